From an optimization exercise on the open Yosys and OpenROAD flow, aimed at a short achievable clock period and few clock cycles; shortcuts taken in it are not production practice.
The RTL was checked by simulation tests, not by an equivalence proof against the original design.
Runs are listed by start time; runs that overlapped did not see each other's results, and the first one shown may already differ from the original design.
The series may have gaps, and a smaller design here may also do less where the tests do not look.
Power figures rest on the tool's default switching activity, not on a simulated workload.

$ cat flow/config.mk
export PLATFORM = sky130hd
export DESIGN_NAME = cpuTop
export DESIGN_NICKNAME = cpuTop
export VERILOG_FILES = /design/flow/design.v
export SDC_FILE = /design/flow/constraint.sdc
export NUM_CORES = 4
export LEC_CHECK = 0
export CAP_MARGIN = 20
export CORE_MARGIN = 2
export CORE_UTILIZATION = 40
export SLEW_MARGIN = 20
$ cat flow/constraint.sdc
create_clock -name core_clock -period 10.0 [get_ports {clk}]
set_input_delay 2.0000 -clock core_clock [delete_from_list [all_inputs] [get_ports {clk}]]
set_output_delay 2.0000 -clock core_clock [all_outputs]
set_load 0.01 [all_outputs]
$ cat flow/design.v
`default_nettype none
package busPkg;
  localparam int ApbAddrWidth = 8;    
  typedef enum logic [1:0] {
    RegionCtrl   = 2'b00,
    RegionReg    = 2'b01,
    RegionImemLo = 2'b10,
    RegionImemHi = 2'b11
  } regionT;
  localparam logic [ApbAddrWidth-1:0] CtrlAddr = 8'h00;   
  localparam logic [ApbAddrWidth-1:0] PcAddr = 8'h01;
  typedef enum logic [1:0] {
    StIdle,
    StFetch,
    StExecute,
    StHalted
  } stateT;
endpackage
`default_nettype wire
`default_nettype none
package isaPkg;
  localparam int DataWidth = 16;    
  localparam int RegAddrWidth = 4;
  typedef enum logic [3:0] {
    OpAdd    = 4'b0000,
    OpSub    = 4'b0001,
    OpRed    = 4'b0010,
    OpXor    = 4'b0011,
    OpSll    = 4'b0100,
    OpSra    = 4'b0101,
    OpRor    = 4'b0110,
    OpPaddsb = 4'b0111,
    OpLw     = 4'b1000,
    OpSw     = 4'b1001,
    OpLhb    = 4'b1010,
    OpLlb    = 4'b1011,
    OpB      = 4'b1100,
    OpBr     = 4'b1101,
    OpPcs    = 4'b1110,
    OpHlt    = 4'b1111
  } opcodeT;
  typedef enum logic [2:0] {
    CondNe     = 3'b000,
    CondEq     = 3'b001,
    CondGt     = 3'b010,
    CondLt     = 3'b011,
    CondGte    = 3'b100,
    CondLte    = 3'b101,
    CondOv     = 3'b110,
    CondUncond = 3'b111
  } condT;
  localparam int FlagN = 2;
  localparam int FlagV = 1;
  localparam int FlagZ = 0;
endpackage
`default_nettype wire
`timescale 1ns/100ps
`default_nettype none
module instrMem #(
  parameter int ImemDepth = 64
) (
  input  logic                         clk,
  input  logic                         wrEn,
  input  logic [$clog2(ImemDepth)-1:0] wrIndex,
  input  logic [isaPkg::DataWidth-1:0] wrData,
  input  logic                         rdEn,
  input  logic [$clog2(ImemDepth)-1:0] rdIndex,
  output logic [isaPkg::DataWidth-1:0] instr
);
  logic [isaPkg::DataWidth-1:0] mem [ImemDepth];
  always_ff @(posedge clk) begin
    if (wrEn) begin
      mem[wrIndex] <= wrData;
    end
  end
  always_ff @(posedge clk) begin
    if (rdEn) begin
      instr <= mem[rdIndex];
    end
  end
endmodule
`default_nettype wire
`timescale 1ns/100ps
`default_nettype none
module regFile (
  input  logic                            clk,
  input  logic                            rstN,
  input  logic [isaPkg::RegAddrWidth-1:0] rdAddr1,
  input  logic [isaPkg::RegAddrWidth-1:0] rdAddr2,
  output logic [isaPkg::DataWidth-1:0]    rdData1,
  output logic [isaPkg::DataWidth-1:0]    rdData2,
  input  logic                            wrEn,
  input  logic [isaPkg::RegAddrWidth-1:0] wrAddr,
  input  logic [isaPkg::DataWidth-1:0]    wrData
);
  localparam int NumRegs = 2 ** isaPkg::RegAddrWidth;
  logic [isaPkg::DataWidth-1:0] regs [1:NumRegs-1];
  always_ff @(posedge clk or negedge rstN) begin
    if (!rstN) begin
      for (int i = 1; i < NumRegs; i++) begin
        regs[i] <= '0;
      end
    end else if (wrEn && (wrAddr != '0)) begin
      regs[wrAddr] <= wrData;   
    end
  end
  assign rdData1 = (rdAddr1 == '0) ? '0 : regs[rdAddr1];
  assign rdData2 = (rdAddr2 == '0) ? '0 : regs[rdAddr2];
endmodule
`default_nettype wire
`timescale 1ns/100ps
`default_nettype none
module aluFlags (
  input  logic                         clk,
  input  logic                         rstN,
  input  logic [3:0]                   opcode,
  input  logic [isaPkg::DataWidth-1:0] operandA,
  input  logic [isaPkg::DataWidth-1:0] operandB,
  input  logic [7:0]                   imm8,
  input  logic [2:0]                   cond,
  input  logic                         update,
  input  logic                         clearFlags,
  output logic [isaPkg::DataWidth-1:0] result,
  output logic                         taken,
  output logic [2:0]                   flags
);
  localparam logic [isaPkg::DataWidth-1:0] MaxPos = {1'b0, {(isaPkg::DataWidth-1){1'b1}}};
  localparam logic [isaPkg::DataWidth-1:0] MaxNeg = {1'b1, {(isaPkg::DataWidth-1){1'b0}}};
  logic                 isSub;
  logic [isaPkg::DataWidth-1:0] addB;
  logic [isaPkg::DataWidth-1:0] rawSum;
  logic [isaPkg::DataWidth-1:0] satSum;
  logic                 overflow;
  assign isSub = (opcode == isaPkg::OpSub);
  assign addB = isSub ? ~operandB : operandB;
  assign rawSum = operandA + addB + {{(isaPkg::DataWidth-1){1'b0}}, isSub};
  assign overflow = (operandA[isaPkg::DataWidth-1] == addB[isaPkg::DataWidth-1]) &&
                    (rawSum[isaPkg::DataWidth-1] != operandA[isaPkg::DataWidth-1]);
  assign satSum = !overflow ? rawSum : (operandA[isaPkg::DataWidth-1] ? MaxNeg : MaxPos);
  always_comb begin
    case (opcode)
      isaPkg::OpAdd, isaPkg::OpSub: result = satSum;
      isaPkg::OpXor:        result = operandA ^ operandB;
      isaPkg::OpLlb:        result = {operandA[isaPkg::DataWidth-1:8], imm8};   
      isaPkg::OpLhb:        result = {imm8, operandA[7:0]};              
      default:      result = '0;
    endcase
  end
  always_ff @(posedge clk or negedge rstN) begin
    if (!rstN) begin
      flags <= '0;
    end else if (clearFlags) begin
      flags <= '0;
    end else if (update) begin
      case (opcode)
        isaPkg::OpAdd, isaPkg::OpSub: begin
          flags[isaPkg::FlagN] <= result[isaPkg::DataWidth-1];
          flags[isaPkg::FlagV] <= overflow;
          flags[isaPkg::FlagZ] <= (result == '0);
        end
        isaPkg::OpXor: flags[isaPkg::FlagZ] <= (result == '0);   
        default: ;
      endcase
    end
  end
  always_comb begin
    case (cond)
      isaPkg::CondNe:     taken = !flags[isaPkg::FlagZ];
      isaPkg::CondEq:     taken = flags[isaPkg::FlagZ];
      isaPkg::CondGt:     taken = !flags[isaPkg::FlagZ] && !flags[isaPkg::FlagN];
      isaPkg::CondLt:     taken = flags[isaPkg::FlagN];
      isaPkg::CondGte:    taken = flags[isaPkg::FlagZ] || !flags[isaPkg::FlagN];
      isaPkg::CondLte:    taken = flags[isaPkg::FlagN] || flags[isaPkg::FlagZ];
      isaPkg::CondOv:     taken = flags[isaPkg::FlagV];
      isaPkg::CondUncond: taken = 1'b1;
    endcase
  end
endmodule
`default_nettype wire
`timescale 1ns/100ps
`default_nettype none
module pcCounter (
  input  logic                         clk,
  input  logic                         rstN,
  input  logic                         step,
  input  logic                         load,
  input  logic                         clear,
  input  logic [8:0]                   offset,
  output logic [isaPkg::DataWidth-1:0] pc
);
  logic [isaPkg::DataWidth-1:0] pcPlus2;
  logic [isaPkg::DataWidth-1:0] branchDisp;
  assign pcPlus2 = pc + isaPkg::DataWidth'(2);
  assign branchDisp = {{(isaPkg::DataWidth-10){offset[8]}}, offset, 1'b0};
  always_ff @(posedge clk or negedge rstN) begin
    if (!rstN) begin
      pc <= '0;
    end else if (clear) begin
      pc <= '0;                        
    end else if (load) begin
      pc <= pcPlus2 + branchDisp;
    end else if (step) begin
      pc <= pcPlus2;
    end
  end
endmodule
`default_nettype wire
`timescale 1ns/100ps
`default_nettype none
module coreFsm #(
  parameter int ImemDepth = 64
) (
  input  logic                            clk,
  input  logic                            rstN,
  input  logic                            psel,
  input  logic                            penable,
  input  logic                            pwrite,
  input  logic [busPkg::ApbAddrWidth-1:0] paddr,
  input  logic [isaPkg::DataWidth-1:0]    pwdata,
  output logic [isaPkg::DataWidth-1:0]    prdata,
  input  logic [isaPkg::DataWidth-1:0]    instr,
  input  logic [isaPkg::DataWidth-1:0]    rdData1,
  input  logic [isaPkg::DataWidth-1:0]    pc,
  input  logic                            taken,
  output logic                            wrEn,
  output logic [$clog2(ImemDepth)-1:0]    wrIndex,
  output logic                            rdEn,
  output logic [$clog2(ImemDepth)-1:0]    rdIndex,
  output logic [isaPkg::RegAddrWidth-1:0] rdAddr1,
  output logic [isaPkg::RegAddrWidth-1:0] rdAddr2,
  output logic                            regWrEn,
  output logic [isaPkg::RegAddrWidth-1:0] wrAddr,
  output logic [3:0]                      opcode,
  output logic [2:0]                      cond,
  output logic [7:0]                      imm8,
  output logic                            update,
  output logic                            clearFlags,
  output logic                            step,
  output logic                            load,
  output logic                            clear,
  output logic [8:0]                      offset,
  output logic                            hlt
);
  localparam int IdxWidth = $clog2(ImemDepth);
  busPkg::stateT  state;
  busPkg::stateT  stateNext;
  busPkg::regionT region;
  logic   apbWrite;
  logic   apbRead;
  logic   busy;
  logic   startReq;
  logic   inExecute;
  logic   writesReg;
  assign apbWrite = psel && penable && pwrite;
  assign apbRead = psel && penable && !pwrite;
  assign region = busPkg::regionT'(paddr[busPkg::ApbAddrWidth-1 -: 2]);
  assign busy = (state == busPkg::StFetch) || (state == busPkg::StExecute);
  assign inExecute = (state == busPkg::StExecute);
  assign hlt = (state == busPkg::StHalted);
  assign startReq = apbWrite && (paddr == busPkg::CtrlAddr) && pwdata[0] && !busy;
  always_ff @(posedge clk or negedge rstN) begin
    if (!rstN) begin
      state <= busPkg::StIdle;
    end else begin
      state <= stateNext;
    end
  end
  always_comb begin
    stateNext = state;
    case (state)
      busPkg::StIdle, busPkg::StHalted: if (startReq) stateNext = busPkg::StFetch;
      busPkg::StFetch:          stateNext = busPkg::StExecute;
      busPkg::StExecute:        stateNext = (opcode == isaPkg::OpHlt) ? busPkg::StHalted : busPkg::StFetch;
    endcase
  end
  assign opcode = isaPkg::opcodeT'(instr[15:12]);
  assign cond = isaPkg::condT'(instr[11:9]);
  assign imm8 = instr[7:0];
  assign offset = instr[8:0];
  assign wrAddr = instr[11:8];
  assign rdAddr2 = instr[3:0];
  always_comb begin
    if (!busy) begin
      rdAddr1 = paddr[isaPkg::RegAddrWidth-1:0];   
    end else if (instr[15:13] == 3'b101) begin
      rdAddr1 = instr[11:8];               
    end else begin
      rdAddr1 = instr[7:4];
    end
  end
  always_comb begin
    case (opcode)
      isaPkg::OpAdd, isaPkg::OpSub, isaPkg::OpXor, isaPkg::OpLlb, isaPkg::OpLhb: writesReg = 1'b1;
      default:                           writesReg = 1'b0;   
    endcase
  end
  assign regWrEn = inExecute && writesReg;
  assign update = inExecute;
  assign load = inExecute && (opcode == isaPkg::OpB) && taken;
  assign step = inExecute && !load && (opcode != isaPkg::OpHlt);   
  assign clear = startReq;
  assign clearFlags = startReq;
  assign rdEn = (state == busPkg::StFetch);
  assign rdIndex = pc[IdxWidth:1];
  assign wrEn = apbWrite && !busy &&
                ((region == busPkg::RegionImemLo) || (region == busPkg::RegionImemHi));
  assign wrIndex = paddr[IdxWidth-1:0];
  always_comb begin
    prdata = '0;
    if (apbRead) begin
      case (region)
        busPkg::RegionCtrl: begin
          if (paddr == busPkg::CtrlAddr) begin
            prdata = {{(isaPkg::DataWidth-2){1'b0}}, hlt, busy};
          end else if (paddr == busPkg::PcAddr) begin
            prdata = pc;
          end
        end
        busPkg::RegionReg: if (!busy) prdata = rdData1;
        default: ;
      endcase
    end
  end
endmodule
`default_nettype wire
`timescale 1ns/100ps
`default_nettype none
module cpuTop #(
  parameter int ImemDepth = 64
) (
  input  logic                            clk,
  input  logic                            rstN,
  input  logic                            psel,
  input  logic                            penable,
  input  logic                            pwrite,
  input  logic [busPkg::ApbAddrWidth-1:0] paddr,
  input  logic [isaPkg::DataWidth-1:0]    pwdata,
  output logic [isaPkg::DataWidth-1:0]    prdata,
  output logic [isaPkg::DataWidth-1:0]    pc,
  output logic                            hlt
);
  localparam int IdxWidth = $clog2(ImemDepth);
  logic [isaPkg::DataWidth-1:0]    instr;
  logic [isaPkg::DataWidth-1:0]    rdData1;
  logic [isaPkg::DataWidth-1:0]    rdData2;
  logic [isaPkg::DataWidth-1:0]    result;
  logic                    taken;
  logic                    memWrEn;
  logic [IdxWidth-1:0]     memWrIndex;
  logic                    memRdEn;
  logic [IdxWidth-1:0]     memRdIndex;
  logic [isaPkg::RegAddrWidth-1:0] rdAddr1;
  logic [isaPkg::RegAddrWidth-1:0] rdAddr2;
  logic                    regWrEn;
  logic [isaPkg::RegAddrWidth-1:0] wrAddr;
  isaPkg::opcodeT                  opcode;
  isaPkg::condT                    cond;
  logic [7:0]              imm8;
  logic                    update;
  logic                    clearFlags;
  logic                    step;
  logic                    load;
  logic                    clear;
  logic [8:0]              offset;
  coreFsm #(
    .ImemDepth(ImemDepth)
  ) i_coreFsm (
    .clk       (clk),
    .rstN      (rstN),
    .psel      (psel),
    .penable   (penable),
    .pwrite    (pwrite),
    .paddr     (paddr),
    .pwdata    (pwdata),
    .prdata    (prdata),
    .instr     (instr),
    .rdData1   (rdData1),
    .pc        (pc),
    .taken     (taken),
    .wrEn      (memWrEn),
    .wrIndex   (memWrIndex),
    .rdEn      (memRdEn),
    .rdIndex   (memRdIndex),
    .rdAddr1   (rdAddr1),
    .rdAddr2   (rdAddr2),
    .regWrEn   (regWrEn),
    .wrAddr    (wrAddr),
    .opcode    (opcode),
    .cond      (cond),
    .imm8      (imm8),
    .update    (update),
    .clearFlags(clearFlags),
    .step      (step),
    .load      (load),
    .clear     (clear),
    .offset    (offset),
    .hlt       (hlt)
  );
  instrMem #(
    .ImemDepth(ImemDepth)
  ) i_instrMem (
    .clk    (clk),
    .wrEn   (memWrEn),
    .wrIndex(memWrIndex),
    .wrData (pwdata),        
    .rdEn   (memRdEn),
    .rdIndex(memRdIndex),
    .instr  (instr)
  );
  regFile i_regFile (
    .clk    (clk),
    .rstN   (rstN),
    .rdAddr1(rdAddr1),
    .rdAddr2(rdAddr2),
    .rdData1(rdData1),
    .rdData2(rdData2),
    .wrEn   (regWrEn),
    .wrAddr (wrAddr),
    .wrData (result)
  );
  aluFlags i_aluFlags (
    .clk       (clk),
    .rstN      (rstN),
    .opcode    (opcode),
    .operandA  (rdData1),
    .operandB  (rdData2),
    .imm8      (imm8),
    .cond      (cond),
    .update    (update),
    .clearFlags(clearFlags),
    .result    (result),
    .taken     (taken),
    .flags     ()
  );
  pcCounter i_pcCounter (
    .clk   (clk),
    .rstN  (rstN),
    .step  (step),
    .load  (load),
    .clear (clear),
    .offset(offset),
    .pc    (pc)
  );
endmodule
`default_nettype wire
$ cat flow/run.sh
#!/bin/bash
# synth_recipe.tcl (not shown) runs the flow's synth.tcl, then flattens the netlist and writes it again
# the make line also repeats each setting of config.mk as NAME=value (left out here)
make -C /OpenROAD-flow-scripts/flow DESIGN_CONFIG=/design/flow/config.mk WORK_HOME=/design/flow/orfs CLKGATE_MAP_FILE= SYNTH_SCRIPT=/design/flow/synth_recipe.tcl finish
==> results.json, run 1 <==
{
  "worstHoldPathCells": 2,
  "antenna_found_initial": 5,
  "drt_iter0_markers": 4792,
  "hold_path.class": "reg2reg",
  "start_kind": "input pin",
  "timing.fmax_mhz": 120,
  "synth_fp_nets": 4215,
  "clk_pin_slew_ns": 0.05,
  "holdBufCountCts": 0,
  "cts_htree_levels": 4,
  "netlist_instances": 4152,
  "gr-total-overflow": 0,
  "finalCritPeriodShare_pct": 83.2,
  "synth.ff_latch_count": 1300,
  "max-cap-violations": 0,
  "final_util_pct": 45.6,
  "cts_tree": "done",
  "coreArea_sq_um": 143000,
  "slowest_delay_ns": 1.00,
  "async_flop_share_pct": 20.0,
  "die_width_um": 383,
  "cts_setup_buffers": 0,
  "cp-startpoint": "paddr[1]",
  "cp.required_ns": 8.00,
  "worst-r2r-cell-count": 21,
  "area.growth.synth_to_final_pct": 13.6,
  "start_util_pct": 40.2,
  "gp_congestion": 1.03,
  "grt.total_usage_pct": 23.6,
  "netlist_area_sq_um": 57400,
  "tns_ns": 0,
  "grt_setup_unrepaired": "no",
  "cpMaxStageDelayCell": "o21a_1",
  "syn_avg_cell_area_sq_um": 13.8,
  "hold_violations": 0,
  "synth-main-ff-cell": "edfxtp_1",
  "cp.arrival_ns": 6.32,
  "drt_first_pass_iters": 9,
  "status": "timing/DRC/antenna clean",
  "tightest_slew_ns": 1.22,
  "num_vias": 37300,
  "r2r_start": "i_coreFsm.state[0]",
  "nFillCells": 12600,
  "root_buffer": "clkbuf_16",
  "synth.area.top_cells": "edfxtp_1 54%, dfrtp_1 11%, mux4_2 5.1%",
  "regArea_sq_um": 37700,
  "worstPathMaxFanout": 25,
  "first_global_vias": 36100,
  "multi_input_area_sq_um": 18500,
  "layout-drive-gt1-share_pct": 15.8,
  "synth.top_cell.area_share_pct": 54.4,
  "worstSkewPairLatency_ns": 0.77,
  "synth_edf_count": 1040,
  "setup_viol": 0,
  "via_per_inst": 5.98,
  "clockBufferDepth": 3,
  "yosysWarnings": 6,
  "yosys.area.top_type": "edfxtp_1",
  "grt_pass1_wl_um": 254000,
  "reg2reg_to": "i_regFile.regs[14][5]",
  "rows": 139,
  "endpoint_kind": "output pin",
  "post-dp-hpwl_um": 110000,
  "crit_path_cell_trace": "clkdlybuf4s50_1, nor2b_1, nand2b_1, o21a_1, a22oi_1, o221a_2, a32oi_1, a22oi_1, nor2_1, clkdlybuf4s50_1",
  "cts_resized": 0,
  "fp.dieArea_sq_um": 147000,
  "final-max-slew-violation-count": 0,
  "fin_worst_skew_ns": 0.0458,
  "synth_cell_types": 95,
  "rrSetupSlack_ns": 2.30,
  "routedWlPerCell_um": 28.2,
  "relSlewSlack_pct": 18.9,
  "drt_wl_total_um": 176000,
  "cts_buffers": 137,
  "drc": 0,
  "num-nets-final": 4282,
  "crit_type": "in2out",
  "clock-sinks": 1300,
  "io_buffers": 60,
  "ant_nets": 0,
  "grt_max_degree": 126,
  "die_height_um": 383,
  "cp-endpoint": "prdata[0]",
  "min_period_ns": 8.32,
  "pin_count": 62,
  "ys_seq_area_share_pct": 65.7
}
## through the flow
step	area, sq um	setup slack (ns)	hold slack [ns]	std cells
after floorplan	57400	3.18	0.456	4152
after global placement	60600	1.44	0.488	5981
after detailed placement	60600	1.37	0.514	5981
after CTS	65100	1.83	0.527	6231
after global routing	65200	1.56	0.548	6233
final	65200	1.68	0.530	6235
## worst max-delay path, delay by kind of cell
| family | cells | cell delay (ns) |
|---|---|---|
| AO/OA/AOI/OAI | 5 | 2.33 |
| AND/OR/NAND/NOR | 3 | 0.73 |
| buffers and inverters | 2 | 1.22 |
## cell families after synthesis
logic type,share of synthesized area [%]
xor gates and xnor gates,0.870
muxes,11.1
and+or+nand+nor,7.17
AOI/OAI and AO/OA,12.0
buffers and inverters,2.32
DFF,65.7
adders and majority gates,0.785
other,0.00653
## flip-flops by register name, indices dropped and copies added, names as in the netlist
| name | flops |
|---|---|
| i_instrMem.mem | 1024 |
| i_aluFlags.flags | 3 |
| i_instrMem.instr | 16 |
| i_coreFsm.state | 2 |
| i_regFile.regs | 240 |
| i_pcCounter.pc | 15 |
## how the worst min path moves through the flow
| stage | slack, ns | start | end |
|---|---|---|---|
| after floorplan | 0.46 | i_regFile.regs[13][0] | i_regFile.regs[13][0] |
| after CTS | 0.53 | i_regFile.regs[14][14] | i_regFile.regs[14][14] |
| after global placement | 0.49 | i_regFile.regs[6][14] | i_regFile.regs[6][14] |
| after detailed placement | 0.51 | i_regFile.regs[12][14] | i_regFile.regs[12][14] |
| after global routing | 0.55 | i_regFile.regs[6][0] | i_regFile.regs[6][0] |
| final | 0.53 | i_regFile.regs[7][8] | i_regFile.regs[7][8] |
## cell usage after synthesis, drive strengths merged, types with 66 or more instances
cell,instances
edfxtp,1040
a21oi,358
nor2,302
dfrtp,260
nand2,244
o21ai,244
clkbuf,226
mux2i,223
mux4,129
mux2,111
nand3,99
a22oi,96
buf,73
o22ai,73
o221ai,66
## cells in the final DEF (no fill, tap or decap), types with 13 or more instances in the layout
| cell type | netlist | final |
|---|---|---|
| edfxtp_1 | 1040 | 1040 |
| a21oi_1 | 358 | 358 |
| nor2_1 | 301 | 291 |
| dfrtp_1 | 260 | 256 |
| nand2_1 | 244 | 237 |
| o21ai_0 | 232 | 231 |
| mux2i_1 | 222 | 222 |
| buf_4 | 5 | 160 |
| clkbuf_16 | 0 | 139 |
| mux4_2 | 129 | 129 |
| mux2_2 | 110 | 110 |
| nand3_1 | 99 | 99 |
| a22oi_1 | 95 | 94 |
| o22ai_1 | 73 | 73 |
| o221ai_1 | 66 | 66 |
| nor3_1 | 58 | 55 |
| clkdlybuf4s50_1 | 0 | 43 |
| xnor2_1 | 40 | 40 |
| clkbuf_1 | 226 | 39 |
| inv_1 | 35 | 34 |
| ha_1 | 32 | 32 |
| and3_1 | 31 | 31 |
| a211oi_1 | 29 | 29 |
| clkinv_1 | 1 | 23 |
| nand2b_1 | 22 | 21 |
| nor2b_1 | 20 | 20 |
| nand4_1 | 19 | 19 |
| a222oi_1 | 19 | 19 |
| a22o_1 | 18 | 18 |
| xor2_1 | 17 | 17 |
| o211ai_1 | 17 | 17 |
| buf_2 | 20 | 17 |
| a221oi_1 | 16 | 16 |
| a31oi_1 | 14 | 14 |
| and2_1 | 15 | 14 |
| a21o_1 | 14 | 14 |
| clkinv_2 | 0 | 13 |
## metal layers
layer / vias up / track usage [%] / routed length [um] / part of all wire (%)
met4: 4 / 9.51 / 7490 / 4.3
li1: 16300 / - / - / -
met1: 18800 / 33.2 / 74600 / 43
met2: 1723 / 36.1 / 79500 / 45
met3: 407 / 4.50 / 13900 / 7.9
met5: - / 0 / 31 / 0.018
## final cells by class
cell class | count | share of cell area [%]
Multi-Input combinational cell | 2517 | 28.4
Clock inverter | 64 | 1.26
Antenna cell | 2 | 0.00768
Tap cell | 1903 | 3.65
Clock buffer | 186 | 5.73
Timing Repair Buffer | 227 | 2.84
Sequential cell | 1300 | 57.9
Inverter | 36 | 0.207
Testbench counts, summed over its fixed seeds: cycles 83,688.
Power of run 1 is not shown: the default activity estimate is doubtful for this run.
==> run 2, diff against run 1 <==
==> flow/design.v (replaced) <==
`default_nettype none
package busPkg;
  localparam int ApbAddrWidth = 8;    
  typedef enum logic [1:0] {
    RegionCtrl   = 2'b00,
    RegionReg    = 2'b01,
    RegionImemLo = 2'b10,
    RegionImemHi = 2'b11
  } regionT;
  localparam logic [ApbAddrWidth-1:0] CtrlAddr = 8'h00;   
  localparam logic [ApbAddrWidth-1:0] PcAddr = 8'h01;
  typedef enum logic [1:0] {
    StIdle,
    StFetch,
    StExecute,
    StHalted
  } stateT;
endpackage
`default_nettype wire
`default_nettype none
package isaPkg;
  localparam int DataWidth = 16;    
  localparam int RegAddrWidth = 4;
  typedef enum logic [3:0] {
    OpAdd    = 4'b0000,
    OpSub    = 4'b0001,
    OpRed    = 4'b0010,
    OpXor    = 4'b0011,
    OpSll    = 4'b0100,
    OpSra    = 4'b0101,
    OpRor    = 4'b0110,
    OpPaddsb = 4'b0111,
    OpLw     = 4'b1000,
    OpSw     = 4'b1001,
    OpLhb    = 4'b1010,
    OpLlb    = 4'b1011,
    OpB      = 4'b1100,
    OpBr     = 4'b1101,
    OpPcs    = 4'b1110,
    OpHlt    = 4'b1111
  } opcodeT;
  typedef enum logic [2:0] {
    CondNe     = 3'b000,
    CondEq     = 3'b001,
    CondGt     = 3'b010,
    CondLt     = 3'b011,
    CondGte    = 3'b100,
    CondLte    = 3'b101,
    CondOv     = 3'b110,
    CondUncond = 3'b111
  } condT;
  localparam int FlagN = 2;
  localparam int FlagV = 1;
  localparam int FlagZ = 0;
endpackage
`default_nettype wire
`timescale 1ns/100ps
`default_nettype none
module cpuTop #(
  parameter int ImemDepth = 64
) (
  input  logic                            clk,
  input  logic                            rstN,
  input  logic                            psel,
  input  logic                            penable,
  input  logic                            pwrite,
  input  logic [busPkg::ApbAddrWidth-1:0] paddr,
  input  logic [isaPkg::DataWidth-1:0]    pwdata,
  output logic [isaPkg::DataWidth-1:0]    prdata,
  output logic [isaPkg::DataWidth-1:0]    pc,
  output logic                            hlt
);
  function automatic logic isNop(input logic [3:0] op);
    case (op)
      4'h0, 4'h1, 4'h3, 4'ha, 4'hb, 4'hc, 4'hf: isNop = 1'b0;
      default:                                  isNop = 1'b1;
    endcase
  endfunction
  function automatic logic isReal(input logic [3:0] op);
    case (op)
      4'h0, 4'h1, 4'h3, 4'ha, 4'hb: isReal = 1'b1;
      default:                      isReal = 1'b0;
    endcase
  endfunction
  function automatic logic [16:0] addPP(input logic [15:0] a, input logic [15:0] b, input logic cin);
    logic [15:0] g0, p0, g1, p1, g2, p2, g3, p3, g4;
    logic [15:0] x;
    x  = a ^ b;
    g0 = a & b;
    g0[0] = g0[0] | (x[0] & cin);
    p0 = x;
    for (int i = 0; i < 16; i++) begin
      g1[i] = (i >= 1) ? (g0[i] | (p0[i] & g0[i-1])) : g0[i];
      p1[i] = (i >= 1) ? (p0[i] & p0[i-1]) : p0[i];
    end
    for (int i = 0; i < 16; i++) begin
      g2[i] = (i >= 2) ? (g1[i] | (p1[i] & g1[i-2])) : g1[i];
      p2[i] = (i >= 2) ? (p1[i] & p1[i-2]) : p1[i];
    end
    for (int i = 0; i < 16; i++) begin
      g3[i] = (i >= 4) ? (g2[i] | (p2[i] & g2[i-4])) : g2[i];
      p3[i] = (i >= 4) ? (p2[i] & p2[i-4]) : p2[i];
    end
    for (int i = 0; i < 16; i++) begin
      g4[i] = (i >= 8) ? (g3[i] | (p3[i] & g3[i-8])) : g3[i];
    end
    addPP[0] = x[0] ^ cin;
    for (int i = 1; i < 16; i++) addPP[i] = x[i] ^ g4[i-1];
    addPP[16] = g4[15];
  endfunction
  logic        running;
  logic        hltR;
  logic        startPulse;
  logic [15:0] pcR;
  logic [2:0]  flg;       
  logic        haltNow;
  wire startNow = psel && penable && pwrite && (paddr == 8'h00) && pwdata[0] && !running;
  logic [63:0][15:0] memw;
  logic [63:0][15:0] memNext;    
  wire               memWr = psel && penable && pwrite && paddr[7] && !running;
  for (genvar k = 0; k < 64; k++) begin : g_mem
    always_ff @(posedge clk) begin
      if (memWr && (paddr[5:0] == 6'(k))) memw[k] <= pwdata;
    end
    assign memNext[k] = memw[(k + 1) % 64];
  end
  logic [63:0]      s1Nop;
  logic [63:0]      s1Br;
  logic [63:0]      s1Pair;
  logic [63:0][2:0] s1Cond;
  logic [63:0][8:0] s1Off;
  for (genvar k = 0; k < 64; k++) begin : g_pre
    wire [15:0] w0   = memw[k];
    wire [15:0] w1   = memw[(k + 1) % 64];
    wire [3:0]  rd0  = w0[11:8];
    wire        wr0  = isReal(w0[15:12]) && (rd0 != 4'h0);
    wire        imm1 = (w1[15:12] == 4'ha) || (w1[15:12] == 4'hb);
    wire        dep  = wr0 && (imm1 ? (w1[11:8] == rd0) : ((w1[7:4] == rd0) || (w1[3:0] == rd0)));
    always_ff @(posedge clk) begin
      s1Nop[k]  <= isNop(w0[15:12]);
      s1Br[k]   <= (w0[15:12] == 4'hc);
      s1Pair[k] <= isReal(w0[15:12]) && isReal(w1[15:12]) && !dep;
      s1Cond[k] <= w0[11:9];
      s1Off[k]  <= w0[8:0];
    end
  end
  localparam int TW = 29;
  logic [63:0][TW-1:0] tab;
  for (genvar k = 0; k < 64; k++) begin : g_tab
    wire       pair = s1Pair[k];
    wire [4:0] nv;    
    wire [2:0] bv;    
    wire [2:0] cv0, cv1, cv2;
    wire [8:0] ov0, ov1, ov2;
    for (genvar j = 0; j < 5; j++) begin : g_v
      assign nv[j] = pair ? s1Nop[(k + 2 + j) % 64] : s1Nop[(k + 1 + j) % 64];
    end
    for (genvar j = 0; j < 3; j++) begin : g_b
      assign bv[j] = pair ? s1Br[(k + 2 + j) % 64] : s1Br[(k + 1 + j) % 64];
    end
    assign cv0 = pair ? s1Cond[(k + 2) % 64] : s1Cond[(k + 1) % 64];
    assign cv1 = pair ? s1Cond[(k + 3) % 64] : s1Cond[(k + 2) % 64];
    assign cv2 = pair ? s1Cond[(k + 4) % 64] : s1Cond[(k + 3) % 64];
    assign ov0 = pair ? s1Off[(k + 2) % 64]  : s1Off[(k + 1) % 64];
    assign ov1 = pair ? s1Off[(k + 3) % 64]  : s1Off[(k + 2) % 64];
    assign ov2 = pair ? s1Off[(k + 4) % 64]  : s1Off[(k + 3) % 64];
    wire [1:0] s1 = nv[0] ? (nv[1] ? 2'd2 : 2'd1) : 2'd0;
    wire       bp  = (s1 == 2'd0) ? bv[0] : (s1 == 2'd1) ? bv[1] : bv[2];
    wire [2:0] cp  = (s1 == 2'd0) ? cv0 : (s1 == 2'd1) ? cv1 : cv2;
    wire [8:0] op  = (s1 == 2'd0) ? ov0 : (s1 == 2'd1) ? ov1 : ov2;
    wire       nq1 = (s1 == 2'd0) ? nv[1] : (s1 == 2'd1) ? nv[2] : nv[3];
    wire       nq2 = (s1 == 2'd0) ? nv[2] : (s1 == 2'd1) ? nv[3] : nv[4];
    wire [1:0] s2  = nq1 ? (nq2 ? 2'd2 : 2'd1) : 2'd0;
    wire       b0  = s1Br[k];
    wire [2:0] base = pair ? 3'd2 : 3'd1;
    logic [2:0] cond;
    logic [2:0] dNt;
    logic [9:0] dTk;
    logic [5:0] ntIdx;
    logic [5:0] tkIdx;
    always_comb begin
      if (b0) begin
        cond = s1Cond[k];
        dNt  = 3'd1 + 3'(s1);
        dTk  = 10'd1 + {s1Off[k][8], s1Off[k]};
      end else if (bp) begin
        cond = cp;
        dNt  = base + 3'd1 + 3'(s1) + 3'(s2);
        dTk  = 10'(base) + 10'd1 + 10'(s1) + {op[8], op};
      end else begin
        cond = 3'd7;
        dNt  = base + 3'(s1);
        dTk  = 10'(base) + 10'(s1);
      end
      ntIdx = 6'(k) + 6'(dNt);
      tkIdx = 6'(k) + dTk[5:0];
    end
    always_ff @(posedge clk) begin
      tab[k] <= {pair, cond, ntIdx, tkIdx, dNt, dTk};
    end
  end
  logic [15:1][15:0] rf;
  wire  [15:0][15:0] rfv = {rf, 16'h0000};
  logic [1:0][15:0] dWord;
  logic [1:0][15:0] dWord2;
  logic [1:0]       dPair;
  logic [1:0][2:0]  dCond;
  logic [1:0][5:0]  dNtIdx;
  logic [1:0][5:0]  dTkIdx;
  logic [1:0][2:0]  dDNt;
  logic [1:0][9:0]  dDTk;
  logic [1:0][9:0]  dDIn;
  logic [1:0]       dValid;
  logic        eValid;
  logic [1:0][15:0] eOpA;
  logic [1:0][15:0] eOpB;
  logic [1:0]  eCin;
  logic [1:0]  eIsXor;
  logic [1:0]  eIsLlb;
  logic [1:0]  eIsLhb;
  logic [1:0]  eSetsNV;
  logic [1:0]  eSetsZ;
  logic [1:0]  eWrEn;
  logic [1:0][3:0] eRd;
  logic [2:0]  eCond;
  logic        eHlt;
  logic [9:0]  eDIn;
  logic [1:0][15:0] aluRes;
  logic [1:0]       laneZ;
  logic [1:0]       laneN;
  logic [1:0]       laneV;
  for (genvar l = 0; l < 2; l++) begin : g_alu
    wire [15:0] a     = eOpA[l];
    wire [15:0] b     = eOpB[l];
    wire [16:0] sum   = addPP(a, b, eCin[l]);
    wire        agree = (a[15] == b[15]);
    wire        ovf   = agree && (sum[15] != a[15]);
    wire [15:0] sat   = ovf ? {a[15], {15{!a[15]}}} : sum[15:0];
    wire [15:0] pBits   = a ^ b;
    wire [15:0] carryIf = {a[14:0] | b[14:0], eCin[l]};
    wire        zeroRaw = (pBits == carryIf);
    wire        zAS     = zeroRaw && !(a[15] && b[15] && !eCin[l]);
    wire        zX      = (a == b);
    assign laneZ[l] = eIsXor[l] ? zX : zAS;
    assign laneN[l] = agree ? a[15] : sum[15];
    assign laneV[l] = ovf;
    always_comb begin
      if (eIsXor[l])      aluRes[l] = a ^ b;
      else if (eIsLlb[l]) aluRes[l] = {a[15:8], b[7:0]};
      else if (eIsLhb[l]) aluRes[l] = {b[15:8], a[7:0]};
      else                aluRes[l] = sat;
    end
  end
  wire zA = eSetsZ[1]  ? laneZ[1] : eSetsZ[0]  ? laneZ[0] : flg[0];
  wire nA = eSetsNV[1] ? laneN[1] : eSetsNV[0] ? laneN[0] : flg[2];
  wire vA = eSetsNV[1] ? laneV[1] : eSetsNV[0] ? laneV[0] : flg[1];
  logic taken;
  always_comb begin
    case (eCond)
      3'd0:    taken = !zA;
      3'd1:    taken = zA;
      3'd2:    taken = !zA && !nA;
      3'd3:    taken = nA;
      3'd4:    taken = zA || !nA;
      3'd5:    taken = nA || zA;
      3'd6:    taken = vA;
      default: taken = 1'b1;
    endcase
  end
  assign haltNow = eValid && eHlt;
  logic [1:0][1:0][15:0] cOpA;      
  logic [1:0][1:0][15:0] cOpB;
  logic [1:0][1:0]       cCin;
  logic [1:0][1:0]       cIsXor;
  logic [1:0][1:0]       cIsLlb;
  logic [1:0][1:0]       cIsLhb;
  logic [1:0][1:0]       cAS;
  logic [1:0][1:0]       cWrites;
  logic [1:0][1:0][3:0]  cRd;
  logic [1:0]            cHlt;
  for (genvar i = 0; i < 2; i++) begin : g_cand
    for (genvar l = 0; l < 2; l++) begin : g_lane
      wire [15:0] w     = l ? dWord2[i] : dWord[i];
      wire        on    = l ? dPair[i] : 1'b1;
      wire [3:0]  op    = w[15:12];
      wire        isImm = (op == 4'ha) || (op == 4'hb);
      wire [3:0]  ra    = isImm ? w[11:8] : w[7:4];
      wire [3:0]  rb    = w[3:0];
      wire        fA1   = eWrEn[1] && (eRd[1] == ra);
      wire        fA0   = eWrEn[0] && (eRd[0] == ra);
      wire        fB1   = eWrEn[1] && (eRd[1] == rb);
      wire        fB0   = eWrEn[0] && (eRd[0] == rb);
      wire [15:0] aV    = fA1 ? aluRes[1] : fA0 ? aluRes[0] : rfv[ra];
      wire [15:0] bV    = fB1 ? aluRes[1] : fB0 ? aluRes[0] : rfv[rb];
      assign cOpA[i][l]    = aV;
      assign cOpB[i][l]    = isImm ? {w[7:0], w[7:0]} : ((op == 4'h1) ? ~bV : bV);
      assign cCin[i][l]    = (op == 4'h1);
      assign cIsXor[i][l]  = (op == 4'h3);
      assign cIsLlb[i][l]  = (op == 4'hb);
      assign cIsLhb[i][l]  = (op == 4'ha);
      assign cAS[i][l]     = on && ((op == 4'h0) || (op == 4'h1));
      assign cWrites[i][l] = on && isReal(op) && (w[11:8] != 4'h0);
      assign cRd[i][l]     = w[11:8];
    end
    assign cHlt[i] = (dWord[i][15:12] == 4'hf);
  end
  logic [1:0][1:0][15:0]   fWord;
  logic [1:0][1:0][15:0]   fWord2;
  logic [1:0][1:0][TW-1:0] fTab;
  logic [1:0][1:0][9:0]    fDIn;
  for (genvar i = 0; i < 2; i++) begin : g_fi
    for (genvar j = 0; j < 2; j++) begin : g_fj
      wire [5:0] idx = j ? dTkIdx[i] : dNtIdx[i];
      assign fWord[i][j]  = memw[idx];
      assign fWord2[i][j] = memNext[idx];
      assign fTab[i][j]   = tab[idx];
      assign fDIn[i][j]   = j ? dDTk[i] : {7'b0, dDNt[i]};
    end
  end
  wire advance = running && !haltNow;
  wire y       = taken;
  wire goE     = advance && dValid[y];
  always_ff @(posedge clk or negedge rstN) begin
    if (!rstN) begin
      eValid  <= 1'b0;
      eWrEn   <= 2'b00;
      eSetsNV <= 2'b00;
      eSetsZ  <= 2'b00;
    end else begin
      eValid     <= goE;
      eWrEn[1]   <= goE && cWrites[y][1];
      eWrEn[0]   <= goE && cWrites[y][0] && !(cWrites[y][1] && (cRd[y][1] == cRd[y][0]));
      eSetsNV[0] <= goE && cAS[y][0];
      eSetsNV[1] <= goE && cAS[y][1];
      eSetsZ[0]  <= goE && (cAS[y][0] || (cIsXor[y][0]));
      eSetsZ[1]  <= goE && (cAS[y][1] || (cIsXor[y][1] && dPair[y]));
    end
  end
  always_ff @(posedge clk) begin
    eOpA   <= cOpA[y];
    eOpB   <= cOpB[y];
    eCin   <= cCin[y];
    eIsXor <= cIsXor[y];
    eIsLlb <= cIsLlb[y];
    eIsLhb <= cIsLhb[y];
    eRd    <= cRd[y];
    eCond  <= dCond[y];
    eHlt   <= cHlt[y];
    eDIn   <= dDIn[y];
  end
  for (genvar j = 0; j < 2; j++) begin : g_dnext
    always_ff @(posedge clk) begin
      if (!advance) begin
        dWord[j]  <= 16'h2000;
        dWord2[j] <= 16'h2000;
        dPair[j]  <= 1'b0;
        dCond[j]  <= 3'd7;
        dNtIdx[j] <= 6'd0;
        dTkIdx[j] <= 6'd0;
        dDNt[j]   <= 3'd0;
        dDTk[j]   <= 10'd0;
        dDIn[j]   <= 10'd0;
        dValid[j] <= 1'b0;
      end else begin
        dWord[j]  <= fWord[y][j];
        dWord2[j] <= fWord2[y][j];
        {dPair[j], dCond[j], dNtIdx[j], dTkIdx[j], dDNt[j], dDTk[j]} <= fTab[y][j];
        dDIn[j]   <= fDIn[y][j];
        dValid[j] <= 1'b1;
      end
    end
  end
  for (genvar r = 1; r < 16; r++) begin : g_rf
    always_ff @(posedge clk or negedge rstN) begin
      if (!rstN)                             rf[r] <= 16'h0000;
      else if (eWrEn[1] && (eRd[1] == 4'(r))) rf[r] <= aluRes[1];
      else if (eWrEn[0] && (eRd[0] == 4'(r))) rf[r] <= aluRes[0];
    end
  end
  always_ff @(posedge clk or negedge rstN) begin
    if (!rstN)           flg <= 3'b000;
    else if (startPulse) flg <= 3'b000;
    else                 flg <= {nA, vA, zA};
  end
  always_ff @(posedge clk or negedge rstN) begin
    if (!rstN)           pcR <= 16'h0000;
    else if (startPulse) pcR <= 16'h0000;
    else if (eValid)     pcR <= pcR + {{5{eDIn[9]}}, eDIn, 1'b0};
  end
  always_ff @(posedge clk or negedge rstN) begin
    if (!rstN) begin
      running    <= 1'b0;
      hltR       <= 1'b0;
      startPulse <= 1'b0;
    end else begin
      startPulse <= startNow;
      if (startNow) begin
        running <= 1'b1;
        hltR    <= 1'b0;
      end else if (haltNow) begin
        running <= 1'b0;
        hltR    <= 1'b1;
      end
    end
  end
  assign pc  = pcR;
  assign hlt = hltR;
  logic [15:0] rdata;
  always_comb begin
    rdata = 16'h0000;
    if (paddr == 8'h00)            rdata = {14'b0, hltR || haltNow, running && !haltNow};
    else if (paddr == 8'h01)       rdata = pcR;
    else if (paddr[7:6] == 2'b01)  rdata = rfv[paddr[3:0]];
  end
  always_ff @(posedge clk or negedge rstN) begin
    if (!rstN)                            prdata <= 16'h0000;
    else if (psel && !penable && !pwrite) prdata <= rdata;
    else                                  prdata <= 16'h0000;
  end
endmodule
`default_nettype wire
--- a/flow/config.mk
+++ b/flow/config.mk
@@ -7,5 +7,8 @@
 export LEC_CHECK = 0
 export CAP_MARGIN = 20
 export CORE_MARGIN = 2
-export CORE_UTILIZATION = 40
+export CORE_UTILIZATION = 30
+export MIN_ROUTING_LAYER = met2
+export PLACE_DENSITY = 0.4
+export SETUP_SLACK_MARGIN = 5
 export SLEW_MARGIN = 20
==> results.json, run 2 <==
{
  "grt_max_degree": 151,
  "async_flop_share_pct": 6.90,
  "synth.ff_latch_count": 4117,
  "gr-total-overflow": 12600,
  "yosysWarnings": 1,
  "synth-main-ff-cell": "dfxtp_1",
  "netlist_instances": 34300,
  "first_global_vias": 574000,
  "holdBufCountCts": 0,
  "pre_cts_slack_ns": 2.89,
  "place_area_sq_um": 380000,
  "pin_count": 62,
  "status": "did not finish",
  "post-dp-hpwl_um": 2480000,
  "syn_avg_cell_area_sq_um": 10.3,
  "synth_edf_count": 1024,
  "error_line": "[ERROR GRT-0116] Global routing finished with congestion. Check the congestion regions in the DRC Viewer.",
  "cts_buffers": 570,
  "ys_seq_area_share_pct": 26.6,
  "clock-sinks": 4117,
  "cts_htree_levels": 6,
  "lastStage": "global routing (5_1_grt)",
  "synth_fp_nets": 35300,
  "rows": 399,
  "root_buffer": "clkbuf_16",
  "start_util_pct": 30.1,
  "gp_congestion": 1.36,
  "die_width_um": 1090,
  "die_height_um": 1090,
  "synth_cell_types": 98,
  "yosys.area.top_type": "mux4_2",
  "synth.area.top_cells": "mux4_2 30%, dfxtp_1 16%, edfxtp_1 8.7%",
  "synth.top_cell.area_share_pct": 30.3,
  "grt_pass1_wl_um": 4990000,
  "io_buffers": 60,
  "synthTopCellsByCount": "4764 x mux4_2, 2809 x dfxtp_1, 2781 x nand2_1",
  "netlist_area_sq_um": 354000,
  "clockBufferDepth": 5,
  "grt.total_usage_pct": 90.5,
  "synth_most_common_cell": "mux4_2"
}
run 2: worst max path at each step:
stage | to | slack, ns | cells after the start
detailed placement | dWord2[14] | 2.89 | 21
floorplan | rf[105] | 5.15 | 19
CTS | dWord[3] | 4.63 | 23
global placement | dWord[31] | 2.65 | 22
run 2: logic make-up after synthesis:
kind of cell	count (synthesis)	share of synthesized area, %
buf+inv	5194	5.61
compound gates	7459	13.7
xor+xnor	1973	4.88
flops	4117	26.6
other cells	1	0.00106
mux	6210	34.5
fa+ha+maj	973	4.13
simple gates	8382	10.6
run 2: repair_timing:
action                                 in CTS
cloned                                     25
pin swaps                                  86
setup buffers                              88
endpoints found under the hold margin       0
resized for setup                         390
setup endpoints to repair                 627
run 2: through the flow:
stage,hold slack (ns),util (%),cells
after floorplan,0.390,-,34300
after global placement,0.367,32.1,48100
after detailed placement,0.381,32.2,48100
after CTS,0.385,34.1,49300
run 2: layer usage:
layer  overflow  GRT usage [%]
met4        985           79.1
met1          -              -
met3       8941           97.6
met2       1371           90.8
met5       1262           85.6
Testbench counts for the RTL of run 2, summed over its fixed seeds: cycles 26,371.
==> run 3, diff against run 2 <==
==> flow/design.v (replaced) <==
`default_nettype none
package busPkg;
  localparam int ApbAddrWidth = 8;    
  typedef enum logic [1:0] {
    RegionCtrl   = 2'b00,
    RegionReg    = 2'b01,
    RegionImemLo = 2'b10,
    RegionImemHi = 2'b11
  } regionT;
  localparam logic [ApbAddrWidth-1:0] CtrlAddr = 8'h00;   
  localparam logic [ApbAddrWidth-1:0] PcAddr = 8'h01;
  typedef enum logic [1:0] {
    StIdle,
    StFetch,
    StExecute,
    StHalted
  } stateT;
endpackage
`default_nettype wire
`default_nettype none
package isaPkg;
  localparam int DataWidth = 16;    
  localparam int RegAddrWidth = 4;
  typedef enum logic [3:0] {
    OpAdd    = 4'b0000,
    OpSub    = 4'b0001,
    OpRed    = 4'b0010,
    OpXor    = 4'b0011,
    OpSll    = 4'b0100,
    OpSra    = 4'b0101,
    OpRor    = 4'b0110,
    OpPaddsb = 4'b0111,
    OpLw     = 4'b1000,
    OpSw     = 4'b1001,
    OpLhb    = 4'b1010,
    OpLlb    = 4'b1011,
    OpB      = 4'b1100,
    OpBr     = 4'b1101,
    OpPcs    = 4'b1110,
    OpHlt    = 4'b1111
  } opcodeT;
  typedef enum logic [2:0] {
    CondNe     = 3'b000,
    CondEq     = 3'b001,
    CondGt     = 3'b010,
    CondLt     = 3'b011,
    CondGte    = 3'b100,
    CondLte    = 3'b101,
    CondOv     = 3'b110,
    CondUncond = 3'b111
  } condT;
  localparam int FlagN = 2;
  localparam int FlagV = 1;
  localparam int FlagZ = 0;
endpackage
`default_nettype wire
`timescale 1ns/100ps
`default_nettype none
module cpuTop #(
  parameter int ImemDepth = 64
) (
  input  logic                            clk,
  input  logic                            rstN,
  input  logic                            psel,
  input  logic                            penable,
  input  logic                            pwrite,
  input  logic [busPkg::ApbAddrWidth-1:0] paddr,
  input  logic [isaPkg::DataWidth-1:0]    pwdata,
  output logic [isaPkg::DataWidth-1:0]    prdata,
  output logic [isaPkg::DataWidth-1:0]    pc,
  output logic                            hlt
);
  function automatic logic isNop(input logic [3:0] op);
    case (op)
      4'h0, 4'h1, 4'h3, 4'ha, 4'hb, 4'hc, 4'hf: isNop = 1'b0;
      default:                                  isNop = 1'b1;
    endcase
  endfunction
  function automatic logic [3:0] regA(input logic [15:0] w);
    regA = ((w[15:12] == 4'ha) || (w[15:12] == 4'hb)) ? w[11:8] : w[7:4];
  endfunction
  function automatic logic isReal(input logic [3:0] op);
    case (op)
      4'h0, 4'h1, 4'h3, 4'ha, 4'hb: isReal = 1'b1;
      default:                      isReal = 1'b0;
    endcase
  endfunction
  function automatic logic carry15(input logic [15:0] a, input logic [15:0] b, input logic cin);
    logic [14:0] g0, p0, g1, p1, g2, p2, g3, p3, g4;
    g0 = a[14:0] & b[14:0];
    p0 = a[14:0] | b[14:0];
    g0[0] = g0[0] | (p0[0] & cin);
    for (int i = 0; i < 15; i++) begin
      g1[i] = (i >= 1) ? (g0[i] | (p0[i] & g0[i-1])) : g0[i];
      p1[i] = (i >= 1) ? (p0[i] & p0[i-1]) : p0[i];
    end
    for (int i = 0; i < 15; i++) begin
      g2[i] = (i >= 2) ? (g1[i] | (p1[i] & g1[i-2])) : g1[i];
      p2[i] = (i >= 2) ? (p1[i] & p1[i-2]) : p1[i];
    end
    for (int i = 0; i < 15; i++) begin
      g3[i] = (i >= 4) ? (g2[i] | (p2[i] & g2[i-4])) : g2[i];
      p3[i] = (i >= 4) ? (p2[i] & p2[i-4]) : p2[i];
    end
    for (int i = 0; i < 15; i++) begin
      g4[i] = (i >= 8) ? (g3[i] | (p3[i] & g3[i-8])) : g3[i];
    end
    carry15 = g4[14];
  endfunction
  function automatic logic condHolds(input logic [2:0] cond, input logic z, input logic n,
                                     input logic v);
    case (cond)
      3'd0:    condHolds = !z;
      3'd1:    condHolds = z;
      3'd2:    condHolds = !z && !n;
      3'd3:    condHolds = n;
      3'd4:    condHolds = z || !n;
      3'd5:    condHolds = n || z;
      3'd6:    condHolds = v;
      default: condHolds = 1'b1;
    endcase
  endfunction
  logic        running;
  logic        hltR;
  logic        startPulse;
  logic [15:0] pcR;
  logic [2:0]  flg;       
  logic        haltNow;
  wire startNow = psel && penable && pwrite && (paddr == 8'h00) && pwdata[0] && !running;
  logic [63:0][15:0] memw;
  logic [63:0][15:0] memNext;    
  logic              wrR;
  logic [5:0]        waddrR;
  logic [15:0]       wdataR;
  always_ff @(posedge clk or negedge rstN) begin
    if (!rstN) wrR <= 1'b0;
    else       wrR <= psel && penable && pwrite && paddr[7] && !running;
  end
  always_ff @(posedge clk) begin
    waddrR <= paddr[5:0];
    wdataR <= pwdata;
  end
  for (genvar k = 0; k < 64; k++) begin : g_mem
    always_ff @(posedge clk) begin
      if (wrR && (waddrR == 6'(k))) memw[k] <= wdataR;
    end
    assign memNext[k] = memw[(k + 1) % 64];
  end
  logic [63:0]      s1Nop;
  logic [63:0]      s1Br;
  logic [63:0]      s1Pair;
  for (genvar k = 0; k < 64; k++) begin : g_pre
    wire [15:0] w0   = memw[k];
    wire [15:0] w1   = memw[(k + 1) % 64];
    wire [3:0]  rd0  = w0[11:8];
    wire        wr0  = isReal(w0[15:12]) && (rd0 != 4'h0);
    wire        imm1 = (w1[15:12] == 4'ha) || (w1[15:12] == 4'hb);
    wire        dep  = wr0 && (imm1 ? (w1[11:8] == rd0) : ((w1[7:4] == rd0) || (w1[3:0] == rd0)));
    always_ff @(posedge clk) begin
      s1Nop[k]  <= isNop(w0[15:12]);
      s1Br[k]   <= (w0[15:12] == 4'hc);
      s1Pair[k] <= isReal(w0[15:12]) && isReal(w1[15:12]) && !dep;
    end
  end
  logic [63:0][2:0] memCond;
  logic [63:0][8:0] memOff;
  for (genvar k = 0; k < 64; k++) begin : g_fields
    assign memCond[k] = memw[k][11:9];
    assign memOff[k]  = memw[k][8:0];
  end
  localparam int TW = 21;
  logic [63:0][TW-1:0] tab;
  logic [63:0][1:0] sk;         
  logic [63:0]      cBr;        
  logic [63:0][2:0] cCond;      
  logic [63:0][5:0] cNtAbs;     
  logic [63:0][5:0] cTkAbs;     
  logic [63:0][9:0] cTkRel;     
  logic [63:0]      cSame;      
  logic [63:0]      cBack;      
  for (genvar j = 0; j < 64; j++) begin : g_cont
    assign sk[j] = s1Nop[j] ? (s1Nop[(j + 1) % 64] ? 2'd2 : 2'd1) : 2'd0;
  end
  for (genvar j = 0; j < 64; j++) begin : g_cont2
    wire [1:0] s  = sk[j];
    wire       bq = (s == 2'd0) ? s1Br[j] : (s == 2'd1) ? s1Br[(j + 1) % 64] : s1Br[(j + 2) % 64];
    wire [2:0] cq = (s == 2'd0) ? memCond[j] : (s == 2'd1) ? memCond[(j + 1) % 64] : memCond[(j + 2) % 64];
    wire [8:0] oq = (s == 2'd0) ? memOff[j] : (s == 2'd1) ? memOff[(j + 1) % 64] : memOff[(j + 2) % 64];
    wire [1:0] s2 = (s == 2'd0) ? sk[(j + 1) % 64] : (s == 2'd1) ? sk[(j + 2) % 64] : sk[(j + 3) % 64];
    wire [2:0] ntRel = 3'(s) + 3'd1 + 3'(s2);
    wire [9:0] tkRel = 10'(s) + 10'd1 + {oq[8], oq};
    assign cBr[j]    = bq;
    assign cCond[j]  = bq ? cq : 3'd7;
    assign cNtAbs[j] = bq ? (6'(j) + 6'(ntRel)) : (6'(j) + 6'(s));
    assign cTkAbs[j] = bq ? (6'(j) + tkRel[5:0]) : (6'(j) + 6'(s));
    assign cTkRel[j] = bq ? tkRel : 10'(s);
    assign cSame[j]  = !bq || (tkRel == 10'(ntRel));
    assign cBack[j]  = oq[8];
  end
  for (genvar k = 0; k < 64; k++) begin : g_tab
    localparam int J1 = (k + 1) % 64;
    localparam int J2 = (k + 2) % 64;
    wire       pair = s1Pair[k];
    wire       b0   = s1Br[k];
    wire [9:0] bTk    = 10'd1 + {memOff[k][8], memOff[k]};
    wire       bSame  = (bTk == 10'd1 + 10'(sk[J1]));
    wire [2:0] bCond  = bSame ? 3'd7 : memCond[k];
    wire [5:0] bNt    = 6'(k + 1) + 6'(sk[J1]);
    wire [5:0] bTkIdx = 6'(k) + bTk[5:0];
    wire       bPred  = (bCond == 3'd7) || memOff[k][8];
    wire [2:0] c1Cond = cSame[J1] ? 3'd7 : cCond[J1];
    wire [2:0] c2Cond = cSame[J2] ? 3'd7 : cCond[J2];
    wire [9:0] d1Tk   = 10'd1 + cTkRel[J1];
    wire [9:0] d2Tk   = 10'd2 + cTkRel[J2];
    wire       c1Pred = (c1Cond == 3'd7) || cBack[J1];
    wire       c2Pred = (c2Cond == 3'd7) || cBack[J2];
    always_ff @(posedge clk) begin
      if (b0)
        tab[k] <= {bPred, 1'b0, bCond, bNt, bTkIdx, bTk[9:6]};
      else if (pair)
        tab[k] <= {c2Pred, 1'b1, c2Cond, cNtAbs[J2], cTkAbs[J2], d2Tk[9:6]};
      else
        tab[k] <= {c1Pred, 1'b0, c1Cond, cNtAbs[J1], cTkAbs[J1], d1Tk[9:6]};
    end
  end
  logic [15:1][15:0] rf;
  wire  [15:0][15:0] rfv = {rf, 16'h0000};
  localparam int RW = 16 + 16 + TW + 6 + 4;
  logic [RW-1:0] dRecR;
  logic [RW-1:0] aRec;
  logic [RW-1:0] aOld;
  logic          missR;
  logic          dValid;
  wire  [RW-1:0] dRec = missR ? aOld : dRecR;
  logic          xPredTk;
  logic [5:0]    xNt;
  logic [5:0]    xTk;
  logic [3:0]    xTkHi;
  logic [5:0]    xIdx;
  logic [1:0][3:0] xRa;
  logic [1:0][3:0] xRb;
  wire [15:0] dWord  = dRec[RW-1 -: 16];
  wire [15:0] dWord2 = dRec[RW-17 -: 16];
  wire        dPredTk, dPair;
  wire [2:0]  dCond;
  wire [5:0]  dNtIdx, dTkIdx;
  wire [3:0]  dTkHi;
  wire [5:0]  dIdx;      
  wire [3:0]  dHi;       
  assign {dPredTk, dPair, dCond, dNtIdx, dTkIdx, dTkHi} = dRec[RW-33 -: TW];
  assign dIdx = dRec[9:4];
  assign dHi  = dRec[3:0];
  logic        eValid;
  logic        ePred;
  logic [1:0][15:0] eOpA;
  logic [1:0][15:0] eOpB;
  logic [1:0]  eCin;
  logic [1:0]  eIsXor;
  logic [1:0]  eIsLlb;
  logic [1:0]  eIsLhb;
  logic [1:0]  eSetsNV;
  logic [1:0]  eSetsZ;
  logic [1:0]  eWrEn;
  logic [1:0][3:0] eRd;
  logic [2:0]  eCond;
  logic        eHlt;
  logic [5:0]  eIdx;
  logic [3:0]  eHi;
  logic [1:0][15:0] aluRes;
  logic [1:0]       laneZ;
  logic [1:0] c15;       
  logic [1:0] agreeL;
  logic [1:0] a15L;
  for (genvar l = 0; l < 2; l++) begin : g_alu
    wire [15:0] a     = eOpA[l];
    wire [15:0] b     = eOpB[l];
    wire [15:0] sum   = a + b + {15'b0, eCin[l]};
    wire        agree = (a[15] == b[15]);
    wire        ovf   = agree && (c15[l] != a[15]);
    wire [15:0] sat   = ovf ? {a[15], {15{!a[15]}}} : sum;
    assign c15[l]    = carry15(a, b, eCin[l]);
    assign agreeL[l] = agree;
    assign a15L[l]   = a[15];
    wire [15:0] pBits   = a ^ b;
    wire [15:0] carryIf = {a[14:0] | b[14:0], eCin[l]};
    wire        zeroRaw = (pBits == carryIf);
    wire        zAS     = zeroRaw && !(a[15] && b[15] && !eCin[l]);
    wire        zX      = (a == b);
    assign laneZ[l] = eIsXor[l] ? zX : zAS;
    always_comb begin
      if (eIsXor[l])      aluRes[l] = a ^ b;
      else if (eIsLlb[l]) aluRes[l] = {a[15:8], b[7:0]};
      else if (eIsLhb[l]) aluRes[l] = {b[15:8], a[7:0]};
      else                aluRes[l] = sat;
    end
  end
  wire zA = eSetsZ[1] ? laneZ[1] : eSetsZ[0] ? laneZ[0] : flg[0];
  logic [3:0] takenIf;    
  for (genvar c = 0; c < 4; c++) begin : g_takenIf
    wire n0 = agreeL[0] ? a15L[0] : !c[0];
    wire v0 = agreeL[0] && (c[0] != a15L[0]);
    wire n1 = agreeL[1] ? a15L[1] : !c[1];
    wire v1 = agreeL[1] && (c[1] != a15L[1]);
    wire nA = eSetsNV[1] ? n1 : eSetsNV[0] ? n0 : flg[2];
    wire vA = eSetsNV[1] ? v1 : eSetsNV[0] ? v0 : flg[1];
    assign takenIf[c] = condHolds(eCond, zA, nA, vA);
  end
  wire taken = takenIf[{c15[1], c15[0]}];
  wire nA    = eSetsNV[1] ? (agreeL[1] ? a15L[1] : !c15[1]) :
               eSetsNV[0] ? (agreeL[0] ? a15L[0] : !c15[0]) : flg[2];
  wire vA    = eSetsNV[1] ? (agreeL[1] && (c15[1] != a15L[1])) :
               eSetsNV[0] ? (agreeL[0] && (c15[0] != a15L[0])) : flg[1];
  assign haltNow = eValid && eHlt;
  logic [1:0][15:0] cOpA;      
  logic [1:0][15:0] cOpB;
  logic [1:0]       cCin;
  logic [1:0]       cIsXor;
  logic [1:0]       cIsLlb;
  logic [1:0]       cIsLhb;
  logic [1:0]       cAS;
  logic [1:0]       cWrites;
  logic [1:0][3:0]  cRd;
  wire              cHlt = (dWord[15:12] == 4'hf);
  for (genvar l = 0; l < 2; l++) begin : g_lane
    wire [15:0] w     = l ? dWord2 : dWord;
    wire        on    = l ? dPair : 1'b1;
    wire [3:0]  op    = w[15:12];
    wire        isImm = (op == 4'ha) || (op == 4'hb);
    wire [3:0]  ra    = xRa[l];
    wire [3:0]  rb    = xRb[l];
    wire        fA1   = eWrEn[1] && (eRd[1] == ra);
    wire        fA0   = eWrEn[0] && (eRd[0] == ra);
    wire        fB1   = eWrEn[1] && (eRd[1] == rb);
    wire        fB0   = eWrEn[0] && (eRd[0] == rb);
    wire [15:0] aV    = fA1 ? aluRes[1] : fA0 ? aluRes[0] : rfv[ra];
    wire [15:0] bV    = fB1 ? aluRes[1] : fB0 ? aluRes[0] : rfv[rb];
    assign cOpA[l]    = aV;
    assign cOpB[l]    = isImm ? {w[7:0], w[7:0]} : ((op == 4'h1) ? ~bV : bV);
    assign cCin[l]    = (op == 4'h1);
    assign cIsXor[l]  = (op == 4'h3);
    assign cIsLlb[l]  = (op == 4'hb);
    assign cIsLhb[l]  = (op == 4'ha);
    assign cAS[l]     = on && ((op == 4'h0) || (op == 4'h1));
    assign cWrites[l] = on && isReal(op) && (w[11:8] != 4'h0);
    assign cRd[l]     = w[11:8];
  end
  logic [1:0][RW-1:0] fRec;    
  for (genvar j = 0; j < 2; j++) begin : g_f
    wire [5:0] idx = j ? xTk : xNt;
    assign fRec[j] = {memw[idx], memNext[idx], tab[idx], idx, (j ? xTkHi : 4'd0)};
  end
  logic [63:0] flip;
  logic [5:0]  eIdxR;
  wire         dGuessTk = xPredTk ^ flip[xIdx];
  wire [RW-1:0] fGuess = dGuessTk ? fRec[1] : fRec[0];
  wire [RW-1:0] fOther = dGuessTk ? fRec[0] : fRec[1];
  wire advance = running && !haltNow && !startPulse;
  wire miss    = eValid && (taken != ePred);
  wire goE     = advance && dValid && !miss;
  always_ff @(posedge clk or negedge rstN) begin
    if (!rstN) begin
      eValid  <= 1'b0;
      eWrEn   <= 2'b00;
      eSetsNV <= 2'b00;
      eSetsZ  <= 2'b00;
    end else begin
      eValid     <= goE;
      eWrEn[1]   <= goE && cWrites[1];
      eWrEn[0]   <= goE && cWrites[0] && !(cWrites[1] && (cRd[1] == cRd[0]));
      eSetsNV[0] <= goE && cAS[0];
      eSetsNV[1] <= goE && cAS[1];
      eSetsZ[0]  <= goE && (cAS[0] || cIsXor[0]);
      eSetsZ[1]  <= goE && (cAS[1] || (cIsXor[1] && dPair));
    end
  end
  always_ff @(posedge clk) begin
    eOpA   <= cOpA;
    eOpB   <= cOpB;
    eCin   <= cCin;
    eIsXor <= cIsXor;
    eIsLlb <= cIsLlb;
    eIsLhb <= cIsLhb;
    eRd    <= cRd;
    eCond  <= dCond;
    ePred  <= dGuessTk;
    eIdxR  <= eIdx;
    eHlt   <= cHlt;
    eIdx   <= dIdx;
    eHi    <= dHi;
  end
  localparam logic [RW-1:0] VirtRec = {16'h2000, 16'h2000, 1'b1, 1'b0, 3'd7, 6'd0, 6'd0, 4'd0, 6'd0, 4'd0};
  always_ff @(posedge clk) begin
    if (!advance) begin
      dRecR  <= VirtRec;
      aRec   <= VirtRec;
      dValid <= 1'b0;
    end else begin
      dRecR  <= fGuess;
      aRec   <= fOther;
      dValid <= 1'b1;
    end
    aOld <= aRec;
  end
  wire [RW-1:0] xSrc = !advance ? VirtRec : miss ? aRec : fGuess;
  wire [15:0]   xW0  = xSrc[RW-1 -: 16];
  wire [15:0]   xW1  = xSrc[RW-17 -: 16];
  always_ff @(posedge clk) begin
    {xPredTk, xNt, xTk, xTkHi} <= {xSrc[RW-33], xSrc[RW-38 -: 16]};
    xIdx   <= xSrc[9:4];
    xRa[0] <= regA(xW0);
    xRb[0] <= xW0[3:0];
    xRa[1] <= regA(xW1);
    xRb[1] <= xW1[3:0];
  end
  always_ff @(posedge clk or negedge rstN) begin
    if (!rstN) missR <= 1'b0;
    else       missR <= advance && miss;
  end
  for (genvar k = 0; k < 64; k++) begin : g_flip
    always_ff @(posedge clk) begin
      if (startPulse)                         flip[k] <= 1'b0;
      else if (missR && (eIdxR == 6'(k)))     flip[k] <= !flip[k];
    end
  end
  for (genvar r = 1; r < 16; r++) begin : g_rf
    always_ff @(posedge clk or negedge rstN) begin
      if (!rstN)                             rf[r] <= 16'h0000;
      else if (eWrEn[1] && (eRd[1] == 4'(r))) rf[r] <= aluRes[1];
      else if (eWrEn[0] && (eRd[0] == 4'(r))) rf[r] <= aluRes[0];
    end
  end
  always_ff @(posedge clk or negedge rstN) begin
    if (!rstN)           flg <= 3'b000;
    else if (startPulse) flg <= 3'b000;
    else                 flg <= {nA, vA, zA};
  end
  wire [15:0] pcNext = {pcR[15:7] + {{5{eHi[3]}}, eHi} + {8'b0, (eIdx < pcR[6:1])}, eIdx, 1'b0};
  always_ff @(posedge clk or negedge rstN) begin
    if (!rstN)           pcR <= 16'h0000;
    else if (startPulse) pcR <= 16'h0000;
    else if (eValid)     pcR <= pcNext;
  end
  logic [15:0] pcOut;
  always_ff @(posedge clk or negedge rstN) begin
    if (!rstN)        pcOut <= 16'h0000;
    else if (haltNow) pcOut <= pcNext;
  end
  always_ff @(posedge clk or negedge rstN) begin
    if (!rstN) begin
      running    <= 1'b0;
      hltR       <= 1'b0;
      startPulse <= 1'b0;
    end else begin
      startPulse <= startNow;
      if (startNow) begin
        running <= 1'b1;
        hltR    <= 1'b0;
      end else if (haltNow) begin
        running <= 1'b0;
        hltR    <= 1'b1;
      end
    end
  end
  assign pc  = pcOut;
  assign hlt = hltR;
  logic [15:0] rdata;
  always_comb begin
    rdata = 16'h0000;
    if (paddr == 8'h00)            rdata = {14'b0, hltR || haltNow, running && !haltNow};
    else if (paddr == 8'h01)       rdata = pcR;
    else if (paddr[7:6] == 2'b01)  rdata = rfv[paddr[3:0]];
  end
  always_ff @(posedge clk or negedge rstN) begin
    if (!rstN)                            prdata <= 16'h0000;
    else if (psel && !penable && !pwrite) prdata <= rdata;
    else                                  prdata <= 16'h0000;
  end
endmodule
`default_nettype wire
==> flow/flow/run.sh (new file) <==
#!/bin/bash
# The standard layout (standard.sh) with these changes to how it is
# made; the SDC and the design are unchanged:
#  - the port buffers are buf_4 cells instead of the default choice (a slow
#    delay buffer), every port still gets its buffer;
#  - global routing is offered less of met1/met2 (flow/fastroute.tcl), which
#    eases detailed routing of this mux-heavy design.
set -euo pipefail
bash standard.sh SETUP_SLACK_MARGIN=6.5 TNS_END_PERCENT=20 \
  "BUFFER_PORTS_ARGS=-buffer_cell sky130_fd_sc_hd__buf_4" \
  "FASTROUTE_TCL=$PWD/flow/fastroute.tcl" finish > standard_flow.log 2>&1
==> flow/flow/fastroute.tcl (new file) <==
# Global routing layers as the platform sets them, with less of met1 and met2
# offered to global routing, so that more wires go up to met3/met4 and the
# detailed router finds room for pin access on the lower layers.
set_global_routing_layer_adjustment met1 0.6
set_global_routing_layer_adjustment met2 0.4
set_global_routing_layer_adjustment met3-$::env(MAX_ROUTING_LAYER) 0.2

set_routing_layers -clock $::env(MIN_CLK_ROUTING_LAYER)-$::env(MAX_ROUTING_LAYER)
set_routing_layers -signal $::env(MIN_ROUTING_LAYER)-$::env(MAX_ROUTING_LAYER)
==> flow/standard.sh (new file) <==
#!/bin/bash
# synth_recipe.tcl (not shown) runs the flow's synth.tcl, then flattens the netlist and writes it again
# the make line also repeats each setting of config.mk as NAME=value (left out here)
make -C /OpenROAD-flow-scripts/flow DESIGN_CONFIG=/design/flow/config.mk WORK_HOME=/design/flow/orfs CLKGATE_MAP_FILE= SYNTH_SCRIPT=/design/flow/synth_recipe.tcl "${@:-finish}"
--- a/flow/config.mk
+++ b/flow/config.mk
@@ -6,9 +6,12 @@
 export NUM_CORES = 4
 export LEC_CHECK = 0
 export CAP_MARGIN = 20
+export CELL_PAD_IN_SITES_DETAIL_PLACEMENT = 1
+export CELL_PAD_IN_SITES_GLOBAL_PLACEMENT = 1
 export CORE_MARGIN = 2
-export CORE_UTILIZATION = 30
-export MIN_ROUTING_LAYER = met2
-export PLACE_DENSITY = 0.4
+export CORE_UTILIZATION = 25
+export CTS_CLUSTER_DIAMETER = 100
+export CTS_CLUSTER_SIZE = 30
+export PLACE_DENSITY = 0.35
 export SETUP_SLACK_MARGIN = 5
 export SLEW_MARGIN = 20
removed: flow/run.sh
==> results.json, run 3 <==
{
  "powerDensity_nw_per_um2": 81.7,
  "path_buf_inv": 2,
  "start_util_pct": 25.1,
  "grt.total_usage_pct": 52.1,
  "worstPathMaxFanout": 4,
  "min_period_ns": 4.06,
  "hold_path.class": "reg2reg",
  "drc": 0,
  "synth_most_common_cell": "nand2_1",
  "cts_htree_levels": 5,
  "gr-total-overflow": 0,
  "met2WireLength_um": 856000,
  "num-nets-final": 31600,
  "wl_met3_um": 391000,
  "coreArea_sq_um": 1090000,
  "io_buffers": 60,
  "p_comb_share_pct": 4.3,
  "antenna_found_initial": 519,
  "gp_congestion": 1.07,
  "yosysWarnings": 1,
  "async_flop_share_pct": 9.54,
  "root_buffer": "clkbuf_16",
  "ys_seq_area_share_pct": 27.5,
  "drt_first_pass_iters": 5,
  "cp_top_family": "compound AO/OA/AOI/OAI gates",
  "ant_nets": 0,
  "clock-sinks": 3155,
  "grt_pass1_wl_um": 2850000,
  "yosys.area.top_type": "mux4_2",
  "synth.area.top_cells": "mux4_2 20%, dfxtp_1 13%, edfxtp_1 11%",
  "crit_top_cell": "o21ai_2",
  "ir_drop_uv": 142,
  "synth.ff_latch_count": 3155,
  "leakage_uw": 0.127,
  "worstSkewPairLatency_ns": 1.18,
  "cp.arrival_ns": 5.11,
  "netlist_instances": 29100,
  "num_vias": 269000,
  "slowest_delay_ns": 0.44,
  "nFillCells": 120000,
  "place_area_sq_um": 298000,
  "endpoint_kind": "flop",
  "die_height_um": 1050,
  "crit_path_cell_trace": "nand2b_4, inv_4, buf_12, mux2i_4, o21ai_2, ha_2, fa_2, a21o_1, a31oi_1, o21ai_2, nor3b_4, nor2b_4, a21oi_4, a221oi_4, a21oi_1",
  "max-cap-violations": 0,
  "status": "timing/DRC/antenna clean",
  "cpMaxStageDelayCell": "mux2i_4",
  "crit_type": "reg2reg",
  "routedWlPerCell_um": 47.1,
  "synth_fp_nets": 30000,
  "p_int_uw": 20600,
  "grt_max_degree": 124,
  "setup_viol": 0,
  "top_regs": "tab (1256), memw (1024), rf (240)",
  "synth_edf_count": 1024,
  "design_area_sq_um": 358000,
  "drt_iter0_markers": 13300,
  "grt_setup_unrepaired": "yes",
  "largest_reg_flops": 1256,
  "start_kind": "flop",
  "post-dp-hpwl_um": 1610000,
  "wirelength_met1_um": 653000,
  "power.switching_uw": 8630,
  "clockBufferDepth": 5,
  "fin_worst_skew_ns": 0.0964,
  "mostFrequentLayoutCell": "buf_4",
  "switching_share_pct": 29.5,
  "tightest_slew_ns": 1.34,
  "synth_cell_types": 108,
  "relSlewSlack_pct": 10.0,
  "fp.dieArea_sq_um": 1100000,
  "clk_pin_slew_ns": 0.12,
  "first_global_vias": 291000,
  "rows": 383,
  "synth.top_cell.area_share_pct": 19.6,
  "drt_wl_total_um": 2190000,
  "finalCritPeriodShare_pct": 40.6,
  "layout-drive-gt1-share_pct": 34.1,
  "die_width_um": 1050,
  "p_seq_share_pct": 45.6,
  "cts_buffers": 321,
  "syn_avg_cell_area_sq_um": 9.36,
  "top_register": "tab",
  "netlist_area_sq_um": 273000,
  "highest_layer": "met5",
  "synthTopCellsByCount": "2952 x nand2_1, 2376 x mux4_2, 2072 x nor2_1",
  "pin_count": 62,
  "via_per_inst": 5.81,
  "clkPwrFrac_pct": 50.1,
  "layout_common_cells": "2811 x buf_4, 2735 x nand2_1, 2376 x mux4_2",
  "tns_ns": 0,
  "synth-main-ff-cell": "dfxtp_1",
  "hold_violations": 0,
  "area.growth.synth_to_final_pct": 31.1,
  "final-max-slew-violation-count": 0,
  "timing.fmax_mhz": 246,
  "cts_tree": "done",
  "cp.required_ns": 11.05
}
[run 3: final cells by class]
type,count,area [sq um],area share [%]
Multi-Input combinational cell,22600,208000,58.0
Inverter,846,3740,1.05
Tap cell,14400,18100,5.05
Clock inverter,224,3130,0.876
Clock buffer,362,8590,2.40
Timing Repair Buffer,3770,38500,10.8
Antenna cell,1025,2560,0.717
Sequential cell,3155,75400,21.1
[run 3: path summary, 6_finish.rpt]
kind	start	to	slack, ns	cells after the start
max	s1Nop[1]	tab[1326]	5.94	15
min	aRec[3]	aOld[3]	0.32	0
max reg2reg	s1Nop[1]	tab[1326]	5.94	15
min reg2reg	aRec[3]	aOld[3]	0.32	0
max in group asynchronous	rstN	rf[237]	7.21	3
min in group asynchronous	rstN	flg[0]	0.78	1
[run 3: kinds of logic after synthesis]
| kind of cell | after synthesis | synth area share (%) |
|---|---|---|
| mux | 3744 | 24.8 |
| buf+inv | 3452 | 4.84 |
| other cells | 1 | 0.00138 |
| flops | 3155 | 27.5 |
| compound gates | 6712 | 15.4 |
| fa+ha+maj | 848 | 4.26 |
| simple gates | 8575 | 14.8 |
| xor+xnor | 2647 | 8.50 |
[run 3: power groups by stage]
stage | sequential (uW) | clock (uW) | combinational (uW)
3_5_place_dp | 13600 | 0 | 1030
3_3_place_gp | 13600 | 0 | 1030
4_1_cts | 13300 | 15000 | 1180
2_1_floorplan | 13600 | 0 | 457
5_1_grt | 13300 | 15300 | 1310
6_report | 13300 | 14600 | 1260
[run 3: per-layer routing]
layer,track usage (%),vias up
met5,6.41,-
met4,43.0,344
met3,36.3,7343
met2,68.8,17900
met1,67.1,131000
li1,-,113000
[run 3: metrics by stage]
step	worst slack, ns	hold slack (ns)	power (uW)	instances	util (%)
2_1_floorplan	5.90	0.310	14000	29100	-
3_3_place_gp	2.46	0.315	14600	42400	27.3
3_5_place_dp	4.26	0.313	14600	42400	27.4
4_1_cts	6.00	0.321	29500	44600	31.2
5_1_grt	5.82	0.333	29900	46000	32.8
6_report	5.94	0.316	29200	46400	32.9
[run 3: repair_timing]
action                     4_1_cts  5_1_grt
setup endpoints to repair     1622     1329
gates cloned                   211       14
resized for setup             2725     1862
pin swaps                      693      813
hold buffers                     0        0
setup buffers                 1434      755
Testbench counts for the RTL of run 3, summed over its fixed seeds: cycles 26,778.
==> run 4, diff against run 3 <==
==> flow/design.v: back to that of run 1 <==
==> flow/run.sh (new file) <==
#!/bin/bash
# synth_recipe.tcl (not shown) runs the flow's synth.tcl, then flattens the netlist and writes it again
# the make line also repeats each setting of config.mk as NAME=value (left out here)
make -C /OpenROAD-flow-scripts/flow DESIGN_CONFIG=/design/flow/config.mk WORK_HOME=/design/flow/orfs CLKGATE_MAP_FILE= SYNTH_SCRIPT=/design/flow/synth_recipe.tcl finish
==> flow/config.mk (replaced) <==
export PLATFORM = sky130hd
export DESIGN_NAME = cpuTop
export DESIGN_NICKNAME = cpuTop
export VERILOG_FILES = /design/flow/design.v
export SDC_FILE = /design/flow/constraint.sdc
export NUM_CORES = 4
export LEC_CHECK = 0
export CAP_MARGIN = 20
export CORE_MARGIN = 2
export CORE_UTILIZATION = 40
export SETUP_SLACK_MARGIN = 5
export SLEW_MARGIN = 20
removed: flow/flow/run.sh
removed: flow/flow/fastroute.tcl
removed: flow/standard.sh
==> results.json, run 4 <==
{
  "crit_top_cell": "buf_4",
  "drc": 0,
  "drt_wl_total_um": 188000,
  "layout-drive-gt1-share_pct": 28.8,
  "first_global_vias": 37800,
  "grt.total_usage_pct": 24.9,
  "grt_setup_unrepaired": "yes",
  "yosys.area.top_type": "edfxtp_1",
  "hold_violations": 0,
  "synthTopCellsByCount": "1040 x edfxtp_1, 358 x a21oi_1, 301 x nor2_1",
  "via_per_inst": 6.16,
  "synth_edf_count": 1040,
  "cp.required_ns": 8.00,
  "rows": 139,
  "largest_reg_flops": 1024,
  "synth.top_cell.area_share_pct": 54.4,
  "grt_max_degree": 170,
  "final-max-slew-violation-count": 0,
  "clock-sinks": 1300,
  "hold_path.class": "reg2reg",
  "die_width_um": 383,
  "drt_iter0_markers": 5423,
  "synth_most_common_cell": "edfxtp_1",
  "multi_input_area_sq_um": 20600,
  "num_vias": 40100,
  "crit_path_cell_trace": "buf_12, nor2b_4, buf_4, nor2_4, buf_12, buf_4, nand2_2, o211a_1, nand4_1, buf_4, a21oi_4, inv_2, a22oi_2, nor2_1, buf_2",
  "synth-main-ff-cell": "edfxtp_1",
  "cp_top_family": "buffers and inverters",
  "worstPathMaxFanout": 10,
  "cts_tree": "done",
  "yosysWarnings": 6,
  "slowest_delay_ns": 0.27,
  "drt_first_pass_iters": 12,
  "synth_cell_types": 95,
  "netlist_area_sq_um": 57400,
  "start_kind": "input pin",
  "synth.ff_latch_count": 1300,
  "post-dp-hpwl_um": 108000,
  "antenna_found_initial": 4,
  "gr-total-overflow": 0,
  "start_util_pct": 40.2,
  "routedWlPerCell_um": 28.9,
  "coreArea_sq_um": 143000,
  "min_period_ns": 6.43,
  "setup_viol": 0,
  "area.growth.synth_to_final_pct": 22.3,
  "clockBufferDepth": 3,
  "tightest_slew_ns": 1.27,
  "layout_common_cells": "1040 x edfxtp_1, 291 x buf_4, 279 x a21oi_1",
  "num-nets-final": 4551,
  "cts_htree_levels": 4,
  "status": "timing/DRC/antenna clean",
  "worstSkewPairLatency_ns": 0.77,
  "async_flop_share_pct": 20.0,
  "regArea_sq_um": 37700,
  "io_buffers": 60,
  "timing.fmax_mhz": 155,
  "netlist_instances": 4152,
  "gp_congestion": 0.963,
  "ys_seq_area_share_pct": 65.7,
  "top_register": "i_instrMem.mem",
  "top_regs": "i_instrMem.mem (1024), i_regFile.regs (240), i_instrMem.instr (16)",
  "setup_ws_ns": 3.57,
  "syn_avg_cell_area_sq_um": 13.8,
  "cts_buffers": 140,
  "max-cap-violations": 0,
  "pin_count": 62,
  "finalCritPeriodShare_pct": 64.3,
  "fp.dieArea_sq_um": 147000,
  "synth_fp_nets": 4215,
  "die_height_um": 383,
  "grt_pass1_wl_um": 267000,
  "cp.arrival_ns": 4.43,
  "cpMaxStageDelayCell": "o211a_1",
  "endpoint_kind": "output pin",
  "fin_worst_skew_ns": 0.0460,
  "pre_cts_slack_ns": 1.03,
  "mostFrequentLayoutCell": "edfxtp_1",
  "crit_type": "in2out",
  "path_buf_inv": 7,
  "rrSetupSlack_ns": 3.72,
  "root_buffer": "clkbuf_16",
  "ant_nets": 0,
  "relSlewSlack_pct": 15.4,
  "clk_pin_slew_ns": 0.06,
  "synth.area.top_cells": "edfxtp_1 54%, dfrtp_1 11%, mux4_2 5.1%",
  "tns_ns": 0,
  "nFillCells": 12200
}
## run 4: cell types whose count changed in the layout (fill, tap and decap cells not counted), sizes merged, moves of 817 or more
cell	delta
dfxtp	-1830
nand2	-2707
o21ai	-1683
inv	-817
xnor2	-1103
a21oi	-1506
buf	-3248
mux4	-2247
xor2	-1487
mux2i	-899
nor2	-1770
diode	-1022
## run 4: per-layer routing
layer  up-vias  share of wire, %  wire length [um]  GRT usage [%]
li1      16900                 -                 -              -
met1     20100                40             75800           34.7
met2      2417                44             83000           37.0
met3       611                10             19000           6.02
met4         0               5.3              9850           10.9
met5         -                 0                 0              0
## run 4: metrics by stage
step / area (sq um) / hold slack, ns / cells / utilization, %
2_1_floorplan: 57800 / 0.456 / 4152 / -
3_3_place_gp: 60700 / 0.481 / 5970 / 42.4
3_5_place_dp: 60700 / 0.494 / 5970 / 42.4
4_1_cts: 68600 / 0.507 / 6427 / 48.0
5_1_grt: 70200 / 0.528 / 6499 / 49.1
6_report: 70200 / 0.514 / 6502 / 49.1
## run 4: timing repair
action	4_1_cts	5_1_grt
hold endpoints to repair	0	0
hold buffers	0	0
pin swaps	114	128
gates resized for setup	441	277
cloned	13	9
setup buffers	194	63
endpoints found under the setup margin	259	260
## run 4: logic make-up (layout without fill, tap and decap cells)
kind of cell	Yosys count	in the layout	share of synthesized area, %
AO/OA/AOI/OAI	1078	1083	12.0
multiplexers	463	463	11.1
other	1	4	0.00653
flip-flops	1300	1300	65.7
adder cells (fa/ha/maj)	35	35	0.785
AND/OR/NAND/NOR	883	886	7.17
XOR/XNOR	57	57	0.870
buffers and inverters	335	771	2.32
## run 4: tightest hold or removal path, delay by kind of cell (launching register included)
| family | cells | cell delay, ns |
|---|---|---|
| DFF | 1 | 0.36 |
| and+or+nand+nor | 1 | 0.07 |
| AOI/OAI and AO/OA | 1 | 0.05 |
## run 4: final cells by class
type                            count  area share, %
Clock buffer                      169           5.26
Timing Repair Buffer              485           6.65
Tap cell                         1903           3.39
Inverter                           36          0.196
Multi-Input combinational cell   2525           29.4
Clock inverter                     81           1.38
Antenna cell                        3         0.0107
Sequential cell                  1300           53.8
## run 4: worst paths after layout
path | depth (start not counted) | start | end
min in group asynchronous | 1 | rstN | i_regFile.regs[14][1]
min | 2 | i_regFile.regs[4][0] | i_regFile.regs[4][0]
max | 15 | paddr[0] | prdata[2]
max reg2reg | 35 | i_instrMem.instr[14] | i_regFile.regs[1][2]
min reg2reg | 2 | i_regFile.regs[4][0] | i_regFile.regs[4][0]
max in group asynchronous | 2 | rstN | i_pcCounter.pc[4]
Testbench counts for the RTL of run 4, summed over its fixed seeds: cycles 83,688.
Power of run 4 is not shown: default switching activity piles up to over one toggle a cycle in this logic, so the estimate is an artifact.
==> run 5, diff against run 4 <==
==> flow/design.v: back to that of run 3 <==
--- a/flow/config.mk
+++ b/flow/config.mk
@@ -6,7 +6,10 @@
 export NUM_CORES = 4
 export LEC_CHECK = 0
 export CAP_MARGIN = 20
+export CELL_PAD_IN_SITES_DETAIL_PLACEMENT = 1
+export CELL_PAD_IN_SITES_GLOBAL_PLACEMENT = 1
 export CORE_MARGIN = 2
-export CORE_UTILIZATION = 40
+export CORE_UTILIZATION = 22
+export PLACE_DENSITY = 0.3
 export SETUP_SLACK_MARGIN = 5
 export SLEW_MARGIN = 20
==> results.json, run 5 <==
{
  "status": "timing/DRC/antenna clean",
  "top_register": "tab",
  "start_kind": "flop",
  "via_per_inst": 5.62,
  "top_regs": "tab (1256), memw (1024), rf (240)",
  "grt_pass1_wl_um": 2730000,
  "clk_pin_slew_ns": 0.06,
  "ys_seq_area_share_pct": 27.5,
  "max-cap-violations": 0,
  "endpoint_kind": "flop",
  "slowest_delay_ns": 0.60,
  "powerDensity_nw_per_um2": 105,
  "hold_violations": 0,
  "gp_congestion": 0.935,
  "final-max-slew-violation-count": 0,
  "cp.required_ns": 11.06,
  "crit_top_cell": "a22oi_1",
  "post-dp-hpwl_um": 1670000,
  "hold-path-endpoint": "aOld[0]",
  "cp_top_family": "compound AO/OA/AOI/OAI gates",
  "synth_cell_types": 108,
  "synth.ff_latch_count": 3155,
  "synthTopCellsByCount": "2952 x nand2_1, 2376 x mux4_2, 2072 x nor2_1",
  "mostFrequentLayoutCell": "nand2_1",
  "clock-sinks": 3155,
  "cp-startpoint": "xTk[3]",
  "coreArea_sq_um": 1240000,
  "worstHoldPathCells": 0,
  "fin_worst_skew_ns": 0.0967,
  "cp.arrival_ns": 6.21,
  "setup_ws_ns": 4.84,
  "area.growth.synth_to_final_pct": 16.2,
  "grt.total_usage_pct": 32.9,
  "cpMaxStageDelayCell": "a22oi_1",
  "rrSetupSlack_ns": 4.84,
  "holdBufCountCts": 0,
  "ir_drop_uv": 167,
  "largest_reg_flops": 1256,
  "drt_wl_total_um": 2130000,
  "cts_tree": "done",
  "relSlewSlack_pct": 13.8,
  "synth-main-ff-cell": "dfxtp_1",
  "crit_path_cell_trace": "buf_6, nor2_4, buf_4, a22oi_1, nand2_1, a22oi_1, o221ai_1, and3b_1, mux2_2, o21ai_0, mux2i_1",
  "tightest_slew_ns": 1.29,
  "min_from": "aRec[0]",
  "start_util_pct": 22.0,
  "yosysWarnings": 1,
  "antenna_found_initial": 390,
  "r2r_start": "xTk[3]",
  "grt_max_degree": 128,
  "synth_edf_count": 1024,
  "crit_type": "reg2reg",
  "cp.depth": 11,
  "path_buf_inv": 2,
  "async_flop_share_pct": 9.54,
  "drt_first_pass_iters": 8,
  "worstPathMaxFanout": 44,
  "routedWlPerCell_um": 46.3,
  "reg2reg_to": "xRa[3]",
  "synth_most_common_cell": "nand2_1",
  "num-nets-final": 29500,
  "grt_setup_unrepaired": "yes",
  "first_global_vias": 256000,
  "setup_viol": 0,
  "hold_path.class": "reg2reg",
  "cts_htree_levels": 5,
  "yosys.area.top_type": "mux4_2",
  "netlist_instances": 29100,
  "gr-total-overflow": 0,
  "drt_iter0_markers": 26000,
  "num_vias": 258000,
  "rows": 409,
  "layout-drive-gt1-share_pct": 19.3,
  "cts_buffers": 477,
  "timing.fmax_mhz": 194,
  "min_period_ns": 5.16,
  "synth.top_cell.area_share_pct": 19.6,
  "root_buffer": "clkbuf_16",
  "leakage_uw": 0.111,
  "layout_common_cells": "2926 x nand2_1, 2376 x mux4_2, 2001 x nor2_1",
  "worst-r2r-cell-count": 11,
  "finalCritPeriodShare_pct": 51.6,
  "io_buffers": 60,
  "tns_ns": 0,
  "die_height_um": 1120,
  "fp.dieArea_sq_um": 1250000,
  "synth_fp_nets": 30000,
  "syn_avg_cell_area_sq_um": 9.36,
  "worstSkewPairLatency_ns": 1.25,
  "synth.area.top_cells": "mux4_2 20%, dfxtp_1 13%, edfxtp_1 11%",
  "netlist_area_sq_um": 273000,
  "ant_nets": 0,
  "pin_count": 62,
  "clockBufferDepth": 5,
  "drc": 0,
  "pre_cts_slack_ns": 4.14,
  "die_width_um": 1120
}
==> run 5: cell types whose count changed after synthesis, sizes merged, moves of 682 or more <==
| cell | change |
|---|---|
| a21oi | +1505 |
| xnor2 | +1103 |
| inv | +769 |
| mux4 | +2247 |
| ha | +682 |
| o21ai | +1683 |
| xor2 | +1487 |
| nand2 | +2708 |
| clkbuf | +1647 |
| nor2 | +1770 |
| mux2i | +899 |
| dfxtp | +1830 |
==> run 5: area by class of cell <==
| type | instances | area, sq um |
|---|---|---|
| fill | 140000 | 921000 |
| multi-input combinational | 22500 | 187000 |
| sequential | 3155 | 75100 |
| tap | 16400 | 20600 |
| clock buffer | 637 | 13200 |
| timing repair buffer | 1606 | 13100 |
| clock inverter | 251 | 3380 |
| inverter | 846 | 3260 |
| antenna | 505 | 1260 |
==> run 5: worst max path at each step <==
stage / endpoint / slack (ns)
after floorplan: tab[234] / 4.96
after global placement: tab[1301] / 3.79
after detailed placement: tab[1325] / 4.14
after CTS: tab[1325] / 4.90
after global routing: xRb[1] / 4.96
final: xRa[3] / 4.84
==> run 5: through the flow <==
stage	cells	instance area [sq um]	power, uW	utilization [%]	hold slack [ns]
detailed placement	44500	297000	14700	24.0	0.313
CTS	45400	314000	33900	25.4	0.317
floorplan	29100	273000	14000	-	0.310
global placement	44500	296000	14700	23.9	0.316
global route	45800	316000	34200	25.6	0.334
finish	46000	317000	33400	25.6	0.326
==> run 5: timing repair <==
action | CTS | global route
endpoints found under the hold margin | 0 | 0
gates cloned | 3 | 0
pin swaps | 2 | 6
setup buffers | 26 | 34
resized for setup | 198 | 201
setup endpoints to repair | 426 | 440
==> run 5: per-layer routing <==
layer	share of wire (%)	wire length (um)	global-route usage, %
met5	0.041	882	0
met4	5.2	111000	14.5
met3	5.4	115000	5.20
met2	47	1000000	54.7
met1	42	899000	42.2
==> run 5: power by group <==
part           internal [uW]  switching (uW)  leakage, uW
Combinational            288             776       0.0745
Clock                  11100            7920      0.00811
Sequential             13300            97.7       0.0285
Total                  24600            8790        0.111
==> run 5: cells by family after synthesis <==
kind of cell             share of synthesized area, %
multiplexers                                     24.8
buffers and inverters                            4.84
adder cells (fa/ha/maj)                          4.26
XOR/XNOR                                         8.50
flip-flops                                       27.5
AO/OA/AOI/OAI                                    15.4
other                                         0.00138
AND/OR/NAND/NOR                                  14.8
==> run 5: worst reg2reg max path: stages, from the launching register on <==
cell,delay (ns)
dfxtp_4,0.54
buf_6,0.54
nor2_4,0.36
buf_4,0.38
a22oi_1,0.32
nand2_1,0.42
a22oi_1,0.62
o221ai_1,0.44
and3b_1,0.49
mux2_2,0.37
o21ai_0,0.38
mux2i_1,0.14
Testbench counts for the RTL of run 5, summed over its fixed seeds: cycles 26,778.

[afterwards: timing with drivers on the ports]
The flow's constraints put no driver on any port. The routed layouts listed below were extracted and timed again, unchanged, in two steps. Step 1 (the two cells are an assumption about what drives the block):
set clk [get_ports {clk}]
set_driving_cell -lib_cell sky130_fd_sc_hd__clkbuf_16 $clk
set_driving_cell -lib_cell sky130_fd_sc_hd__buf_2 [delete_from_list [all_inputs] $clk]
Step 2 moves the port delays by t, midway between the first and last clock arrival at a register: inputs arrive t later, outputs are due t later. That takes back most of the time a late clock gives input paths. a / b / c = ideal ports / drivers / drivers and shift; a / b = the first two.
| run | shift t [ns] | setup slack, ns | worst data-port slew with drivers (ns) | pins driven straight from the clock port |
|---|---|---|---|---|
| run 1 | 0.829 | 1.683 / 1.510 / 0.932 | 0.18 | 1 |
| run 3 | 1.316 | 5.939 / 5.939 / 5.297 | 0.06 | 1 |
| run 4 | 0.839 | 3.567 / 3.424 / 2.729 | 0.21 | 1 |
| run 5 | 1.359 | 4.843 / 4.843 / 4.694 | 0.05 | 1 |
After both steps setup and hold are still met in every run listed. The setup slack of run 4, which loses most, moves by -0.143 ns with the drivers and by -0.838 ns with both steps.
